This is an optimization exercise on Yosys and OpenROAD, whose aim is small area, not a production implementation. Function was checked by simulation only, so behaviour that the tests miss may differ from the original. Order is by start time. A run may have started before the one above it ended, and the first run may already hold edits. Some runs may be left out. An edit can pass the tests and still lose a function that they never use. Power and IR drop assume default switching activity.

### design/flow/config.mk
export PLATFORM = sky130hd
export DESIGN_NAME = register_file
export DESIGN_NICKNAME = register_file
export VERILOG_FILES = /design/flow/design.v
export SDC_FILE = /design/flow/constraint.sdc
export NUM_CORES = 4
export LEC_CHECK = 0
export CAP_MARGIN = 20
export CORE_MARGIN = 2
export CORE_UTILIZATION = 30
export SLEW_MARGIN = 20
### design/flow/constraint.sdc
create_clock -name core_clock -period 7.0 [get_ports {clk}]
set_input_delay 1.4000 -clock core_clock [delete_from_list [all_inputs] [get_ports {clk}]]
set_output_delay 1.4000 -clock core_clock [all_outputs]
set_load 0.01 [all_outputs]
### design/flow/design.v
module register_file #(
    parameter int DATA_W = 32,
    parameter int ADDR_W = 5
) (
    input  logic              clk,
    input  logic              rst,
    input  logic              WE3,
    input  logic [ADDR_W-1:0] A1,
    input  logic [ADDR_W-1:0] A2,
    input  logic [ADDR_W-1:0] A3,
    input  logic [DATA_W-1:0] WD3,
    output logic [DATA_W-1:0] RD1,
    output logic [DATA_W-1:0] RD2
);
    localparam int NREG = 1 << ADDR_W;
    logic [DATA_W-1:0] regs_reg [NREG];
    logic [NREG-1:0]   wr_en;
    logic [DATA_W-1:0] rd1_next;
    logic [DATA_W-1:0] rd2_next;
    genvar gi;
    generate
        for (gi = 0; gi < NREG; gi++) begin : g_wr_dec
            if (gi == 0) begin : g_x0
                assign wr_en[gi] = 1'b0;
            end else begin : g_xn
                assign wr_en[gi] = WE3 && (A3 == ADDR_W'(gi));
            end
        end
    endgenerate
    always_ff @(posedge clk or posedge rst) begin
        if (rst) begin
            for (int i = 0; i < NREG; i++) begin
                regs_reg[i] <= '0;
            end
        end else begin
            for (int i = 0; i < NREG; i++) begin
                if (wr_en[i]) begin
                    regs_reg[i] <= WD3;
                end
            end
        end
    end
    always_comb begin
        rd1_next = '0;
        rd2_next = '0;
        if (!rst) begin
            if (A1 != '0) rd1_next = regs_reg[A1];
            if (A2 != '0) rd2_next = regs_reg[A2];
        end
    end
    assign RD1 = rd1_next;
    assign RD2 = rd2_next;
endmodule
### design/flow/run.sh
#!/bin/bash
# synth_recipe.tcl (not shown) runs the flow's synth.tcl, then flattens the netlist and writes it again
# the make line also repeats each setting of config.mk as NAME=value (left out here)
make -C /OpenROAD-flow-scripts/flow DESIGN_CONFIG=/design/flow/config.mk WORK_HOME=/design/flow/orfs CLKGATE_MAP_FILE= SYNTH_SCRIPT=/design/flow/synth_recipe.tcl finish
==> flow_metrics.py, run 1 <==
metrics = {
    "placed_design": {
        "dp_hpwl_mm": 164.1,
        "globalplace.congestion": 1.012,
        "io_buffers": 113,
        "place_inst": 6665,
        "dp_slack_ps": 723.5,
    },
    "flow_run": {
        "drv_cap": 0,
    },
    "sta": {
        "worst_slack_ps": 549.5,
        "tightest_slew_ps": 1350,
        "fin_skew_ps": 0,
        "setup-violations-final": 0,
        "slew_viol_final": 0,
        "slew_headroom": 0.09774,
        "period_share": 0.9215,
        "clock.fmax_ghz": 0.1550,
        "period_needed_ps": 6450,
        "rsz0062_at_grt": "no",
        "hold_violations": 0,
    },
    "clocking": {
        "cts_tree": "done",
        "worstSkewPairLatency_ps": 750,
        "postCtsHoldBufs": 0,
        "cts_buffers": 110,
        "ctsResizeCount": 0,
        "clkTransAtPathRegs_ps": 60,
        "clock-sinks": 992,
        "ctsHtreeMaxLevel": 3,
        "cts_buffer_depth": 3,
        "post_cts_buffers": 0,
        "root_buffer": "clkbuf_16",
    },
    "critical_path": {
        "path_class": "input pin to primary output",
        "critPathMostFrequentCell": "buf_4",
        "crit_slowest_cell": "nor3_1",
        "slowest_delay_ps": 1040,
        "crit_path_end_kind": "primary output",
        "arrival_ps": 5050,
        "cp_num_buf_inv": 5,
        "crit_chain": "buf_2, buf_4, nor3_1, nand2_1, nand2_2, buf_4, a31oi_1, buf_4, clkdlybuf4s50_1",
        "critPathMaxFanout": 22,
        "critical_path_required_ps": 5600,
        "cp_top_family": "simple AND/OR/NAND/NOR gates",
        "startpoint_type": "input pin",
    },
    "synthesis": {
        "syn_inst": 4466,
        "mappedNetlistNets": 4516,
        "synth.area.top_cells": "dfrtp_1 (48%), mux2_2 (23%), a22oi_1 (5.0%)",
        "netlist.area_leader.share": 0.4783,
        "synthDistinctLibCells": 69,
        "async_reset_ff_frac": 1.000,
        "synthFlopType": "dfrtp_1",
        "ys_seq_area_frac": 0.4783,
        "yosys_warnings": 2,
        "synth_top_area_cell": "dfrtp_1",
        "syn-mean-instance-area_um2": 11.62,
        "synth-seq-cells": 992,
        "syn_area_mm2": 0.05189,
        "synth_edf_count": 0,
    },
    "layout": {
        "area_delta_synth_final_pct": 16.19,
        "layoutNonFillerInstCount": 6901,
        "fill_cells": 16809,
        "largest_reg_flops": 992,
        "fin_util": 0.3511,
        "drive_gt1_frac": 0.3514,
        "nets": 4518,
    },
    "floorplanning": {
        "core.rowCount": 152,
        "die_w_um": 419.9,
        "dieArea_mm2": 0.1763,
        "start_util": 0.3022,
        "die_h_um": 419.9,
        "core-area_mm2": 0.1717,
        "io_pins": 114,
    },
    "drt": {
        "dr.pass1.iters": 10,
        "wl_per_cell_um": 38.68,
        "ant_nets": 0,
        "drt_wl_total_mm": 266.9,
        "via_per_inst": 6.747,
        "drc": 0,
        "drt_iter0_markers": 9137,
        "via_count": 46559,
    },
    "grt": {
        "grt_pass1_wl_mm": 362.9,
        "antenna_found_initial": 29,
        "overflow": 0,
        "grt_max_degree": 175,
        "grt_usage": 0.2945,
        "grt_pass1_vias": 43971,
    },
    "min_path": {
        "min_path_type": "register to register",
    },
    "pwr": {
        "ir_worst_vdd_uv": 216.9,
        "p_leak_nw": 25.94,
        "pwr_density_cell_mw_per_mm2": 275.6,
    },
    "run_status": {
        "status": "timing/DRC/antenna clean",
    },
}
-- per-layer routing --
| metal | wire length [um] | vias to the layer above | GRT usage |
|---|---|---|---|
| met1 | 94800 | 23393 | 0.3586 |
| met3 | 36740 | 1443 | 0.1090 |
| met2 | 110300 | 4451 | 0.4167 |
| met5 | 79 | - | 0 |
| met4 | 24980 | 12 | 0.2327 |
| li1 | - | 17260 | - |
-- power by group --
group          total [W]  switching [W]  internal, W
logic            0.00266        0.00134      0.00132
clock network    0.00599        0.00256      0.00344
registers        0.00797        0.00110      0.00686
-- placed cells by master (no fill, tap or decap), types with 18 or more instances in the layout --
cell type and n:
mux2_2 1041, dfrtp_1 992, nand3_1 359, a22oi_1 348, buf_4 228, and3_1 207
nand4_1 168, mux2i_1 140, clkbuf_16 111, clkdlybuf4s50_1 99, a2111oi_0 64, nor2_1 54
a22o_1 50, o22ai_1 43, o31a_1 38, diode_2 32, nand2_1 31, nor2_4 30
a222oi_1 29, clkbuf_1 29, a21oi_1 27, nand3b_1 24, clkinv_2 23, buf_12 23
nor4_1 22, a31oi_1 22, a32oi_1 21, nor3_1 20, nor2_2 20, o21ai_0 18
a221oi_1 18, clkbuf_8 18
-- stage by stage --
stage	hold WS, ps	setup TNS, ps	total power, W	area, um2
4_1_cts	521.0	0	0.01650	60210
3_5_place_dp	507.9	0	0.01056	56570
6_report	523.8	0	0.01662	60300
5_1_grt	538.3	0	0.01708	60230
2_1_floorplan	471.9	-8281060	0.009347	51900
3_3_place_gp	499.4	0	0.01048	56570
-- synth_stat cells (11+ instances only) --
library cell / n
mux2_2: 1041
dfrtp_1: 992
nand3_1: 359
a22oi_1: 348
clkbuf_1: 289
and3_1: 209
nand4_1: 168
mux2i_1: 140
buf_2: 123
nor2_1: 91
a2111oi_0: 64
buf_1: 51
a22o_1: 50
o22ai_1: 43
nand2_1: 41
o31a_1: 38
a222oi_1: 29
a21oi_1: 28
nor3_1: 25
nand3b_1: 24
nor4_1: 24
a31oi_1: 23
a32oi_1: 21
a221oi_1: 18
o21ai_0: 18
nand2b_1: 15
a221o_1: 13
nor2_2: 13
nor2b_1: 13
and3b_1: 11
-- path summary, 6_finish.rpt --
path / from / endpoint / slack, ps / cells after the start
setup / recovery: A2[3] / RD2[8] / 550 / 9
hold / removal: regs_reg[24][11]$_DFFE_PP0P_ / regs_reg[24][11]$_DFFE_PP0P_ / 520 / 1
setup reg to reg: regs_reg[2][26]$_DFFE_PP0P_ / regs_reg[2][26]$_DFFE_PP0P_ / 6080 / 1
hold reg to reg: regs_reg[24][11]$_DFFE_PP0P_ / regs_reg[24][11]$_DFFE_PP0P_ / 520 / 1
max in group asynchronous: rst / regs_reg[1][8]$_DFFE_PP0P_ / 2690 / 5
min in group asynchronous: rst / regs_reg[30][17]$_DFFE_PP0P_ / 1210 / 2
-- kinds of logic (layout without fill, tap and decap cells) --
logic type	Yosys count	count (layout)	share of synthesized area
AO/OA/AOI/OAI	752	752	0.1132
AND/OR/NAND/NOR	1058	1058	0.1161
flip-flops	992	992	0.4783
buffers and inverters	482	575	0.03920
other	0	32	0
multiplexers	1182	1182	0.2531
-- final cells by class --
type	instances	area, um2	share of cell area
Sequential cell	992	24820	0.4117
Inverter	7	30.03	0.0004980
Clock buffer	158	3134	0.05198
Timing Repair Buffer	365	3261	0.05407
Multi-Input combinational cell	2992	25570	0.4241
Antenna cell	32	80.08	0.001328
Tap cell	2310	2890	0.04793
Clock inverter	45	506.7	0.008404
==> run 2: changes to the inputs <==
==> design/flow/design.v (replaced) <==
module rf_wmux (
    input  logic q,
    input  logic we,
    input  logic wen,
    input  logic dn,
    output logic d
);
    assign d = ~((q | we) & (dn | wen));
endmodule
module rf_aoi222 (
    input  logic a1, a2, b1, b2, c1, c2,
    output logic y
);
    assign y = ~((a1 & a2) | (b1 & b2) | (c1 & c2));
endmodule
module rf_nand2 (
    input  logic a, b,
    output logic y
);
    assign y = ~(a & b);
endmodule
module rf_nand4 (
    input  logic a, b, c, d,
    output logic y
);
    assign y = ~(a & b & c & d);
endmodule
module rf_nand3 (
    input  logic a, b, c,
    output logic y
);
    assign y = ~(a & b & c);
endmodule
module rf_or3 (
    input  logic a, b, c,
    output logic y
);
    assign y = a | b | c;
endmodule
module rf_xor2 (
    input  logic a, b,
    output logic y
);
    assign y = a ^ b;
endmodule
module rf_rdtail (
    input  logic [10:0] n,
    input  logic        ph,
    output logic        y
);
    logic h0, h1, h2, z;
    rf_nand4 u_h0 (.a(n[0]), .b(n[1]), .c(n[2]),  .d(n[3]), .y(h0));
    rf_nand4 u_h1 (.a(n[4]), .b(n[5]), .c(n[6]),  .d(n[7]), .y(h1));
    rf_nand3 u_h2 (.a(n[8]), .b(n[9]), .c(n[10]), .y(h2));
    rf_or3   u_z  (.a(h0), .b(h1), .c(h2), .y(z));
    rf_xor2  u_y  (.a(z), .b(ph), .y(y));
endmodule
module register_file #(
    parameter int DATA_W = 32,
    parameter int ADDR_W = 5
) (
    input  logic              clk,
    input  logic              rst,
    input  logic              WE3,
    input  logic [ADDR_W-1:0] A1,
    input  logic [ADDR_W-1:0] A2,
    input  logic [ADDR_W-1:0] A3,
    input  logic [DATA_W-1:0] WD3,
    output logic [DATA_W-1:0] RD1,
    output logic [DATA_W-1:0] RD2
);
    localparam int NREG = 1 << ADDR_W;
    logic              phase;
    logic [NREG-1:1]   valid;
    logic [DATA_W-1:0] store [1:NREG-1];
    logic [DATA_W-1:0] store_d [1:NREG-1];
    logic [NREG-1:1]   wr_en, wr_en_n;
    logic [NREG-1:1]   sel1, sel2;
    logic [DATA_W-1:0] dn;
    logic              ph1, ph2;
    assign dn = WD3 ^ {DATA_W{phase}};
    always_comb begin
        for (int i = 1; i < NREG; i++) begin
            wr_en[i]   = WE3 && (A3 == ADDR_W'(i));
            wr_en_n[i] = ~wr_en[i];
            sel1[i]    = valid[i] && (A1 == ADDR_W'(i));
            sel2[i]    = valid[i] && (A2 == ADDR_W'(i));
        end
        ph1 = phase && (|sel1);
        ph2 = phase && (|sel2);
    end
    always_ff @(posedge clk or posedge rst) begin
        if (rst) phase <= 1'b0;
        else     phase <= ~phase;
    end
    always_ff @(posedge clk or posedge rst) begin
        if (rst) valid <= '0;
        else     valid <= valid | wr_en;
    end
    always_ff @(posedge clk) begin
        for (int i = 1; i < NREG; i++) begin
            store[i] <= store_d[i];
        end
    end
    genvar gi, gb;
    generate
        for (gi = 1; gi < NREG; gi++) begin : g_row
            for (gb = 0; gb < DATA_W; gb++) begin : g_bit
                rf_wmux u_wmux (
                    .q(store[gi][gb]), .we(wr_en[gi]), .wen(wr_en_n[gi]), .dn(dn[gb]),
                    .d(store_d[gi][gb])
                );
            end
        end
        for (gb = 0; gb < DATA_W; gb++) begin : g_rd
            logic [10:0] n1, n2;
            for (gi = 0; gi < 10; gi++) begin : g_grp
                rf_aoi222 u_a1 (
                    .a1(sel1[3*gi+1]), .a2(store[3*gi+1][gb]),
                    .b1(sel1[3*gi+2]), .b2(store[3*gi+2][gb]),
                    .c1(sel1[3*gi+3]), .c2(store[3*gi+3][gb]),
                    .y(n1[gi])
                );
                rf_aoi222 u_a2 (
                    .a1(sel2[3*gi+1]), .a2(store[3*gi+1][gb]),
                    .b1(sel2[3*gi+2]), .b2(store[3*gi+2][gb]),
                    .c1(sel2[3*gi+3]), .c2(store[3*gi+3][gb]),
                    .y(n2[gi])
                );
            end
            rf_nand2 u_n1 (.a(sel1[31]), .b(store[31][gb]), .y(n1[10]));
            rf_nand2 u_n2 (.a(sel2[31]), .b(store[31][gb]), .y(n2[10]));
            rf_rdtail u_t1 (.n(n1), .ph(ph1), .y(RD1[gb]));
            rf_rdtail u_t2 (.n(n2), .ph(ph2), .y(RD2[gb]));
        end
    endgenerate
endmodule
--- a/design/flow/config.mk
+++ b/design/flow/config.mk
@@ -8,4 +8,10 @@
 export CAP_MARGIN = 20
 export CORE_MARGIN = 2
-export CORE_UTILIZATION = 30
+export CORE_UTILIZATION = 40
+export CTS_BUF_LIST = sky130_fd_sc_hd__clkbuf_8
+export CTS_CLUSTER_DIAMETER = 50
+export CTS_CLUSTER_SIZE = 12
+export SETUP_SLACK_MARGIN = 0.25
 export SLEW_MARGIN = 20
+export SYNTH_HIERARCHICAL = 1
+export SYNTH_MINIMUM_KEEP_SIZE = 0
==> run 2 against run 1 <==
  * Still clean
  * Worst setup slack worse by 370 ps
  * Sequential share of layout area up 5.2 points
  * Register-to-register slack got worse by 2000 ps
  * Synthesized cell count decreased by 25%
  * Non-clock buffer count down 57
  * Cell count shrank 27%
  * Fmax is 5.5% lower
  * Largest cell class is now registers
  * Largest power group unchanged
==> flow_metrics.py, run 2 <==
metrics = {
    "synthesis": {
        "synth-seq-cells": 1024,
        "synth.area.top_cells": "dfxtp_1 (53%), a222oi_1 (17%), o22ai_1 (17%)",
        "ys_seq_area_frac": 0.5524,
        "yosys_warnings": 10,
        "synthDistinctLibCells": 47,
        "synth_edf_count": 0,
        "async_reset_ff_frac": 0.03125,
        "syn_inst": 3343,
        "synth.most_common_cell": "o22ai_1",
        "synthMuxAreaShare": 0.0008363,
        "synth_fa_ha_area_frac": 0,
        "synthSimpleGateAreaFrac": 0.07630,
        "synth_comb_area_leader": "compound AO/OA/AOI/OAI gates",
        "synthXorXnorAreaFrac": 0.02248,
        "synth-compound-area-share": 0.3422,
        "mappedNetlistNets": 3393,
        "syn-mean-instance-area_um2": 11.19,
        "netlist.area_leader.share": 0.5309,
        "synth_top_area_cell": "dfxtp_1",
        "synthFlopType": "dfxtp_1",
        "syn_area_mm2": 0.03740,
        "synthTopCellsByCount": "o22ai_1 (994), dfxtp_1 (992), a222oi_1 (640)",
    },
    "clocking": {
        "clkTransAtPathRegs_ps": 80,
        "post_cts_buffers": 0,
        "clock-sinks": 1024,
        "cts_buffers": 109,
        "root_buffer": "clkbuf_8",
        "cts_buffer_depth": 3,
        "worstSkewPairLatency_ps": 810,
        "cts_tree": "done",
        "ctsHtreeMaxLevel": 3,
    },
    "critical_path": {
        "reg2reg_setup_slack_ps": 4070,
        "cp_num_buf_inv": 3,
        "cp_top_family": "simple AND/OR/NAND/NOR gates",
        "crit_chain": "clkdlybuf4s50_1, nor2b_1, and3_1, buf_4, a222oi_1, nand4_1, or3_1, xor2_1, clkdlybuf4s50_1",
        "crit_slowest_cell": "clkdlybuf4s50_1",
        "crit_path_end_kind": "primary output",
        "path_class": "input pin to primary output",
        "rr_startpoint": "phase$_DFF_PP0_",
        "slowest_delay_ps": 670,
        "arrival_ps": 5420,
        "critPathMostFrequentCell": "clkdlybuf4s50_1",
        "critical_path_depth": 9,
        "critical_path_required_ps": 5600,
        "r2r_end": "store[30][27]$_DFF_P_",
        "startpoint_type": "input pin",
        "critPathMaxFanout": 12,
        "worst_r2r_path_depth": 4,
    },
    "layout": {
        "final_common_cell": "o22ai_1",
        "drive_gt1_frac": 0.1226,
        "most-common-layout-cells": "o22ai_1 (994), dfxtp_1 (992), a222oi_1 (640)",
        "largest_reg_flops": 992,
        "multiInputGateArea_mm2": 0.01731,
        "area_delta_synth_final_pct": 19.22,
        "fill_cells": 8760,
        "nets": 3795,
        "fin_area_mm2": 0.04459,
        "seqCellArea_mm2": 0.02066,
    },
    "sta": {
        "hold_slack_ps": 470.9,
        "slew_headroom": 0.2220,
        "period_needed_ps": 6823,
        "slew_viol_final": 0,
        "hold_violations": 0,
        "clock.fmax_ghz": 0.1466,
        "tns_ps": 0,
        "rsz0062_at_grt": "no",
        "fin_skew_ps": 26.34,
        "setup-violations-final": 0,
        "tightest_slew_ps": 1165,
        "period_share": 0.9747,
        "worst_slack_ps": 176.8,
    },
    "grt": {
        "grt_pass1_wl_mm": 256.2,
        "antenna_found_initial": 17,
        "overflow": 0,
        "grt_max_degree": 35,
        "grt_usage": 0.3621,
        "grt_pass1_vias": 36344,
    },
    "pwr": {
        "intPower_w": 0.01030,
        "pwr_density_cell_mw_per_mm2": 333.3,
        "ir_worst_vdd_uv": 186.2,
        "power_w": 0.01486,
        "clock_power_share": 0.271,
        "seq_power_share": 0.561,
        "power_switching_w": 0.004568,
        "netSwitchingFraction": 0.3073,
        "p_leak_nw": 16.28,
        "share_comb_of_total_power": 0.168,
    },
    "floorplanning": {
        "die_w_um": 309.8,
        "core-area_mm2": 0.09305,
        "io_pins": 114,
        "dieArea_mm2": 0.09597,
        "die_h_um": 309.8,
        "start_util": 0.4020,
        "core.rowCount": 112,
    },
    "drt": {
        "drt_iter0_markers": 9167,
        "drc": 0,
        "wl_per_cell_um": 35.80,
        "ant_nets": 0,
        "dr.pass1.iters": 14,
        "via_per_inst": 7.748,
        "drt_wl_total_mm": 181.5,
        "via_count": 39277,
    },
    "min_path": {
        "hold_depth": 1,
        "min_to": "store[11][17]$_DFF_P_",
        "min_path_type": "register to register",
        "hp-start": "store[11][17]$_DFF_P_",
    },
    "placed_design": {
        "dp_hpwl_mm": 112.7,
        "io_buffers": 113,
        "globalplace.congestion": 0.9853,
        "place_area_mm2": 0.04232,
        "dp_slack_ps": 228.0,
    },
    "flow_run": {
        "drv_cap": 0,
    },
    "run_status": {
        "status": "timing/DRC/antenna clean",
    },
}
run 2: changes by cell type after synthesis, moves of 157 or more:
| cell | previous run | this run |
|---|---|---|
| a22oi_1 | 348 | 5 |
| and3_1 | 209 | 52 |
| nand3_1 | 359 | 68 |
| dfrtp_1 | 992 | 32 |
| a222oi_1 | 29 | 640 |
| o22ai_1 | 43 | 994 |
| dfxtp_1 | 0 | 992 |
| clkbuf_1 | 289 | 11 |
| mux2_2 | 1041 | 1 |
run 2: cell families after synthesis:
kind of cell / after synthesis
AOI/OAI and AO/OA: 1655
DFF: 1024
and+or+nand+nor: 512
xor gates and xnor gates: 96
buffers and inverters: 53
muxes: 3
run 2: power by group through the flow:
stage          Combinational [W]  Sequential [W]  Clock (W)
3_5_place_dp             0.00241         0.00839          0
6_report                 0.00250         0.00834    0.00403
5_1_grt                  0.00263         0.00849    0.00426
2_1_floorplan            0.00141         0.00813          0
3_3_place_gp             0.00234         0.00836          0
4_1_cts                  0.00241         0.00827    0.00404
run 2: cell type report:
cell class	count	area share
clock inverter	50	0.009316
clock buffer	124	0.03827
inverter	35	0.002946
multi-input combinational	2267	0.3883
antenna	7	0.0003928
timing repair buffer	308	0.06224
tap	1254	0.03519
sequential	1024	0.4634
run 2: layer usage:
layer  vias to the layer above  wire length [um]  GRT usage
li1                      16091                 -          -
met1                     19199             66230     0.4646
met2                      3339             73420     0.5097
met3                       640             27360     0.1216
met4                         8             14330     0.2528
met5                         -               136          0
run 2: how the worst max path moves through the flow:
stage                     startpoint       to
final                          A1[1]  RD1[13]
after global routing           A1[3]  RD1[22]
after CTS                      A2[1]  RD2[22]
after detailed placement       A1[2]  RD1[21]
after global placement         A2[1]  RD2[21]
after floorplan                A2[1]   RD2[0]
run 2: per-stage QoR:
stage | cells | util
floorplan | 3343 | -
global placement | 4884 | 0.4546
detailed placement | 4885 | 0.4548
CTS | 5059 | 0.4777
global route | 5066 | 0.4791
finish | 5069 | 0.4792
run 2: timing repair:
item,4_1_cts,5_1_grt
cloned,0,1
setup endpoints to repair,2,64
pin swaps,0,6
hold buffers,0,0
gates resized for setup,2,17
run 2: Yosys stat by module, one instance, submodules excluded, a selection:
| module | copies in the design | cells inside | flip-flops and latches | area [um2] |
|---|---|---|---|---|
| rf_or3 | 64 | 1 | 0 | 6.256 |
| rf_nand4 | 128 | 1 | 0 | 6.256 |
| register_file | 1 | 1327 | 1024 | 22470 |
| rf_aoi222 | 640 | 1 | 0 | 10.01 |
| rf_wmux | 992 | 1 | 0 | 6.256 |
| rf_xor2 | 64 | 1 | 0 | 8.758 |
| rf_nand3 | 64 | 1 | 0 | 5.005 |
| rf_nand2 | 64 | 1 | 0 | 3.754 |
==> run 3: changes to the inputs <==
==> design/flow/flow/run.sh (new file) <==
#!/bin/bash
# The standard layout (standard.sh, unchanged synthesis, floorplan, power grid, CTS and
# routing), except that the port buffers are the smallest plain buffer instead of the delay
# buffer the flow picks by default. make's full output (every tool it runs) goes to make.log;
# ORFS also keeps each step's own log under orfs/logs/.
set -euo pipefail
bash standard.sh finish "BUFFER_PORTS_ARGS=-buffer_cell sky130_fd_sc_hd__buf_1" > make.log 2>&1
==> design/flow/standard.sh (new file) <==
#!/bin/bash
# synth_recipe.tcl (not shown) runs the flow's synth.tcl, then flattens the netlist and writes it again
# the make line also repeats each setting of config.mk as NAME=value (left out here)
make -C /OpenROAD-flow-scripts/flow DESIGN_CONFIG=/design/flow/config.mk WORK_HOME=/design/flow/orfs CLKGATE_MAP_FILE= SYNTH_SCRIPT=/design/flow/synth_recipe.tcl "${@:-finish}"
--- a/design/flow/config.mk
+++ b/design/flow/config.mk
@@ -6,5 +6,5 @@
 export NUM_CORES = 4
 export LEC_CHECK = 0
-export CAP_MARGIN = 20
+export CAP_MARGIN = 10
 export CORE_MARGIN = 2
 export CORE_UTILIZATION = 40
@@ -12,6 +12,6 @@
 export CTS_CLUSTER_DIAMETER = 50
 export CTS_CLUSTER_SIZE = 12
-export SETUP_SLACK_MARGIN = 0.25
-export SLEW_MARGIN = 20
+export SETUP_SLACK_MARGIN = 0.1
+export SLEW_MARGIN = 10
 export SYNTH_HIERARCHICAL = 1
 export SYNTH_MINIMUM_KEEP_SIZE = 0
removed: design/flow/run.sh
==> run 3 against run 2 <==
  * Still clean
  * Fmax up 7.5%
  * Critical path depth unchanged
  * Routed wire length up 2.3%
  * Sequential share of layout area up 1.1 points
  * Combinational power down 11%
  * Register-to-register slack worse by 380 ps
  * Area after synthesis unchanged
  * Critical path type unchanged
==> flow_metrics.py, run 3 <==
metrics = {
    "synthesis": {
        "syn-mean-instance-area_um2": 11.19,
        "synth-seq-cells": 1024,
        "async_reset_ff_frac": 0.03125,
        "netlist.area_leader.share": 0.5309,
        "ys_seq_area_frac": 0.5524,
        "synthTopCellsByCount": "o22ai_1 (994), dfxtp_1 (992), a222oi_1 (640)",
        "syn_area_mm2": 0.03740,
        "yosys_warnings": 10,
        "synth.most_common_cell": "o22ai_1",
        "synth.area.top_cells": "dfxtp_1 (53%), a222oi_1 (17%), o22ai_1 (17%)",
        "synth_top_area_cell": "dfxtp_1",
        "synthFlopType": "dfxtp_1",
        "synthDistinctLibCells": 47,
        "syn_inst": 3343,
        "synth_edf_count": 0,
        "mappedNetlistNets": 3393,
    },
    "critical_path": {
        "crit_path_start": "A2[1]",
        "crit_path_end_kind": "primary output",
        "slowest_delay_ps": 830,
        "crit_chain": "buf_1, nor2b_1, and3_2, nor4_1, nand3_1, o31a_2, buf_4, xor2_1, buf_1",
        "crit_slowest_cell": "and3_2",
        "critical_path_required_ps": 5600,
        "startpoint_type": "input pin",
        "crit_end": "RD2[27]",
        "worst_r2r_path_depth": 3,
        "critPathMaxFanout": 21,
        "reg2reg_setup_slack_ps": 3690,
        "path_class": "input pin to primary output",
        "arrival_ps": 4950,
        "r2r_end": "store[26][25]$_DFF_P_",
        "rr_startpoint": "phase$_DFF_PP0_",
        "critPathMostFrequentCell": "buf_1",
    },
    "floorplanning": {
        "io_pins": 114,
        "core.rowCount": 112,
        "die_h_um": 309.8,
        "dieArea_mm2": 0.09597,
        "start_util": 0.4020,
        "die_w_um": 309.8,
        "core-area_mm2": 0.09305,
    },
    "grt": {
        "grt_pass1_wl_mm": 260.2,
        "antenna_found_initial": 18,
        "overflow": 0,
        "grt_usage": 0.3721,
        "grt_pass1_vias": 36319,
        "grt_max_degree": 35,
    },
    "clocking": {
        "postCtsHoldBufs": 0,
        "ctsHtreeMaxLevel": 3,
        "clkTransAtPathRegs_ps": 80,
        "cts_buffers": 112,
        "cts_buffer_depth": 3,
        "post_cts_buffers": 0,
        "ctsResizeCount": 0,
        "worstSkewPairLatency_ps": 840,
        "root_buffer": "clkbuf_8",
        "cts_tree": "done",
        "clock-sinks": 1024,
    },
    "drt": {
        "highest_layer": "met5",
        "wl_met3_mm": 27.54,
        "ant_nets": 0,
        "drt-met1-wl_mm": 67.07,
        "dr_wl_met2_mm": 76.31,
        "via_per_inst": 7.788,
        "via_count": 39244,
        "drt_iter0_markers": 8952,
        "drt_wl_total_mm": 185.7,
        "dr.pass1.iters": 13,
        "drc": 0,
        "wl_per_cell_um": 36.85,
    },
    "layout": {
        "final_common_cell": "o22ai_1",
        "drive_gt1_frac": 0.1158,
        "most-common-layout-cells": "o22ai_1 (994), dfxtp_1 (992), a222oi_1 (640)",
        "largest_reg_flops": 992,
        "area_delta_synth_final_pct": 16.43,
        "nets": 3749,
    },
    "pwr": {
        "intPower_w": 0.01024,
        "power_switching_w": 0.004663,
        "pwr_density_cell_mw_per_mm2": 342.3,
        "seq_power_share": 0.560,
        "power_w": 0.01491,
        "share_comb_of_total_power": 0.149,
        "p_leak_nw": 15.81,
        "netSwitchingFraction": 0.3128,
        "clock_power_share": 0.291,
        "ir_worst_vdd_uv": 163.6,
    },
    "sta": {
        "slew_viol_final": 0,
        "setup-violations-final": 0,
        "hold_violations": 0,
        "period_needed_ps": 6349,
        "tightest_slew_ps": 1351,
        "period_share": 0.9069,
        "rsz0062_at_grt": "no",
        "tns_ps": 0,
        "fin_skew_ps": 33.92,
        "clock.fmax_ghz": 0.1575,
        "slew_headroom": 0.09919,
    },
    "placed_design": {
        "dp_hpwl_mm": 112.4,
        "globalplace.congestion": 1.005,
        "io_buffers": 113,
    },
    "flow_run": {
        "drv_cap": 0,
    },
    "run_status": {
        "status": "timing/DRC/antenna clean",
    },
    "min_path": {
        "min_path_type": "register to register",
    },
}
## run 3: cell counts after synthesis
Identical to the previous run, type by type.
## run 3: metal layers
layer,vias to the layer above,track usage
met5,-,0.01416
met4,12,0.2504
met3,705,0.1204
met2,3428,0.5354
met1,19106,0.4732
li1,15993,-
## run 3: cell families after synthesis
kind of cell,synth area share
muxes,0.0008363
DFF,0.5524
AOI/OAI and AO/OA,0.3422
and+or+nand+nor,0.07630
buffers and inverters,0.005854
xor gates and xnor gates,0.02248
## run 3: how the worst min path moves through the flow
stage | startpoint | to | slack (ps) | depth (start not counted)
floorplan | valid[24]$_DFF_PP0_ | valid[24]$_DFF_PP0_ | 440 | 1
global placement | store[25][13]$_DFF_P_ | store[25][13]$_DFF_P_ | 450 | 1
detailed placement | store[7][23]$_DFF_P_ | store[7][23]$_DFF_P_ | 460 | 1
CTS | store[26][17]$_DFF_P_ | store[26][17]$_DFF_P_ | 470 | 1
global route | store[31][12]$_DFF_P_ | store[31][12]$_DFF_P_ | 480 | 1
finish | store[26][31]$_DFF_P_ | store[26][31]$_DFF_P_ | 470 | 1
## run 3: cell type report
| cell class | count | area (um2) |
|---|---|---|
| Fill cell | 8822 | 49500 |
| Sequential cell | 1024 | 20660 |
| Multi-Input combinational cell | 2266 | 17270 |
| Clock buffer | 122 | 1679 |
| Tap cell | 1254 | 1569 |
| Timing Repair Buffer | 260 | 1553 |
| Clock inverter | 67 | 651.9 |
| Inverter | 35 | 131.4 |
| Antenna cell | 11 | 27.53 |
## run 3: power by group through the flow
stage	sequential, W	clock, W	combinational (W)
2_1_floorplan	0.00813	0	0.00141
3_5_place_dp	0.00840	0	0.00215
4_1_cts	0.00828	0.00433	0.00215
3_3_place_gp	0.00838	0	0.00208
6_report	0.00835	0.00434	0.00222
5_1_grt	0.00850	0.00458	0.00234
## run 3: per-stage QoR
stage | area (um2) | setup WS, ps | utilization | std cells | hold WS, ps
global route | 43540 | 623.4 | 0.4679 | 5035 | 481.0
CTS | 43520 | 775.0 | 0.4677 | 5028 | 470.6
detailed placement | 41190 | 783.4 | 0.4427 | 4839 | 458.7
floorplan | 37400 | 1299 | - | 3343 | 439.9
finish | 43550 | 651.5 | 0.4680 | 5039 | 471.7
global placement | 41190 | 865.6 | 0.4427 | 4839 | 449.7
## run 3: worst max-delay path: cells and delay by family
family / cells / cell delay (ps)
compound gates: 1 / 370
buf+inv: 3 / 900
xor+xnor: 1 / 380
simple gates: 4 / 1870
## run 3: modules after synthesis, one instance, submodules excluded, a selection
module	flip-flops and latches	cells
rf_nand2	0	1
rf_aoi222	0	1
rf_wmux	0	1
register_file	1024	1327
rf_nand3	0	1
rf_nand4	0	1
rf_or3	0	1
rf_xor2	0	1
==> run 4: changes to the inputs <==
==> design/flow/flow/run.sh (replaced) <==
#!/bin/bash
# The standard layout (standard.sh: unchanged synthesis, floorplan, power grid, placement,
# CTS and routing) with two changes to how cells are picked:
#  - the port buffers are the smallest plain buffer instead of the delay buffer picked by default;
#  - CTS builds its tree without dummy balancing loads (same clustering settings as config.mk).
# make's full output (every tool it runs) goes to make.log; ORFS also keeps each step's own log
# under orfs/logs/.
set -euo pipefail
cts="-sink_clustering_enable -repair_clock_nets -sink_clustering_size 16"
cts="$cts -sink_clustering_max_diameter 50 -buf_list sky130_fd_sc_hd__clkbuf_8 -dont_use_dummy_load"
bash standard.sh finish \
  "BUFFER_PORTS_ARGS=-buffer_cell sky130_fd_sc_hd__buf_1" \
  "CTS_ARGS=$cts" > make.log 2>&1
--- a/design/flow/config.mk
+++ b/design/flow/config.mk
@@ -11,5 +11,5 @@
 export CTS_BUF_LIST = sky130_fd_sc_hd__clkbuf_8
 export CTS_CLUSTER_DIAMETER = 50
-export CTS_CLUSTER_SIZE = 12
+export CTS_CLUSTER_SIZE = 16
 export SETUP_SLACK_MARGIN = 0.1
 export SLEW_MARGIN = 10
==> run 4 against run 3 <==
  * Worst hold slack got worse by 4.2 ps
  * Routed wire length shrank 0.29%
  * Clock skew grew 55 ps
  * Final area decreased by 1.9%
  * Die area is the same
  * Global-route usage shrank 0.11 points
  * First-iteration DRC count is 2.0% lower
  * Sequential power barely moved
  * Via count decreased by 0.51%
  * Still clean on timing, DRC and antenna
  * Synthesized cell count stayed put
  * Combinational power hardly changed
  * Total power fell by 6.4%
  * Critical endpoint unchanged
==> flow_metrics.py, run 4 <==
metrics = {
    "critical_path": {
        "path_class": "input pin to primary output",
        "startpoint_type": "input pin",
        "critical_path_required_ps": 5600,
        "crit_path_end_kind": "primary output",
        "arrival_ps": 4930,
        "critPathMaxFanout": 21,
    },
    "synthesis": {
        "synthDistinctLibCells": 47,
        "netlist.area_leader.share": 0.5309,
        "ys_seq_area_frac": 0.5524,
        "synthTopCellsByCount": "o22ai_1 (994), dfxtp_1 (992), a222oi_1 (640)",
        "synth.area.top_cells": "dfxtp_1 (53%), a222oi_1 (17%), o22ai_1 (17%)",
        "syn_inst": 3343,
        "async_reset_ff_frac": 0.03125,
        "synth-seq-cells": 1024,
        "synth.most_common_cell": "o22ai_1",
        "mappedNetlistNets": 3393,
        "yosys_warnings": 10,
        "syn-mean-instance-area_um2": 11.19,
        "synth_edf_count": 0,
        "syn_area_mm2": 0.03740,
        "synthFlopType": "dfxtp_1",
        "synth_top_area_cell": "dfxtp_1",
    },
    "clocking": {
        "cts_buffer_depth": 3,
        "clkTransAtPathRegs_ps": 60,
        "cts_buffers": 108,
        "worstSkewPairLatency_ps": 800,
        "clock-sinks": 1024,
        "ctsResizeCount": 0,
        "root_buffer": "clkbuf_8",
        "ctsHtreeMaxLevel": 3,
        "postCtsHoldBufs": 0,
        "cts_tree": "done",
        "post_cts_buffers": 0,
    },
    "sta": {
        "tightest_slew_ps": 1329,
        "fin_skew_ps": 89.00,
        "period_needed_ps": 6326,
        "period_share": 0.9036,
        "setup-violations-final": 0,
        "slew_viol_final": 0,
        "clock.fmax_ghz": 0.1581,
        "rsz0062_at_grt": "no",
        "tns_ps": 0,
        "slew_headroom": 0.1138,
        "hold_violations": 0,
        "hold_slack_ps": 467.5,
    },
    "pwr": {
        "ir_worst_vdd_uv": 168.4,
        "pwr_density_cell_mw_per_mm2": 326.7,
        "power_w": 0.01396,
        "p_leak_nw": 15.33,
    },
    "layout": {
        "fin_area_mm2": 0.04271,
        "drive_gt1_frac": 0.1021,
        "most-common-layout-cells": "o22ai_1 (994), dfxtp_1 (992), a222oi_1 (640)",
        "final_common_cell": "o22ai_1",
        "area_delta_synth_final_pct": 14.19,
        "nets": 3745,
        "largest_reg_flops": 992,
    },
    "floorplanning": {
        "dieArea_mm2": 0.09597,
        "core-area_mm2": 0.09305,
        "io_pins": 114,
        "die_w_um": 309.8,
        "core.rowCount": 112,
        "die_h_um": 309.8,
        "start_util": 0.4020,
    },
    "drt": {
        "drt_iter0_markers": 8771,
        "drc": 0,
        "via_per_inst": 7.870,
        "via_count": 39044,
        "drt_wl_total_mm": 185.1,
        "ant_nets": 0,
        "wl_per_cell_um": 37.32,
        "dr.pass1.iters": 13,
    },
    "placed_design": {
        "dp_hpwl_mm": 112.4,
        "globalplace.congestion": 1.005,
        "io_buffers": 113,
        "place_area_mm2": 0.04119,
    },
    "grt": {
        "grt_pass1_wl_mm": 259.0,
        "overflow": 0,
        "antenna_found_initial": 17,
        "grt_max_degree": 35,
        "grt_usage": 0.3710,
        "grt_pass1_vias": 36114,
    },
    "flow_run": {
        "drv_cap": 0,
    },
    "min_path": {
        "min_path_type": "register to register",
    },
    "run_status": {
        "status": "timing/DRC/antenna clean",
    },
}
==> run 4: cell counts after synthesis <==
Identical to the previous run, type by type.
==> run 4: path summary, 6_finish.rpt <==
check | startpoint | endpoint | slack, ps | depth (start not counted)
worst min-delay path | store[26][6]$_DFF_P_ | store[26][6]$_DFF_P_ | 470 | 1
max in group asynchronous | rst | valid[13]$_DFF_PP0_ | 5900 | 3
worst max register to register | phase$_DFF_PP0_ | store[29][25]$_DFF_P_ | 3700 | 3
min in group asynchronous | rst | phase$_DFF_PP0_ | 660 | 3
worst max-delay path | A2[1] | RD2[27] | 670 | 9
worst min register to register | store[26][6]$_DFF_P_ | store[26][6]$_DFF_P_ | 470 | 1
==> run 4: worst max-delay path, cell delays in order <==
cell and delay, ps:
buf_1 320, nor2b_1 770, and3_2 810, nor4_1 120, nand3_1 140, o31a_2 370, buf_4 380, xor2_1 380
buf_1 200
==> run 4: cells by family (layout without fill, tap and decap cells) <==
| kind of cell | count (synthesis) | after routing | synth area share |
|---|---|---|---|
| flip-flops | 1024 | 1024 | 0.5524 |
| multiplexers | 3 | 3 | 0.0008363 |
| buffers and inverters | 53 | 403 | 0.005854 |
| XOR/XNOR | 96 | 96 | 0.02248 |
| AO/OA/AOI/OAI | 1655 | 1655 | 0.3422 |
| other | 0 | 14 | 0 |
| AND/OR/NAND/NOR | 512 | 512 | 0.07630 |
==> run 4: metal layers <==
layer	up-vias	track usage	wire length (um)
met1	19126	0.4658	66440
met5	-	0.01416	78
met2	3286	0.5352	76770
li1	15911	-	-
met3	709	0.1256	27560
met4	12	0.2531	14280
==> run 4: metrics by stage <==
stage / setup slack [ps] / utilization / instances
final: 674.5 / 0.4590 / 4961
after global routing: 618.6 / 0.4588 / 4954
after CTS: 775.0 / 0.4586 / 4947
after detailed placement: 783.4 / 0.4427 / 4839
after global placement: 865.6 / 0.4427 / 4839
after floorplan: 1299 / - / 3343
==> run 4: report_power, final <==
part / switching (W) / total (W) / internal, W / leakage (nW)
clock network: 0.00202 / 0.00339 / 0.00136 / 0.777
registers: 0.00110 / 0.00835 / 0.00725 / 8.87
logic: 0.00125 / 0.00222 / 0.000965 / 5.68
==> run 4: final cells by class <==
cell class / count / area [um2]
tap: 1254 / 1569
fill: 8901 / 50340
timing repair buffer: 260 / 1553
clock buffer: 108 / 1486
antenna: 14 / 35.03
sequential: 1024 / 20660
multi-input combinational: 2266 / 17270
inverter: 35 / 131.4
==> run 4: Yosys stat by module, one instance, submodules excluded, a selection <==
module / cell area [um2] / flip-flops and latches / times used
register_file: 22470 / 1024 / 1
rf_aoi222: 10.01 / 0 / 640
rf_nand2: 3.754 / 0 / 64
rf_nand3: 5.005 / 0 / 64
rf_nand4: 6.256 / 0 / 128
rf_wmux: 6.256 / 0 / 992
rf_xor2: 8.758 / 0 / 64
==> run 5: changes to the inputs <==
--- a/design/flow/design.v
+++ b/design/flow/design.v
@@ -77,7 +77,13 @@
     logic [NREG-1:1]   wr_en, wr_en_n;
     logic [NREG-1:1]   sel1, sel2;
-    logic [DATA_W-1:0] dn;
+    logic [DATA_W-1:0] dn_lo, dn_hi;
     logic              ph1, ph2;
-    assign dn = WD3 ^ {DATA_W{phase}};
+    genvar gd;
+    generate
+        for (gd = 0; gd < DATA_W; gd++) begin : g_dn
+            rf_xor2 u_lo (.a(WD3[gd]), .b(phase), .y(dn_lo[gd]));
+            rf_xor2 u_hi (.a(WD3[gd]), .b(phase), .y(dn_hi[gd]));
+        end
+    endgenerate
     always_comb begin
         for (int i = 1; i < NREG; i++) begin
@@ -108,5 +114,5 @@
             for (gb = 0; gb < DATA_W; gb++) begin : g_bit
                 rf_wmux u_wmux (
-                    .q(store[gi][gb]), .we(wr_en[gi]), .wen(wr_en_n[gi]), .dn(dn[gb]),
+                    .q(store[gi][gb]), .we(wr_en[gi]), .wen(wr_en_n[gi]), .dn((gi < NREG / 2) ? dn_lo[gb] : dn_hi[gb]),
                     .d(store_d[gi][gb])
                 );
--- a/design/flow/config.mk
+++ b/design/flow/config.mk
@@ -6,5 +6,5 @@
 export NUM_CORES = 4
 export LEC_CHECK = 0
-export CAP_MARGIN = 10
+export CAP_MARGIN = 3
 export CORE_MARGIN = 2
 export CORE_UTILIZATION = 40
@@ -12,6 +12,6 @@
 export CTS_CLUSTER_DIAMETER = 50
 export CTS_CLUSTER_SIZE = 16
-export SETUP_SLACK_MARGIN = 0.1
-export SLEW_MARGIN = 10
+export SETUP_SLACK_MARGIN = 0.05
+export SLEW_MARGIN = 3
 export SYNTH_HIERARCHICAL = 1
 export SYNTH_MINIMUM_KEEP_SIZE = 0
==> run 5 against run 4 <==
  * Via count up 2.0%
  * Synthesized cell count up 0.84%
  * Sequential power about the same
  * Fmax up 2.2%
  * Sequential share of layout area up 0.17 points
  * Non-clock buffer count up 22
  * Worst setup slack better by 130 ps
  * Critical path depth unchanged
  * Total power down 2.0%
  * Critical path type unchanged
==> flow_metrics.py, run 5 <==
metrics = {
    "run_status": {
        "status": "timing/DRC/antenna clean",
    },
    "drt": {
        "dr.pass1.iters": 11,
        "drt_iter0_markers": 10006,
        "drc": 0,
        "wl_per_cell_um": 36.74,
        "drt_wl_total_mm": 183.5,
        "via_count": 39839,
        "ant_nets": 0,
        "via_per_inst": 7.976,
    },
    "critical_path": {
        "critPathMostFrequentCell": "buf_1",
        "rr_startpoint": "phase$_DFF_PP0_",
        "cp_top_family": "simple AND/OR/NAND/NOR gates",
        "startpoint_type": "input pin",
        "cp_num_buf_inv": 3,
        "crit_path_end_kind": "primary output",
        "path_class": "input pin to primary output",
        "crit_slowest_cell": "and3_2",
        "critPathMaxFanout": 33,
        "slowest_delay_ps": 1020,
        "critical_path_required_ps": 5600,
        "crit_path_start": "A2[1]",
        "arrival_ps": 4790,
        "crit_chain": "buf_1, and2_0, and3_2, nor3_1, nand3_1, o31a_2, buf_4, xor2_1, buf_1",
    },
    "synthesis": {
        "synthDistinctLibCells": 46,
        "syn_inst": 3371,
        "synth_top_area_cell": "dfxtp_1",
        "synth.area.top_cells": "dfxtp_1 (53%), a222oi_1 (17%), o22ai_1 (17%)",
        "synthFlopType": "dfxtp_1",
        "mappedNetlistNets": 3421,
        "synth.most_common_cell": "o22ai_1",
        "ys_seq_area_frac": 0.5486,
        "netlist.area_leader.share": 0.5273,
        "yosys_warnings": 10,
        "synth-seq-cells": 1024,
        "synth_edf_count": 0,
        "async_reset_ff_frac": 0.03125,
        "synthTopCellsByCount": "o22ai_1 (994), dfxtp_1 (992), a222oi_1 (640)",
        "syn_area_mm2": 0.03766,
        "syn-mean-instance-area_um2": 11.17,
    },
    "floorplanning": {
        "io_pins": 114,
        "dieArea_mm2": 0.09662,
        "core.rowCount": 112,
        "start_util": 0.4035,
        "die_h_um": 310.8,
        "core-area_mm2": 0.09333,
        "die_w_um": 310.8,
    },
    "clocking": {
        "postCtsHoldBufs": 0,
        "worstSkewPairLatency_ps": 750,
        "ctsHtreeMaxLevel": 3,
        "cts_buffers": 97,
        "root_buffer": "clkbuf_8",
        "clock-sinks": 1024,
        "cts_tree": "done",
        "clkTransAtPathRegs_ps": 60,
        "cts_buffer_depth": 3,
        "ctsResizeCount": 0,
        "post_cts_buffers": 0,
    },
    "pwr": {
        "ir_worst_vdd_uv": 160.6,
        "seq_power_share": 0.609,
        "clock_power_share": 0.235,
        "netSwitchingFraction": 0.3095,
        "power_switching_w": 0.004233,
        "intPower_w": 0.009445,
        "p_leak_nw": 15.34,
        "share_comb_of_total_power": 0.156,
        "pwr_density_cell_mw_per_mm2": 321.4,
    },
    "layout": {
        "largest_reg_flops": 992,
        "fill_cells": 8998,
        "final_common_cell": "o22ai_1",
        "seqCellArea_mm2": 0.02066,
        "most-common-layout-cells": "o22ai_1 (994), dfxtp_1 (992), a222oi_1 (640)",
        "nets": 3788,
        "multiInputGateArea_mm2": 0.01710,
        "drive_gt1_frac": 0.09904,
        "area_delta_synth_final_pct": 13.00,
    },
    "sta": {
        "tns_ps": 0,
        "slew_headroom": 0.08572,
        "period_share": 0.8845,
        "clock.fmax_ghz": 0.1615,
        "rsz0062_at_grt": "no",
        "tightest_slew_ps": 1367,
        "worst_slack_ps": 808.3,
        "hold_slack_ps": 470.8,
        "setup-violations-final": 0,
        "period_needed_ps": 6192,
        "hold_violations": 0,
        "fin_skew_ps": 63.27,
        "slew_viol_final": 0,
    },
    "placed_design": {
        "io_buffers": 113,
        "dp_hpwl_mm": 108.1,
        "globalplace.congestion": 0.9592,
        "dp_slack_ps": 1044,
    },
    "min_path": {
        "hp-start": "store[2][10]$_DFF_P_",
        "min_path_type": "register to register",
    },
    "grt": {
        "antenna_found_initial": 3,
        "grt_pass1_vias": 36611,
        "overflow": 0,
        "grt_max_degree": 35,
        "grt_usage": 0.3565,
        "grt_pass1_wl_mm": 257.5,
    },
    "flow_run": {
        "drv_cap": 0,
    },
}
run 5: cell count changes after synthesis:
cell,previous run,this run
xor2_1,96,128
buf_1,2,0
buf_4,3,1
run 5: power groups by stage:
| stage | clock network [W] | logic, W | registers, W |
|---|---|---|---|
| after detailed placement | 0 | 0.00207 | 0.00839 |
| after global placement | 0 | 0.00200 | 0.00835 |
| after CTS | 0.00320 | 0.00207 | 0.00827 |
| after floorplan | 0 | 0.00141 | 0.00813 |
| after global routing | 0.00344 | 0.00225 | 0.00848 |
| final | 0.00321 | 0.00213 | 0.00833 |
run 5: cell families after synthesis:
logic type	count (synthesis)	share of synthesized area
compound gates	1655	0.3398
mux	3	0.0008306
flops	1024	0.5486
buf+inv	49	0.005216
simple gates	512	0.07578
xor+xnor	128	0.02977
run 5: worst paths after layout:
path | end | slack [ps] | cells past startpoint
hold / removal | store[2][10]$_DFF_P_ | 470 | 1
hold reg to reg | store[2][10]$_DFF_P_ | 470 | 1
setup / recovery | RD2[6] | 810 | 9
max in group asynchronous | phase$_DFF_PP0_ | 5940 | 3
min in group asynchronous | valid[3]$_DFF_PP0_ | 700 | 3
setup reg to reg | store[28][25]$_DFF_P_ | 4320 | 3
run 5: metrics by stage:
step / cells / util / instance area (um2) / power [W]
detailed placement: 4893 / 0.4416 / 41210 / 0.01046
CTS: 4990 / 0.4559 / 42550 / 0.01353
global route: 4993 / 0.4559 / 42550 / 0.01417
global placement: 4893 / 0.4416 / 41210 / 0.01035
finish: 4995 / 0.4560 / 42560 / 0.01368
floorplan: 3371 / - / 37660 / 0.009538
run 5: metal layers:
metal  global-route usage  share of wire  routed length [um]
met1               0.4921           0.37               68810
met2               0.4733           0.38               70210
met3               0.1256           0.17               31930
met4               0.2114          0.069               12570
met5                    0       0.000071                  13
run 5: layout make-up:
cell class / count / share of cell area
well taps: 1254 / 0.03687
multi-input cells: 2298 / 0.4019
clock buffers: 97 / 0.03137
flip-flops and latches: 1024 / 0.4855
inverters: 35 / 0.003087
repair buffers: 282 / 0.04095
diodes: 5 / 0.0002940
run 5: Yosys stat by module, one instance, submodules excluded, a selection:
module	cells inside	flip-flops and latches	area [um2]	copies in the design
register_file	1291	1024	22170	1
rf_aoi222	1	0	10.01	640
rf_xor2	1	0	8.758	128
rf_nand4	1	0	6.256	128
rf_or3	1	0	6.256	64
rf_wmux	1	0	6.256	992
rf_nand3	1	0	5.005	64
rf_nand2	1	0	3.754	64
==> run 6: changes to the inputs <==
--- a/design/flow/config.mk
+++ b/design/flow/config.mk
@@ -6,5 +6,5 @@
 export NUM_CORES = 4
 export LEC_CHECK = 0
-export CAP_MARGIN = 3
+export CAP_MARGIN = 10
 export CORE_MARGIN = 2
 export CORE_UTILIZATION = 40
@@ -12,6 +12,7 @@
 export CTS_CLUSTER_DIAMETER = 50
 export CTS_CLUSTER_SIZE = 16
-export SETUP_SLACK_MARGIN = 0.05
-export SLEW_MARGIN = 3
+export PLACE_DENSITY = 0.7
+export SETUP_SLACK_MARGIN = 0.1
+export SLEW_MARGIN = 10
 export SYNTH_HIERARCHICAL = 1
 export SYNTH_MINIMUM_KEEP_SIZE = 0
==> run 6 against run 5 <==
  * Synthesized cell count stayed put
  * Clock power fell by 4%
  * Via count is 0.70% higher
  * Non-clock buffer count increased by 1
  * Routed wire length decreased by 5.0%
  * First-iteration DRC count is 6.9% higher
  * Largest power group unchanged
  * Highest routed layer unchanged
==> flow_metrics.py, run 6 <==
metrics = {
    "clocking": {
        "cts_buffer_depth": 3,
        "clkTransAtPathRegs_ps": 50,
        "ctsHtreeMaxLevel": 3,
        "cts_buffers": 91,
        "cts_tree": "done",
        "ctsResizeCount": 0,
        "root_buffer": "clkbuf_8",
        "postCtsHoldBufs": 0,
        "post_cts_buffers": 0,
        "clock-sinks": 1024,
        "worstSkewPairLatency_ps": 720,
    },
    "synthesis": {
        "mappedNetlistNets": 3421,
        "yosys_warnings": 10,
        "synth.area.top_cells": "dfxtp_1 (53%), a222oi_1 (17%), o22ai_1 (17%)",
        "synth_top_area_cell": "dfxtp_1",
        "syn_inst": 3371,
        "synthDistinctLibCells": 46,
        "synth-seq-cells": 1024,
        "synthFlopType": "dfxtp_1",
        "syn_area_mm2": 0.03766,
        "netlist.area_leader.share": 0.5273,
        "ys_seq_area_frac": 0.5486,
        "async_reset_ff_frac": 0.03125,
        "synth_edf_count": 0,
        "syn-mean-instance-area_um2": 11.17,
        "synthTopCellsByCount": "o22ai_1 (994), dfxtp_1 (992), a222oi_1 (640)",
        "synth.most_common_cell": "o22ai_1",
    },
    "sta": {
        "tightest_slew_ps": 1276,
        "clock.fmax_ghz": 0.1614,
        "slew_viol_final": 0,
        "period_share": 0.8849,
        "tns_ps": 0,
        "slew_headroom": 0.1463,
        "setup-violations-final": 0,
        "fin_skew_ps": 58.45,
        "rsz0062_at_grt": "no",
        "hold_violations": 0,
        "period_needed_ps": 6194,
    },
    "placed_design": {
        "place_inst": 4894,
        "dp_hpwl_mm": 103.8,
        "io_buffers": 113,
        "globalplace.congestion": 1.013,
    },
    "grt": {
        "grt_usage": 0.3376,
        "grt_pass1_vias": 37297,
        "overflow": 0,
        "grt_max_degree": 39,
        "antenna_found_initial": 11,
        "grt_pass1_wl_mm": 248.2,
    },
    "floorplanning": {
        "die_h_um": 310.8,
        "die_w_um": 310.8,
        "io_pins": 114,
        "dieArea_mm2": 0.09662,
        "core.rowCount": 112,
        "core-area_mm2": 0.09333,
        "start_util": 0.4035,
    },
    "drt": {
        "via_count": 40117,
        "drc": 0,
        "wl_per_cell_um": 34.93,
        "ant_nets": 0,
        "drt_iter0_markers": 10697,
        "via_per_inst": 8.036,
        "drt_wl_total_mm": 174.4,
        "dr.pass1.iters": 12,
    },
    "pwr": {
        "power_w": 0.01355,
        "ir_worst_vdd_uv": 130.1,
        "pwr_density_cell_mw_per_mm2": 319.5,
        "p_leak_nw": 15.28,
    },
    "layout": {
        "most-common-layout-cells": "o22ai_1 (994), dfxtp_1 (992), a222oi_1 (640)",
        "final_common_cell": "o22ai_1",
        "fin_util": 0.4543,
        "drive_gt1_frac": 0.08550,
        "nets": 3783,
        "layoutNonFillerInstCount": 4992,
        "largest_reg_flops": 992,
        "area_delta_synth_final_pct": 12.59,
    },
    "critical_path": {
        "crit_path_end_kind": "primary output",
        "critPathMaxFanout": 18,
        "arrival_ps": 4790,
        "path_class": "input pin to primary output",
        "startpoint_type": "input pin",
        "critical_path_required_ps": 5600,
    },
    "run_status": {
        "status": "timing/DRC/antenna clean",
    },
    "min_path": {
        "min_path_type": "register to register",
    },
    "flow_run": {
        "drv_cap": 0,
    },
}
## run 6: cell counts after synthesis
Identical to the previous run, type by type.
## run 6: metal layers
metal | share of wire | track usage
met1 | 0.35 | 0.4383
met2 | 0.39 | 0.4570
met3 | 0.18 | 0.1448
met4 | 0.071 | 0.2058
met5 | 0.0019 | 0.02322
## run 6: worst paths after layout
| path | cells after the start | slack (ps) | startpoint | end |
|---|---|---|---|---|
| max in group asynchronous | 3 | 5910 | rst | phase$_DFF_PP0_ |
| max | 9 | 810 | A2[0] | RD2[5] |
| min | 1 | 470 | store[31][21]$_DFF_P_ | store[31][21]$_DFF_P_ |
| min reg2reg | 1 | 470 | store[31][21]$_DFF_P_ | store[31][21]$_DFF_P_ |
| max reg2reg | 3 | 3790 | phase$_DFF_PP0_ | store[30][9]$_DFF_P_ |
| min in group asynchronous | 3 | 710 | rst | valid[1]$_DFF_PP0_ |
## run 6: kinds of logic after synthesis
family	count (synthesis)	synth area share
xor+xnor	128	0.02977
buf+inv	49	0.005216
simple gates	512	0.07578
compound gates	1655	0.3398
mux	3	0.0008306
flops	1024	0.5486
## run 6: final cells by class
cell class,count,area (um2)
fill,8840,50930
inverter,35,131.4
timing repair buffer,283,1763
antenna,7,17.52
sequential,1024,20660
clock buffer,91,1252
tap,1254,1569
multi-input combinational,2298,17010
## run 6: metrics by stage
step / hold WS, ps / setup WS, ps / cell area, um2
3_5_place_dp: 459.1 / 1057 / 41110
2_1_floorplan: 439.9 / 1299 / 37660
3_3_place_gp: 449.5 / 1120 / 41110
4_1_cts: 469.6 / 1021 / 42360
6_report: 471.1 / 805.9 / 42400
5_1_grt: 483.9 / 802.8 / 42390
## run 6: per-module statistics from Yosys (local to each module, per instance), excerpt
module,flops+latches,copies in the design,cells
rf_aoi222,0,640,1
rf_xor2,0,128,1
rf_nand3,0,64,1
rf_or3,0,64,1
rf_wmux,0,992,1
register_file,1024,1,1291
rf_nand4,0,128,1
rf_nand2,0,64,1
## run 6: report_power, final
part | switching, W | internal [W]
clock network | 0.00192 | 0.00116
logic | 0.00116 | 0.000974
registers | 0.00109 | 0.00725
## run 6: worst max-delay path, cell delays in order
cell and delay [ps]:
buf_1 270, nor2b_1 790, and3_1 910, buf_12 280, a222oi_1 130, nand4_1 390, or3_1 260, xor2_1 170
buf_1 170
==> run 7: changes to the inputs <==
--- a/design/flow/config.mk
+++ b/design/flow/config.mk
@@ -12,5 +12,5 @@
 export CTS_CLUSTER_DIAMETER = 50
 export CTS_CLUSTER_SIZE = 16
-export PLACE_DENSITY = 0.7
+export PLACE_DENSITY = 0.8
 export SETUP_SLACK_MARGIN = 0.1
 export SLEW_MARGIN = 10
==> run 7 against run 6 <==
  * Routed wire length is 2.5% lower
  * Register-to-register slack improved by 130 ps
  * Sequential share of layout area rose by 0.11 points
  * Sequential power hardly changed
  * Utilization decreased by 0.10 points
  * Via count rose by 1.2%
  * Fmax fell by 3.5%
  * Cell count grew 0.14%
  * Non-clock buffer count rose by 9
  * Clock skew fell by 4.0 ps
  * Global-route usage down 0.85 points
  * First-iteration DRC count rose by 0.69%
==> flow_metrics.py, run 7 <==
metrics = {
    "clocking": {
        "worstSkewPairLatency_ps": 760,
        "cts_tree": "done",
        "post_cts_buffers": 0,
        "root_buffer": "clkbuf_8",
        "ctsHtreeMaxLevel": 3,
        "postCtsHoldBufs": 0,
        "ctsResizeCount": 0,
        "cts_buffer_depth": 3,
        "cts_buffers": 88,
        "clkTransAtPathRegs_ps": 70,
        "clock-sinks": 1024,
    },
    "layout": {
        "area_delta_synth_final_pct": 12.34,
        "largest_reg_flops": 992,
        "nets": 3789,
        "drive_gt1_frac": 0.08162,
        "final_common_cell": "o22ai_1",
        "most-common-layout-cells": "o22ai_1 (994), dfxtp_1 (992), a222oi_1 (640)",
    },
    "synthesis": {
        "synth-seq-cells": 1024,
        "syn_inst": 3371,
        "synthDistinctLibCells": 46,
        "netlist.area_leader.share": 0.5273,
        "async_reset_ff_frac": 0.03125,
        "synth.area.top_cells": "dfxtp_1 (53%), a222oi_1 (17%), o22ai_1 (17%)",
        "synthFlopType": "dfxtp_1",
        "syn_area_mm2": 0.03766,
        "yosys_warnings": 10,
        "ys_seq_area_frac": 0.5486,
        "syn-mean-instance-area_um2": 11.17,
        "mappedNetlistNets": 3421,
        "synthTopCellsByCount": "o22ai_1 (994), dfxtp_1 (992), a222oi_1 (640)",
        "synth_top_area_cell": "dfxtp_1",
        "synth_edf_count": 0,
        "synth.most_common_cell": "o22ai_1",
    },
    "sta": {
        "tightest_slew_ps": 1324,
        "tns_ps": 0,
        "setup-violations-final": 0,
        "clock.fmax_ghz": 0.1558,
        "slew_viol_final": 0,
        "slew_headroom": 0.1145,
        "hold_violations": 0,
        "rsz0062_at_grt": "no",
        "hold_slack_ps": 471.4,
        "fin_skew_ps": 54.41,
        "period_needed_ps": 6418,
        "period_share": 0.9168,
    },
    "critical_path": {
        "critical_path_required_ps": 5600,
        "r2r_end": "store[16][17]$_DFF_P_",
        "arrival_ps": 5020,
        "worst_r2r_path_depth": 3,
        "cp_top_family": "simple AND/OR/NAND/NOR gates",
        "crit_chain": "buf_1, and2_0, and3_2, nor4_1, nand3_1, o31a_2, buf_4, xor2_1, buf_1",
        "rr_startpoint": "phase$_DFF_PP0_",
        "path_class": "input pin to primary output",
        "critPathMaxFanout": 33,
        "slowest_delay_ps": 960,
        "crit_slowest_cell": "and3_2",
        "crit_path_end_kind": "primary output",
        "cp_num_buf_inv": 3,
        "critPathMostFrequentCell": "buf_1",
        "reg2reg_setup_slack_ps": 3920,
        "startpoint_type": "input pin",
    },
    "placed_design": {
        "globalplace.congestion": 1.023,
        "io_buffers": 113,
        "dp_hpwl_mm": 102.5,
    },
    "drt": {
        "via_count": 40607,
        "via_per_inst": 8.123,
        "drt_wl_total_mm": 169.9,
        "wl_per_cell_um": 33.99,
        "drc": 0,
        "drt_iter0_markers": 10771,
        "ant_nets": 0,
        "dr.pass1.iters": 17,
    },
    "grt": {
        "grt_pass1_wl_mm": 244.7,
        "antenna_found_initial": 5,
        "grt_max_degree": 46,
        "overflow": 0,
        "grt_pass1_vias": 37784,
        "grt_usage": 0.3291,
    },
    "pwr": {
        "ir_worst_vdd_uv": 159.2,
        "p_leak_nw": 15.33,
        "pwr_density_cell_mw_per_mm2": 319.8,
    },
    "min_path": {
        "hold_depth": 1,
        "min_to": "store[31][17]$_DFF_P_",
        "min_path_type": "register to register",
        "hp-start": "store[31][17]$_DFF_P_",
    },
    "floorplanning": {
        "io_pins": 114,
        "start_util": 0.4035,
        "dieArea_mm2": 0.09662,
        "die_w_um": 310.8,
        "die_h_um": 310.8,
        "core-area_mm2": 0.09333,
        "core.rowCount": 112,
    },
    "run_status": {
        "status": "timing/DRC/antenna clean",
    },
    "flow_run": {
        "drv_cap": 0,
    },
}
[run 7: cell count changes in the layout (fill, tap and decap cells not counted), moves of 4 or more]
cell | before | now
nor2_4 | 4 | 0
xor2_1 | 108 | 115
inv_1 | 26 | 34
nor2_2 | 0 | 4
and3_2 | 18 | 9
clkinv_1 | 5 | 0
xor2_2 | 20 | 13
buf_4 | 165 | 177
and3_1 | 39 | 48
[run 7: layout make-up]
cell class | count | area (um2)
diodes | 8 | 20.02
clock buffers | 88 | 1211
fillers | 8744 | 51020
inverters | 35 | 131.4
multi-input cells | 2298 | 16920
flip-flops and latches | 1024 | 20660
well taps | 1254 | 1569
repair buffers | 292 | 1793
[run 7: per-module statistics from Yosys (local to each module, per instance), excerpt]
module,flops+latches,area (um2)
register_file,1024,22170
rf_aoi222,0,10.01
rf_nand2,0,3.754
rf_nand3,0,5.005
rf_nand4,0,6.256
rf_or3,0,6.256
rf_wmux,0,6.256
rf_xor2,0,8.758
[run 7: how the worst max path moves through the flow]
stage	cells after the start	to	from	slack (ps)
6_report	9	RD2[26]	A2[1]	580
5_1_grt	9	RD2[26]	A2[1]	490
4_1_cts	9	RD2[26]	A2[1]	760
3_5_place_dp	9	RD2[26]	A2[1]	770
3_3_place_gp	9	RD2[26]	A2[1]	840
2_1_floorplan	8	RD2[0]	A2[1]	1300
[run 7: metal layers]
layer | GRT usage | vias to the layer above | wire length, um
li1 | - | 16035 | -
met1 | 0.4213 | 19085 | 57800
met2 | 0.4447 | 4460 | 65260
met3 | 0.1510 | 1025 | 32860
met4 | 0.2061 | 2 | 14000
met5 | 0.001482 | - | 13
[run 7: per-stage QoR]
stage          std cells    util  power (W)  setup slack [ps]  area, um2
2_1_floorplan       3371       -   0.009538              1299      37660
3_3_place_gp        4901  0.4396    0.01030             844.9      41020
3_5_place_dp        4901  0.4396    0.01047             771.7      41020
4_1_cts             4989  0.4525    0.01334             762.5      42240
5_1_grt             4993  0.4532    0.01395             489.7      42290
6_report            4999  0.4533    0.01353             582.3      42310
[run 7: cells by family after synthesis]
| group | Yosys count | synth area share |
|---|---|---|
| xor+xnor | 128 | 0.02977 |
| simple gates | 512 | 0.07578 |
| flops | 1024 | 0.5486 |
| mux | 3 | 0.0008306 |
| buf+inv | 49 | 0.005216 |
| compound gates | 1655 | 0.3398 |
[run 7: where the power goes]
| group | internal, W | switching (W) | leakage [nW] |
|---|---|---|---|
| logic | 0.000971 | 0.00118 | 5.82 |
| registers | 0.00725 | 0.00110 | 8.87 |
| clock network | 0.00112 | 0.00190 | 0.633 |
| total | 0.00934 | 0.00419 | 15.3 |
==> run 8: changes to the inputs <==
--- a/design/flow/flow/run.sh
+++ b/design/flow/flow/run.sh
@@ -7,6 +7,6 @@
 # under orfs/logs/.
 set -euo pipefail
-cts="-sink_clustering_enable -repair_clock_nets -sink_clustering_size 16"
-cts="$cts -sink_clustering_max_diameter 50 -buf_list sky130_fd_sc_hd__clkbuf_8 -dont_use_dummy_load"
+cts="-sink_clustering_enable -repair_clock_nets -sink_clustering_size 18"
+cts="$cts -sink_clustering_max_diameter 60 -buf_list sky130_fd_sc_hd__clkbuf_8 -dont_use_dummy_load"
 bash standard.sh finish \
   "BUFFER_PORTS_ARGS=-buffer_cell sky130_fd_sc_hd__buf_1" \
--- a/design/flow/config.mk
+++ b/design/flow/config.mk
@@ -10,7 +10,7 @@
 export CORE_UTILIZATION = 40
 export CTS_BUF_LIST = sky130_fd_sc_hd__clkbuf_8
-export CTS_CLUSTER_DIAMETER = 50
-export CTS_CLUSTER_SIZE = 16
-export PLACE_DENSITY = 0.8
+export CTS_CLUSTER_DIAMETER = 60
+export CTS_CLUSTER_SIZE = 18
+export PLACE_DENSITY = 0.75
 export SETUP_SLACK_MARGIN = 0.1
 export SLEW_MARGIN = 10
==> run 8 against run 7 <==
  * Clock power fell by 7.6%
  * Fmax up 3.6%
  * Sequential share of layout area up 0.18 points
  * Critical path depth down 1
  * Count of clock-buffer cells in the layout down 17
  * Combinational power hardly changed
  * Final area decreased by 0.36%
  * Synthesized cell count stayed put
  * Sequential cell count unchanged
  * Global-route usage rose by 1.0 points
  * Die area is the same
  * Area after synthesis unchanged
  * Highest routed layer unchanged
==> flow_metrics.py, run 8 <==
metrics = {
    "run_status": {
        "status": "timing/DRC/antenna clean",
    },
    "synthesis": {
        "synth_top_area_cell": "dfxtp_1",
        "mappedNetlistNets": 3421,
        "synth.area.top_cells": "dfxtp_1 (53%), a222oi_1 (17%), o22ai_1 (17%)",
        "async_reset_ff_frac": 0.03125,
        "synth.most_common_cell": "o22ai_1",
        "synthFlopType": "dfxtp_1",
        "ys_seq_area_frac": 0.5486,
        "yosys_warnings": 10,
        "synth_edf_count": 0,
        "syn_inst": 3371,
        "synthTopCellsByCount": "o22ai_1 (994), dfxtp_1 (992), a222oi_1 (640)",
        "syn-mean-instance-area_um2": 11.17,
        "synthDistinctLibCells": 46,
        "synth-seq-cells": 1024,
        "syn_area_mm2": 0.03766,
        "netlist.area_leader.share": 0.5273,
    },
    "critical_path": {
        "critical_path_required_ps": 5600,
        "critPathMaxFanout": 20,
        "crit_path_end_kind": "primary output",
        "slowest_delay_ps": 1120,
        "arrival_ps": 4790,
        "crit_chain": "buf_1, nand3_1, nor2_4, a222oi_1, nand3_1, or3_1, xor2_1, buf_1",
        "path_class": "input pin to primary output",
        "crit_slowest_cell": "nor2_4",
        "startpoint_type": "input pin",
    },
    "pwr": {
        "p_leak_nw": 15.22,
        "ir_worst_vdd_uv": 133.3,
        "pwr_density_cell_mw_per_mm2": 315.5,
    },
    "drt": {
        "drc": 0,
        "wl_per_cell_um": 35.15,
        "via_count": 40414,
        "via_per_inst": 8.117,
        "drt_wl_total_mm": 175.0,
        "ant_nets": 0,
        "dr.pass1.iters": 17,
        "drt_iter0_markers": 10625,
    },
    "sta": {
        "tns_ps": 0,
        "period_needed_ps": 6193,
        "hold_violations": 0,
        "fin_skew_ps": 104.3,
        "tightest_slew_ps": 1367,
        "period_share": 0.8847,
        "slew_viol_final": 0,
        "setup-violations-final": 0,
        "slew_headroom": 0.08549,
        "clock.fmax_ghz": 0.1615,
        "rsz0062_at_grt": "no",
    },
    "grt": {
        "antenna_found_initial": 6,
        "grt_usage": 0.3392,
        "overflow": 0,
        "grt_pass1_wl_mm": 248.8,
        "grt_max_degree": 42,
        "grt_pass1_vias": 37432,
    },
    "clocking": {
        "worstSkewPairLatency_ps": 760,
        "root_buffer": "clkbuf_8",
        "ctsHtreeMaxLevel": 3,
        "cts_tree": "done",
        "cts_buffer_depth": 3,
        "cts_buffers": 71,
        "post_cts_buffers": 0,
        "postCtsHoldBufs": 0,
        "clock-sinks": 1024,
        "clkTransAtPathRegs_ps": 70,
        "ctsResizeCount": 0,
    },
    "layout": {
        "multiInputGateArea_mm2": 0.01698,
        "largest_reg_flops": 992,
        "area_delta_synth_final_pct": 11.93,
        "fill_cells": 8875,
        "final_common_cell": "o22ai_1",
        "drive_gt1_frac": 0.07986,
        "nets": 3771,
        "fin_util": 0.4517,
        "seqCellArea_mm2": 0.02066,
        "most-common-layout-cells": "o22ai_1 (994), dfxtp_1 (992), a222oi_1 (640)",
    },
    "min_path": {
        "min_path_type": "register to register",
    },
    "floorplanning": {
        "core-area_mm2": 0.09333,
        "die_h_um": 310.8,
        "core.rowCount": 112,
        "die_w_um": 310.8,
        "io_pins": 114,
        "dieArea_mm2": 0.09662,
        "start_util": 0.4035,
    },
    "placed_design": {
        "io_buffers": 113,
        "globalplace.congestion": 1.021,
        "dp_hpwl_mm": 104.3,
    },
    "flow_run": {
        "drv_cap": 0,
    },
}
run 8: cell count changes in the layout (fill, tap and decap cells not counted), moves of 4 or more:
cell,previous run,this run
and3_1,48,43
and3_2,9,14
buf_4,177,173
clkbuf_8,88,71
nor2_2,4,0
nor2_4,0,4
xor2_1,115,111
xor2_2,13,17
run 8: cells by family after synthesis:
logic type,after synthesis,synth area share
AO/OA/AOI/OAI,1655,0.3398
flip-flops,1024,0.5486
AND/OR/NAND/NOR,512,0.07578
XOR/XNOR,128,0.02977
buffers and inverters,49,0.005216
multiplexers,3,0.0008306
run 8: final timing paths:
check | startpoint | depth (start not counted) | to | slack, ps
max | A2[4] | 8 | RD2[13] | 810
min | store[31][14]$_DFF_P_ | 1 | store[31][14]$_DFF_P_ | 470
max reg2reg | phase$_DFF_PP0_ | 3 | store[17][10]$_DFF_P_ | 3860
min reg2reg | store[31][14]$_DFF_P_ | 1 | store[31][14]$_DFF_P_ | 470
max in group asynchronous | rst | 3 | phase$_DFF_PP0_ | 5820
min in group asynchronous | rst | 3 | valid[13]$_DFF_PP0_ | 730
run 8: layout make-up:
class,instances,share of cell area
flip-flops and latches,1024,0.4902
multi-input cells,2298,0.4027
repair buffers,291,0.04324
well taps,1254,0.03722
clock buffers,71,0.02318
inverters,35,0.003116
diodes,6,0.0003562
run 8: metrics by stage:
step           instance area [um2]  setup WS, ps  instances  hold WS, ps  power (W)
4_1_cts                      42080          1165       4972        468.2    0.01310
3_3_place_gp                 41100          1224       4901        449.5    0.01032
5_1_grt                      42140         844.9       4974        487.5    0.01373
2_1_floorplan                37660          1299       3371        439.9   0.009538
3_5_place_dp                 41100          1186       4901        458.0    0.01047
6_report                     42160         807.0       4979        471.8    0.01330
run 8: report_power, final:
group / leakage, nW / switching [W] / internal [W]
sequential: 8.87 / 0.00110 / 0.00724
combinational: 5.84 / 0.00119 / 0.000973
clock: 0.511 / 0.00188 / 0.000916
run 8: critical path: cells and delay by family:
family                 cells  cell delay [ps]
XOR/XNOR                   1              440
AO/OA/AOI/OAI              1              310
buffers and inverters      2              680
AND/OR/NAND/NOR            4             1930
run 8: modules after synthesis, one instance, submodules excluded, a selection:
module	flops+latches	cell area (um2)	cells inside	times used
register_file	1024	22170	1291	1
rf_nand2	0	3.754	1	64
rf_nand3	0	5.005	1	64
rf_nand4	0	6.256	1	128
rf_or3	0	6.256	1	64
rf_wmux	0	6.256	1	992
rf_xor2	0	8.758	1	128
run 8: routing by layer:
layer	up-vias	global-route usage	share of wire
li1	15983	-	-
met1	19115	0.4376	0.34
met2	4292	0.4531	0.38
met3	1020	0.1530	0.19
met4	4	0.2178	0.080
met5	-	0.007905	0.00067

## static timing again, ports no longer ideal
The flow's constraints put no driver on any port. The routed layouts listed below were extracted and timed again, unchanged, in two steps. Step 1 sets driving cells, clkbuf_16 on the clock port and buf_2 on the other inputs (assumed; they add their load-dependent delay and slew). Step 2 times the ports against the registers' clock, not the clock port: input delays grow and output delays shrink by t, the midpoint of the rising clock arrivals with the driver on. Three values: ideal ports, drivers, drivers and shift; two values: the first two.
run	t, ns	setup slack, ns	slew at the worst register clock pin (ns)
run 1	0.824	0.550 / 0.488 / 0.488	0.07 / 0.07
run 2	0.851	0.177 / 0.150 / 0.150	0.09 / 0.09
run 3	0.891	0.651 / 0.564 / 0.564	0.09 / 0.09
run 4	0.838	0.674 / 0.590 / 0.590	0.10 / 0.10
run 5	0.800	0.808 / 0.778 / 0.778	0.11 / 0.11
run 6	0.770	0.806 / 0.780 / 0.780	0.10 / 0.10
run 7	0.776	0.582 / 0.558 / 0.558	0.10 / 0.10
run 8	0.770	0.807 / 0.770 / 0.770	0.12 / 0.12
After both steps every run listed still meets setup and hold. For run 3, which loses most, drivers alone change the setup slack by -0.087 ns; drivers and shift together by -0.087 ns.
